Background: an optimization exercise with open tools, aiming at small area. Do not read the settings as production practice. RTL that was checked went through simulation tests only; none was proved equivalent to the original. The runs stand in the order in which they began. Some may have run side by side, so a run need not build on the results above it, and the first need not be the original design. The series may have gaps, and a smaller design here may also do less where the tests do not look. Only the layout flow was run in runs 1, 2 and 6; the RTL was not checked for function there.

**design/flow/design.v**
```verilog
package data_mem_pkg;
  typedef enum logic {S_CLEAR, S_IDLE} mem_state_t;
  localparam logic [63:0] CLR_VAL_DEFAULT = '0;
endpackage
module data_mem_bit (
  input  logic clk_i,
  input  logic sel_i,
  input  logic hold_i,
  input  logic d_i,
  output logic q_o
);
  always_ff @(posedge clk_i) begin
    q_o <= (sel_i & d_i) | (hold_i & q_o);
  end
endmodule
module data_mem_rd3 (
  input  logic [2:0] sel_i,
  input  logic [2:0] d_i,
  output logic       y_no
);
  assign y_no = ~|(sel_i & d_i);
endmodule
module data_mem_array #(
  parameter int unsigned AW = 8,
  parameter int unsigned DW = 8
) (
  input  logic          clk_i,
  input  logic          clr_i,
  input  logic [DW-1:0] clr_val_i,
  input  logic          we_i,
  input  logic [AW-1:0] addr_i,
  input  logic [DW-1:0] wdata_i,
  output logic [DW-1:0] rdata_o
);
  localparam int unsigned NW = 1 << AW;
  localparam int unsigned LW = AW / 2;         
  localparam int unsigned HW = AW - LW;
  localparam int unsigned NG = (NW + 2) / 3;   
  logic [DW-1:0]       mem_q [NW];
  logic [(1<<LW)-1:0]  lo_sel;
  logic [(1<<HW)-1:0]  hi_sel;
  logic [3*NG-1:0]     sel;
  logic [DW-1:0]       wd;
  always_comb begin
    for (int k = 0; k < (1 << LW); k++) begin
      lo_sel[k] = clr_i | (addr_i[LW-1:0] == LW'(k));
    end
    for (int j = 0; j < (1 << HW); j++) begin
      hi_sel[j] = clr_i | (addr_i[AW-1:LW] == HW'(j));
    end
  end
  for (genvar i = 0; i < 3 * NG; i++) begin : g_sel
    if (i < NW) begin : g_word
      assign sel[i] = hi_sel[i >> LW] & lo_sel[i % (1 << LW)];
    end else begin : g_pad
      assign sel[i] = 1'b0;
    end
  end
  for (genvar i = 0; i < NW; i++) begin : g_word
    for (genvar b = 0; b < DW; b++) begin : g_bit
      data_mem_bit u_bit (
        .clk_i (clk_i),
        .sel_i (sel[i]),
        .hold_i(~sel[i]),
        .d_i   (wd[b]),
        .q_o   (mem_q[i][b])
      );
    end
  end
  for (genvar b = 0; b < DW; b++) begin : g_rd
    logic [3*NG-1:0] col;
    logic [NG-1:0]   part_n;
    for (genvar i = 0; i < 3 * NG; i++) begin : g_col
      if (i < NW) begin : g_word
        assign col[i] = mem_q[i][b];
      end else begin : g_pad
        assign col[i] = 1'b0;
      end
    end
    for (genvar g = 0; g < NG; g++) begin : g_slice
      data_mem_rd3 u_rd3 (
        .sel_i(sel[3*g +: 3]),
        .d_i  (col[3*g +: 3]),
        .y_no (part_n[g])
      );
    end
    assign rdata_o[b] = ~&part_n;
  end
  assign wd = clr_i ? clr_val_i : (we_i ? wdata_i : rdata_o);
endmodule
module data_mem_bank #(
  parameter int unsigned   AW       = 8,
  parameter int unsigned   DW       = 8,
  parameter bit            REG_READ = 1'b1,
  parameter logic [DW-1:0] CLR_VAL  = DW'(data_mem_pkg::CLR_VAL_DEFAULT)
) (
  input  logic          CLK,
  input  logic          RST_N,
  input  logic [AW-1:0] DataAddress,
  input  logic          ReadMem,
  input  logic          WriteMem,
  input  logic [DW-1:0] DataIn,
  input  logic          ClearMem,
  output logic [DW-1:0] DataOut,
  output logic          Busy,
  output logic          AccessErr
);
  logic          busy_q;
  logic [AW-1:0] clr_ptr_q;
  logic          access_err_q;
  logic [DW-1:0] rd_data;
  always_ff @(posedge CLK or negedge RST_N) begin
    if (!RST_N) begin
      busy_q       <= 1'b1;
      clr_ptr_q    <= '0;
      access_err_q <= 1'b0;
    end else begin
      access_err_q <= (ReadMem | WriteMem) & busy_q;
      if (busy_q) begin
        clr_ptr_q <= clr_ptr_q + AW'(1);
        if (clr_ptr_q == '1) busy_q <= 1'b0;
      end else if (ClearMem) begin
        busy_q    <= 1'b1;
        clr_ptr_q <= '0;
      end
    end
  end
  assign Busy      = busy_q;
  assign AccessErr = access_err_q;
  data_mem_array #(
    .AW(AW),
    .DW(DW)
  ) u_array (
    .clk_i    (CLK),
    .clr_i    (busy_q),
    .clr_val_i(CLR_VAL),
    .we_i     (WriteMem),
    .addr_i   (DataAddress),
    .wdata_i  (DataIn),
    .rdata_o  (rd_data)
  );
  if (REG_READ) begin : g_reg_read
    logic [DW-1:0] dout_q;
    always_ff @(posedge CLK or negedge RST_N) begin
      if (!RST_N) begin
        dout_q <= '0;
      end else if (!busy_q && ReadMem) begin
        dout_q <= WriteMem ? DataIn : rd_data;
      end
    end
    assign DataOut = dout_q;
  end else begin : g_comb_read
    assign DataOut = rd_data;
  end
endmodule
```
**design/flow/run.sh**
```bash
#!/bin/bash
# synth_recipe.tcl (not shown) runs the flow's synth.tcl, then flattens the netlist and writes it again
# the make line also repeats each setting of config.mk as NAME=value (left out here)
make -C /OpenROAD-flow-scripts/flow DESIGN_CONFIG=/design/flow/config.mk WORK_HOME=/design/flow/orfs CLKGATE_MAP_FILE= SYNTH_SCRIPT=/design/flow/synth_recipe.tcl finish
```
**design/flow/config.mk**
```make
export PLATFORM = sky130hd
export DESIGN_NAME = data_mem_bank
export DESIGN_NICKNAME = data_mem_bank
export VERILOG_FILES = /design/flow/design.v
export SDC_FILE = /design/flow/constraint.sdc
export NUM_CORES = 4
export LEC_CHECK = 0
export CAP_MARGIN = 20
export CORE_MARGIN = 2
export CORE_UTILIZATION = 50
export PLACE_DENSITY = 0.6
export SLEW_MARGIN = 20
export SYNTH_HIERARCHICAL = 1
```
**design/flow/constraint.sdc**
```tcl
create_clock -name core_clock -period 5.0 [get_ports {CLK}]
set_input_delay 1.0000 -clock core_clock [delete_from_list [all_inputs] [get_ports {CLK}]]
set_output_delay 1.0000 -clock core_clock [all_outputs]
set_load 0.01 [all_outputs]
```
==> out/qor.csv, run 1 <==
metric,value,unit
CP Cell Sequence,"inv_2, nand2_2, buf_12, buf_4, nand2_1, inv_2, buf_4, a222oi_1, nand4_1, nor4_1, and4_1, a21oi_4, buf_12, a22o_1",
Synth cell types,37,
Worst slew margin,31.4,%
CTS H-Tree Depth,4,
1st-iter DRT viols,11156,
nets,7482,
Max-Cap Viols,0,
CTS tree,done,
Top Ports,31,
hold crit path type,reg2reg,
crit path launch,busy_q$_DFF_PN1_,
unrepaired setup endpoints after global routing,true,
share of cells above drive strength 1,24.4,%
cell row count,139,
final non-filler cell total,9535,
DP Cell Count,9152,
vias in the first global route,60209,
CP peak stage delay,0.57,ns
Final Skew,0.0245,ns
antenna-violating nets left,0,
Tcrit/Tclk final,103,%
Initial Util,50.3,%
largest net degree at the start of global routing,86,
"Min Clock Period, post-route",5.15,ns
Routed WL per cell,28.8,um
Fin. Hold Viols,0,
gpl congestion,0.969,
First-pass DRT Iterations,9,
reg-to-reg setup timing slack,-0.15,ns
Post-DP HPWL,189,mm
RR Endpoint,u_array.g_word[102].g_bit[7].u_bit.q_o$_DFF_P_,
final setup vio count,258,
area of the core,143000,sq um
first-pass GRT wire length,403,mm
synthesized area,72200,sq um
worst setup path category,reg2reg,
Port-buffer cells,30,
worst slew pin tran,1.03,ns
status,"complete, but fails checks",
yosys warns,10,
Skew-Pair Late Insertion Delay,0.84,ns
FILL cells,11496,
Post-Route Setup TNS,-17.65,ns
Critical Path End Type,flop,
Worst Path Max Fanout,64,
DP Worst Slack,-0.736,ns
R2R Path Start,busy_q$_DFF_PN1_,
slowest cell on the critical path,nor4_1,
clk slew on worst S/H paths,0.06,ns
R2R cell count,14,
hold path depth,1,
Root Buffer,clkbuf_16,
total die area,148000,sq um
Worst Path Arrival,5.87,ns
# clock sinks,2066,
CP Launch Type,flop,
GRT Total Usage,35.9,%
"Seq/Total Area, Yosys",57.4,%
number of CTS-inserted buffers,207,
WHS Endpoint,u_array.g_word[241].g_bit[7].u_bit.q_o$_DFF_P_,
via count,65252,
synthesized flop and latch total,2066,
initial antenna violation count,13,
Max Clock Freq,194,MHz
Setup WS post-layout,-0.150,ns
die height,384,um
"commonest non-fill, non-tap cells in the layout","a22o_1, dfxtp_1, buf_4",
Die W,384,um
Syn Area/Cell,12.1,sq um
drc violations,0,
CTS Buffer Depth,3,
Via density,6.84,
pins over their slew limit,0,
Hold Startpoint,u_array.g_word[241].g_bit[7].u_bit.q_o$_DFF_P_,
Post-CTS Hold Buffers,0,
final worst hold slack,0.467,ns
CP required,5.72,ns
GR Overflow Total,0,
Post-Synthesis Cells,5979,
Layout area overhead,28.2,%
Failing Checks,negative setup slack,
Final Routed Wirelength,275,mm
Yosys stat by module, one instance, submodules excluded, excerpt:
module         flip-flops and latches  area, sq um  cells  times used
data_mem_bank                      18          872     80           1
data_mem_bit                        1         28.8      2        2048
data_mem_rd3                        0         10.0      1         688
stage by stage:
| step | util, % | cell area [sq um] |
|---|---|---|
| floorplan | - | 72800 |
| global placement | 59.6 | 85500 |
| detailed placement | 59.6 | 85500 |
| CTS | 64.5 | 92600 |
| global route | 64.5 | 92600 |
| finish | 64.5 | 92600 |
flip-flops by register name, summed over array words and instances (netlist names):
name	cells
g_reg_read.dout_q	8
u_array.g_word.g_bit.u_bit.q_o	2048
clr_ptr_q	8
busy_q	1
access_err_q	1
layer usage:
layer	global-route usage, %	up-vias	wire [um]
li1	-	28814	-
met1	53.1	32473	122000
met2	51.1	3484	114000
met3	8.15	469	28800
met4	11.9	12	9560
met5	0	-	77
worst max-delay path by stage:
stage | endpoint | slack, ns | cells after the start
after global placement | u_array.g_word[104].g_bit[7].u_bit.q_o$_DFF_P_ | -0.72 | 17
after floorplan | u_array.g_word[0].g_bit[6].u_bit.q_o$_DFF_P_ | -1.03 | 12
final | u_array.g_word[102].g_bit[7].u_bit.q_o$_DFF_P_ | -0.15 | 14
after detailed placement | u_array.g_word[8].g_bit[6].u_bit.q_o$_DFF_P_ | -0.74 | 15
after global routing | u_array.g_word[143].g_bit[7].u_bit.q_o$_DFF_P_ | -0.04 | 14
after CTS | u_array.g_word[102].g_bit[7].u_bit.q_o$_DFF_P_ | 0.002 | 14
cells in the mapped netlist:
cell type / number / area, sq um
o211ai_1: 3 / 22.5
nor4_1: 80 / 500
nand3b_1: 1 / 7.51
a41oi_1: 1 / 8.76
nand2_1: 326 / 1220
a21o_1: 1 / 7.51
inv_1: 257 / 965
and4_1: 16 / 140
o22a_1: 1 / 8.76
nor3b_1: 1 / 7.51
nor2_1: 22 / 82.6
a41o_1: 2 / 20.0
and2b_1: 8 / 60.1
a222oi_1: 688 / 6890
o21ai_0: 12 / 60.1
nand2b_4: 1 / 13.8
a21oi_1: 9 / 45.0
buf_2: 9 / 45.0
o21a_1: 1 / 7.51
nand4_4: 1 / 21.3
xnor2_1: 1 / 8.76
dfstp_2: 1 / 26.3
o31ai_1: 3 / 22.5
a22o_1: 2048 / 17900
ha_1: 1 / 12.5
xor2_1: 1 / 8.76
nand4_1: 330 / 2060
nand2_2: 7 / 43.8
buf_4: 30 / 225
mux2i_1: 9 / 90.1
conb_1: 2 / 7.51
nand3_1: 22 / 110
dfxtp_1: 2048 / 41000
nand2b_1: 4 / 25.0
and3_1: 8 / 50.1
dfrtp_1: 17 / 425
o22ai_1: 7 / 43.8
logic make-up (layout without fill, tap and decap cells):
logic type,count (synthesis),after routing,share of synthesized area [%]
buffers and inverters,296,1910,1.71
other,2,41,0.0104
AOI/OAI and AO/OA,2776,2776,34.7
adders and majority gates,1,1,0.0173
DFF,2066,2066,57.4
xor gates and xnor gates,2,2,0.0243
and+or+nand+nor,827,827,6.02
muxes,9,9,0.125
cell type report:
class | instances | area (sq um) | share of cell area (%)
Sequential cell | 2066 | 41500 | 44.8
Multi-Input combinational cell | 3655 | 29900 | 32.3
Tap cell | 1903 | 2380 | 2.57
Inverter | 257 | 1180 | 1.27
Clock inverter | 76 | 1000 | 1.08
Clock buffer | 304 | 6060 | 6.55
Timing Repair Buffer | 1273 | 10600 | 11.4
Antenna cell | 1 | 2.50 | 0.00270
critical path: cells and delay by family, from the launching register on:
kind,cells,cell delay [ns]
DFF,1,0.50
and+or+nand+nor,5,1.86
AOI/OAI and AO/OA,3,1.06
buffers and inverters,6,1.53
repair_timing:
item,CTS,global route
setup buffers,0,2
resized for setup,0,2
endpoints found under the setup margin,0,362
Power of run 1 is not shown: the default activity estimate is doubtful for this run.
==> inputs of run 2 (changes only) <==
--- a/design/flow/config.mk
+++ b/design/flow/config.mk
@@ -8,6 +8,7 @@
 export CAP_MARGIN = 20
 export CORE_MARGIN = 2
 export CORE_UTILIZATION = 50
+export CTS_BUF_LIST = sky130_fd_sc_hd__clkbuf_4 sky130_fd_sc_hd__clkbuf_8
 export PLACE_DENSITY = 0.6
 export SLEW_MARGIN = 20
 export SYNTH_HIERARCHICAL = 1
==> run 2 against run 1 <==
Setup slack better by 0.25 ns. First-iteration DRC count down 1.4%. Sequential share of layout area about the same. Highest routed layer unchanged. Fmax up 5.1%. Synthesized area unchanged. The run now finishes clean.
==> out/qor.csv, run 2 <==
metric,value,unit,change
via count,66150,,+1.4%
die height,384,um,unchanged
share of the synthesized area in the top cell type,56.8,%,unchanged
Top Ports,31,,unchanged
Syn Area/Cell,12.1,sq um,unchanged
slowest cell on the critical path,nor4_1,,
worst slew pin tran,0.991,ns,-0.0379 ns
CP required,5.87,ns,+0.15 ns
Port-buffer cells,30,,unchanged
reg-to-reg setup timing slack,0.10,ns,+0.25 ns
GRT Total Usage,36.0,%,+0.17 points
CTS tree,done,,
Fin. Hold Viols,0,,unchanged
"delay-heaviest family, CP",simple AND/OR/NAND/NOR gates,,
Worst slew margin,33.9,%,+2.5 points
antenna-violating nets left,0,,unchanged
share of cells above drive strength 1,26.9,%,+2.6 points
"Most flops, register",u_array.g_word.g_bit.u_bit.q_o,,
Buf/Inv on CP,6,,unchanged
CP Launch Type,flop,,
clk slew on worst S/H paths,0.06,ns,about the same
gpl congestion,0.969,,unchanged
Worst Path Max Fanout,64,,unchanged
Tcrit/Tclk final,98.0,%,-5.0 points
Post-synth top cells,"a22o_1, dfxtp_1, a222oi_1, nand4_1, nand2_1",,
Critical Path End Type,flop,,
hold crit path type,in2async,,
max FFs per register,2048,,unchanged
Post-Synthesis Cells,5979,,unchanged
final core utilization,64.5,%,about the same
crit path launch,busy_q$_DFF_PN1_,,
1st-iter DRT viols,11005,,-1.4%
largest net degree at the start of global routing,86,,unchanged
FILL cells,11596,,+0.87%
unrepaired setup endpoints after global routing,false,,
synthesized area,72200,sq um,unchanged
"Seq/Total Area, Yosys",57.4,%,unchanged
Synth cell types,37,,unchanged
worst setup path category,reg2reg,,
DP Cell Count,9152,,unchanged
biggest regs,"u_array.g_word.g_bit.u_bit.q_o x2048, clr_ptr_q x8, g_reg_read.dout_q x8",,
Skew-Pair Late Insertion Delay,1.01,ns,+0.17 ns
Die W,384,um,unchanged
Final Skew,0.0383,ns,+0.0138 ns
total die area,148000,sq um,unchanged
final non-filler cell total,9746,,+2.2%
Max Clock Freq,204,MHz,+5.1%
RR Endpoint,u_array.g_word[143].g_bit[7].u_bit.q_o$_DFF_P_,,
Root Buffer,clkbuf_8,,
number of CTS-inserted buffers,348,,+68%
final setup vio count,0,,-100%
"FFs w/ async S/R, synth",0.871,%,unchanged
Post-DP HPWL,189,mm,unchanged
Worst Path Arrival,5.77,ns,-0.10 ns
cell taking the most area after synthesis,dfxtp_1,,
Layout area overhead,28.2,%,about the same
area of the core,143000,sq um,unchanged
CTS Buffer Depth,4,,+1
pins over their slew limit,0,,unchanged
ys flop type,dfxtp_1,,
Max-Cap Viols,0,,unchanged
yosys warns,10,,unchanged
Routed WL per cell,28.4,um,-1.6%
cell row count,139,,unchanged
"commonest non-fill, non-tap cells in the layout","a22o_1, dfxtp_1, buf_4",,
area post-placement,85500,sq um,unchanged
vias in the first global route,61179,,+1.6%
final worst hold slack,0.396,ns,-0.0706 ns
R2R cell count,14,,unchanged
initial antenna violation count,18,,+5
Initial Util,50.3,%,unchanged
# clock sinks,2066,,unchanged
First-pass DRT Iterations,13,,+4
status,no timing/DRC/antenna violations,,
CP Cell Sequence,"inv_4, nand2_2, buf_12, buf_4, nand2_1, inv_2, buf_4, a222oi_1, nand4_1, nor4_1, and4_1, a21oi_4, buf_12, a22o_1",,
R2R Path Start,busy_q$_DFF_PN1_,,
Via density,6.79,,-0.82%
synthesized flop and latch total,2066,,unchanged
drc violations,0,,unchanged
synth top area cells,"dfxtp_1, a22o_1, a222oi_1",,
Final Routed Wirelength,276,mm,+0.60%
first-pass GRT wire length,405,mm,+0.59%
final instance area,92600,sq um,about the same
CP peak stage delay,0.55,ns,-0.02 ns
CTS H-Tree Depth,5,,+1
"EDFF count, synth",0,,unchanged
nets,7622,,+1.9%
"Min Clock Period, post-route",4.90,ns,-0.252 ns
GR Overflow Total,0,,unchanged
[run 2: cell counts after synthesis]
Identical to the previous run, type by type.
[run 2: how the worst max path moves through the flow]
| stage | end | slack (ns) | depth (start not counted) |
|---|---|---|---|
| global route | u_array.g_word[218].g_bit[6].u_bit.q_o$_DFF_P_ | 0.10 | 16 |
| detailed placement | u_array.g_word[8].g_bit[6].u_bit.q_o$_DFF_P_ | -0.74 | 15 |
| global placement | u_array.g_word[104].g_bit[7].u_bit.q_o$_DFF_P_ | -0.72 | 17 |
| finish | u_array.g_word[143].g_bit[7].u_bit.q_o$_DFF_P_ | 0.10 | 14 |
| CTS | u_array.g_word[100].g_bit[7].u_bit.q_o$_DFF_P_ | 0.02 | 14 |
| floorplan | u_array.g_word[0].g_bit[6].u_bit.q_o$_DFF_P_ | -1.03 | 12 |
[run 2: repair_timing]
action | in CTS | in global routing
gates resized for setup | 0 | 3
setup buffers | 0 | 1
endpoints found under the setup margin | 0 | 424
hold buffers | 0 | 0
[run 2: per-stage QoR]
| step | setup TNS (ns) | setup slack [ns] |
|---|---|---|
| floorplan | -1972.28 | -1.03 |
| global placement | -942.13 | -0.723 |
| detailed placement | -969.04 | -0.736 |
| CTS | 0 | 0.0196 |
| global route | 0 | 0.104 |
| finish | 0 | 0.102 |
[run 2: final cells by class]
type	instances	area (sq um)	area share, %
antenna	4	10.0	0.0108
clock buffer	550	6860	7.40
clock inverter	39	236	0.255
inverter	257	1180	1.27
multi-input combinational	3655	29900	32.3
sequential	2066	41500	44.8
tap	1903	2380	2.57
timing repair buffer	1272	10600	11.4
[run 2: modules after synthesis, one instance, submodules excluded, excerpt]
| module | area (sq um) | cells | flip-flops and latches |
|---|---|---|---|
| data_mem_rd3 | 10.0 | 1 | 0 |
| data_mem_bank | 872 | 80 | 18 |
| data_mem_bit | 28.8 | 2 | 1 |
[run 2: worst register-to-register path: stages (launching register included)]
cell and delay [ns]:
dfstp_2 0.51, inv_4 0.34, nand2_2 0.37, buf_12 0.31, buf_4 0.18, nand2_1 0.09
inv_2 0.12, buf_4 0.18, a222oi_1 0.54, nand4_1 0.28, nor4_1 0.56, and4_1 0.44
a21oi_4 0.22, buf_12 0.28, a22o_1 0.36
[run 2: cell families after synthesis]
kind of cell    share of synthesized area, %
compound gates                          34.7
flops                                   57.4
simple gates                            6.02
buf+inv                                 1.71
mux                                    0.125
other cells                           0.0104
xor+xnor                              0.0243
fa+ha+maj                             0.0173
[run 2: routing by layer]
layer | share of wire [%] | track usage, %
met1 | 44 | 53.4
met2 | 41 | 50.8
met3 | 11 | 7.96
met4 | 3.7 | 13.1
met5 | 0.090 | 0.682
Power of run 2 is not shown: the default activity estimate is doubtful for this run.
==> inputs of run 3 (changes only) <==
--- a/design/flow/design.v
+++ b/design/flow/design.v
@@ -13,20 +13,96 @@
     q_o <= (sel_i & d_i) | (hold_i & q_o);
   end
 endmodule
-module data_mem_rd3 (
-  input  logic [2:0] sel_i,
-  input  logic [2:0] d_i,
-  output logic       y_no
+module data_mem_wsel (
+  input  logic hi_ni,
+  input  logic lo_ni,
+  input  logic hi_we_i,
+  input  logic lo_i,
+  output logic sel_o,
+  output logic hold_o
+);
+  assign sel_o  = ~(hi_ni | lo_ni);
+  assign hold_o = ~(hi_we_i & lo_i);
+endmodule
+module data_mem_rd #(
+  parameter int unsigned W = 3
+) (
+  input  logic [W-1:0] sel_i,
+  input  logic [W-1:0] d_i,
+  output logic         y_no
 );
   assign y_no = ~|(sel_i & d_i);
 endmodule
+module data_mem_rdgate #(
+  parameter int unsigned W    = 4,
+  parameter bit          OR_N = 1'b0
+) (
+  input  logic [W-1:0] a_i,
+  output logic         y_o
+);
+  assign y_o = OR_N ? ~|a_i : ~&a_i;
+endmodule
+module data_mem_rdtree #(
+  parameter int unsigned N = 86
+) (
+  input  logic [N-1:0] in_ni,
+  output logic         y_o
+);
+  function automatic integer fanin(input integer lvl);
+    fanin = (lvl % 2 == 0) ? 4 : 2;
+  endfunction
+  function automatic integer cnt(input integer lvl);
+    integer c;
+    c = N;
+    for (integer l = 0; l < 32; l = l + 1) begin
+      if (l < lvl) c = (c + fanin(l) - 1) / fanin(l);
+    end
+    cnt = c;
+  endfunction
+  function automatic integer levels(input integer n);
+    integer c, l;
+    c = n;
+    l = 0;
+    for (integer i = 0; i < 32; i = i + 1) begin
+      if (c > 1) begin
+        c = (c + fanin(l) - 1) / fanin(l);
+        l = l + 1;
+      end
+    end
+    levels = l;
+  endfunction
+  localparam int unsigned NL = levels(N);
+  logic [N-1:0] lvl [NL+1];
+  assign lvl[0] = in_ni;
+  for (genvar l = 0; l < NL; l++) begin : g_lvl
+    localparam int unsigned F = fanin(l);
+    for (genvar g = 0; g < cnt(l + 1); g++) begin : g_gate
+      localparam int unsigned W = (cnt(l) - F * g < F) ? cnt(l) - F * g : F;
+      data_mem_rdgate #(
+        .W   (W),
+        .OR_N(l % 2 == 1)
+      ) u_gate (
+        .a_i(lvl[l][F*g +: W]),
+        .y_o(lvl[l+1][g])
+      );
+    end
+    if (cnt(l + 1) < N) begin : g_pad
+      assign lvl[l+1][N-1:cnt(l+1)] = '0;
+    end
+  end
+  if (NL % 2 == 1) begin : g_pos
+    assign y_o = lvl[NL][0];
+  end else begin : g_neg
+    assign y_o = ~lvl[NL][0];
+  end
+endmodule
 module data_mem_array #(
-  parameter int unsigned AW = 8,
-  parameter int unsigned DW = 8
+  parameter int unsigned   AW      = 8,
+  parameter int unsigned   DW      = 8,
+  parameter logic [DW-1:0] CLR_VAL = '0
 ) (
   input  logic          clk_i,
   input  logic          clr_i,
-  input  logic [DW-1:0] clr_val_i,
   input  logic          we_i,
   input  logic [AW-1:0] addr_i,
   input  logic [DW-1:0] wdata_i,
@@ -36,57 +112,65 @@
   localparam int unsigned LW = AW / 2;         
   localparam int unsigned HW = AW - LW;
   localparam int unsigned NG = (NW + 2) / 3;   
+  localparam bit          CLR_SEL = (CLR_VAL != '0);
   logic [DW-1:0]       mem_q [NW];
-  logic [(1<<LW)-1:0]  lo_sel;
-  logic [(1<<HW)-1:0]  hi_sel;
-  logic [3*NG-1:0]     sel;
+  logic [(1<<LW)-1:0]  lo_n, lo_wr;
+  logic [(1<<HW)-1:0]  hi_n, hi_wr;
+  logic [NW-1:0]       sel, hold;
   logic [DW-1:0]       wd;
   always_comb begin
     for (int k = 0; k < (1 << LW); k++) begin
-      lo_sel[k] = clr_i | (addr_i[LW-1:0] == LW'(k));
+      lo_n[k]  = ~((CLR_SEL & clr_i) | (addr_i[LW-1:0] == LW'(k)));
+      lo_wr[k] = clr_i | (addr_i[LW-1:0] == LW'(k));
     end
     for (int j = 0; j < (1 << HW); j++) begin
-      hi_sel[j] = clr_i | (addr_i[AW-1:LW] == HW'(j));
-    end
-  end
-  for (genvar i = 0; i < 3 * NG; i++) begin : g_sel
-    if (i < NW) begin : g_word
-      assign sel[i] = hi_sel[i >> LW] & lo_sel[i % (1 << LW)];
-    end else begin : g_pad
-      assign sel[i] = 1'b0;
-    end
-  end
+      hi_n[j]  = ~((CLR_SEL & clr_i) | (addr_i[AW-1:LW] == HW'(j)));
+      hi_wr[j] = clr_i | (we_i & (addr_i[AW-1:LW] == HW'(j)));
+    end
+  end
+  assign wd = clr_i ? CLR_VAL : (we_i ? wdata_i : '0);
   for (genvar i = 0; i < NW; i++) begin : g_word
+    data_mem_wsel u_wsel (
+      .hi_ni  (hi_n[i >> LW]),
+      .lo_ni  (lo_n[i % (1 << LW)]),
+      .hi_we_i(hi_wr[i >> LW]),
+      .lo_i   (lo_wr[i % (1 << LW)]),
+      .sel_o  (sel[i]),
+      .hold_o (hold[i])
+    );
     for (genvar b = 0; b < DW; b++) begin : g_bit
       data_mem_bit u_bit (
         .clk_i (clk_i),
         .sel_i (sel[i]),
-        .hold_i(~sel[i]),
+        .hold_i(hold[i]),
         .d_i   (wd[b]),
         .q_o   (mem_q[i][b])
       );
     end
   end
   for (genvar b = 0; b < DW; b++) begin : g_rd
-    logic [3*NG-1:0] col;
-    logic [NG-1:0]   part_n;
-    for (genvar i = 0; i < 3 * NG; i++) begin : g_col
-      if (i < NW) begin : g_word
-        assign col[i] = mem_q[i][b];
-      end else begin : g_pad
-        assign col[i] = 1'b0;
-      end
+    logic [NW-1:0] col;
+    logic [NG-1:0] part_n;
+    for (genvar i = 0; i < NW; i++) begin : g_col
+      assign col[i] = mem_q[i][b];
     end
     for (genvar g = 0; g < NG; g++) begin : g_slice
-      data_mem_rd3 u_rd3 (
-        .sel_i(sel[3*g +: 3]),
-        .d_i  (col[3*g +: 3]),
+      localparam int unsigned W = (NW - 3 * g < 3) ? NW - 3 * g : 3;
+      data_mem_rd #(
+        .W(W)
+      ) u_rd (
+        .sel_i(sel[3*g +: W]),
+        .d_i  (col[3*g +: W]),
         .y_no (part_n[g])
       );
     end
-    assign rdata_o[b] = ~&part_n;
-  end
-  assign wd = clr_i ? clr_val_i : (we_i ? wdata_i : rdata_o);
+    data_mem_rdtree #(
+      .N(NG)
+    ) u_tree (
+      .in_ni(part_n),
+      .y_o  (rdata_o[b])
+    );
+  end
 endmodule
 module data_mem_bank #(
   parameter int unsigned   AW       = 8,
@@ -120,8 +204,7 @@
         clr_ptr_q <= clr_ptr_q + AW'(1);
         if (clr_ptr_q == '1) busy_q <= 1'b0;
       end else if (ClearMem) begin
-        busy_q    <= 1'b1;
-        clr_ptr_q <= '0;
+        busy_q <= 1'b1;
       end
     end
   end
@@ -129,11 +212,11 @@
   assign AccessErr = access_err_q;
   data_mem_array #(
     .AW(AW),
-    .DW(DW)
+    .DW     (DW),
+    .CLR_VAL(CLR_VAL)
   ) u_array (
     .clk_i    (CLK),
     .clr_i    (busy_q),
-    .clr_val_i(CLR_VAL),
     .we_i     (WriteMem),
     .addr_i   (DataAddress),
     .wdata_i  (DataIn),
==> design/flow/config.mk (replaced) <==
export PLATFORM = sky130hd
export DESIGN_NAME = data_mem_bank
export DESIGN_NICKNAME = data_mem_bank
export VERILOG_FILES = /design/flow/design.v
export SDC_FILE = /design/flow/constraint.sdc
export NUM_CORES = 4
export LEC_CHECK = 0
export CAP_MARGIN = 20
export CORE_MARGIN = 2
export CORE_UTILIZATION = 55
export CTS_BUF_LIST = sky130_fd_sc_hd__clkbuf_16
export CTS_CLUSTER_DIAMETER = 100
export CTS_CLUSTER_SIZE = 30
export GPL_TIMING_DRIVEN = 0
export PLACE_DENSITY = 0.65
export SLEW_MARGIN = 20
export SYNTH_HIERARCHICAL = 1
==> run 3 against run 2 <==
Now fails the layout checks on negative setup slack. Highest routed layer is now met4. Cell count shrank 22%. Die area down 11%. Clock skew fell by 0.015 ns. Setup slack worse by 0.16 ns. Synthesized area decreased by 1.9%. Register-to-register slack improved by 1.5 ns.
==> out/qor.csv, run 3 <==
metric,value,unit,change
Worst Path Max Fanout,16,,-75%
Synth cell types,38,,+2.7%
CTS tree,done,,
First-pass DRT Iterations,10,,-3
Max Clock Freq,198,MHz,-3.1%
cell taking the most area after synthesis,dfxtp_1,,
area occupied by multi-input gates,29500,sq um,-1.4%
Syn Area/Cell,12.3,sq um,+1.4%
GRT Total Usage,33.4,%,-2.6 points
area of the core,128000,sq um,-11%
GR Overflow Total,0,,unchanged
Max-Cap Viols,0,,unchanged
CTS H-Tree Depth,3,,-2
worst setup path category,in2reg,,
post-CTS setup buffer count,0,,unchanged
CP Launch Type,input pin,,
routing usage on met2,49.1,%,-1.8 points
compound-cell area share of the yosys netlist,35.4,%,+0.67 points
die height,363,um,-5.5%
adder-cell share of the synthesized area,0.0177,%,+0.00033 points
"Min Clock Period, post-route",5.05,ns,+0.155 ns
Layout area overhead,8.68,%,
Critical Path End Type,flop,,
Root Buffer,clkbuf_16,,
"delay-heaviest family, CP",simple AND/OR/NAND/NOR gates,,
final setup vio count,3,,+3
Port-buffer cells,25,,-17%
vias in the first global route,51634,,-16%
Top Ports,31,,unchanged
Simple-Gate Fraction of Synth Area,5.62,%,-0.40 points
"EDFF count, synth",0,,unchanged
CP peak stage delay,0.69,ns,+0.14 ns
post-synthesis xor/xnor area fraction,0.0865,%,+0.062 points
Skew-Pair Late Insertion Delay,0.73,ns,-0.28 ns
GR Util met1,48.9,%,-4.5 points
Post-synth top cells,"a22o_1, dfxtp_1, a222oi_1, nor2_1, nand2_1",,
number of CTS-inserted buffers,78,,-78%
biggest regs,"u_array.g_word.g_bit.u_bit.q_o x2048, clr_ptr_q x8, g_reg_read.dout_q x8",,
hold crit path type,reg2reg,,
Failing Checks,negative setup slack,,
nets,5983,,-22%
Fin. Hold Viols,0,,unchanged
Tcrit/Tclk final,101,%,+3.1 points
R2R cell count,4,,-10
worst slew pin tran,1.22,ns,+0.225 ns
Buf/Inv on CP,3,,-3
Die W,363,um,-5.5%
DP Cell Count,7530,,-18%
final instance area,77000,sq um,-17%
gpl congestion,0.824,,-15%
final non-filler cell total,7629,,-22%
unrepaired setup endpoints after global routing,false,,
largest net degree at the start of global routing,59,,-31%
Post-DP HPWL,141,mm,-25%
Post-Route Setup TNS,-0.0927,ns,-0.0927 ns
reg-to-reg setup timing slack,1.56,ns,+1.46 ns
CP Cell Sequence,"clkdlybuf4s50_1, buf_6, nor2b_4, buf_6, nand2_1, nor2_1, a222oi_1, nand4_1, nor2_1, nand4_1, nor2_1, nand2_1, mux2i_1, o21ai_1",,
CP Depth,14,,unchanged
first-pass GRT wire length,340,mm,-16%
area post-placement,74800,sq um,-13%
"FFs w/ async S/R, synth",0.871,%,unchanged
hold path depth,1,,
Final Skew,0.0233,ns,-0.0151 ns
Worst Setup EP,g_reg_read.dout_q[4]$_DFFE_PN0P_,,
"commonest non-fill, non-tap cells in the layout","a22o_1, dfxtp_1, a222oi_1",,
synthesized flop and latch total,2066,,unchanged
Worst Path Arrival,5.67,ns,-0.10 ns
slowest cell on the critical path,a222oi_1,,
Post-CTS Hold Buffers,0,,unchanged
gr busiest metal,met2,,
clk slew on worst S/H paths,0.11,ns,+0.05 ns
1st-iter DRT viols,9617,,-13%
cell row count,131,,-5.8%
Via density,7.44,,+9.7%
"Seq/Total Area, Yosys",58.5,%,+1.1 points
synth top area cells,"dfxtp_1, a22o_1, a222oi_1",,
max FFs per register,2048,,unchanged
yosys warns,13,,+3
initial antenna violation count,2,,-16
share of the synthesized area in the top cell type,57.8,%,+1.1 points
FF/Latch Area,41500,sq um,unchanged
# clock sinks,2066,,unchanged
RR Endpoint,u_array.g_word[203].g_bit[4].u_bit.q_o$_DFF_P_,,
drc violations,0,,unchanged
status,"complete, but fails checks",,
FILL cells,10464,,-9.8%
combinational family with the most area after synthesis,compound AO/OA/AOI/OAI gates,,
CTS Buffer Depth,3,,-1
fraction of synthesized area in multiplexers,0.129,%,+0.0042 points
crit path launch,DataAddress[6],,
pins over their slew limit,0,,unchanged
Post-Synthesis Cells,5783,,-3.3%
R2R Path Start,busy_q$_DFF_PN1_,,
Routed WL per cell,30.2,um,+6.7%
antenna-violating nets left,0,,unchanged
Worst slew margin,18.9,%,-15 points
synthesized area,70900,sq um,-1.9%
total die area,132000,sq um,-11%
CP required,5.61,ns,-0.26 ns
share of cells above drive strength 1,4.61,%,-22 points
Initial Util,55.5,%,+5.2 points
Setup WS post-layout,-0.0536,ns,-0.155 ns
via count,56782,,-14%
"Most flops, register",u_array.g_word.g_bit.u_bit.q_o,,
ys flop type,dfxtp_1,,
CP most frequent cell,nor2_1,,
Final Routed Wirelength,231,mm,-17%
met3 usage,5.65,%,-2.3 points
==> run 3: cell types whose count changed in the layout (fill, tap and decap cells not counted), moves of 54 or more <==
cell / change
buf_4: -1151
clkbuf_16: +81
clkbuf_4: -114
clkbuf_8: -436
inv_2: -117
inv_4: -86
nand2_2: -54
nand4_1: -145
nor2_1: +293
nor4_1: -78
==> run 3: worst min-delay path by stage <==
stage | start | endpoint | slack, ns
2_1_floorplan | u_array.g_word[0].g_bit[0].u_bit.q_o$_DFF_P_ | u_array.g_word[0].g_bit[0].u_bit.q_o$_DFF_P_ | 0.44
3_3_place_gp | u_array.g_word[201].g_bit[2].u_bit.q_o$_DFF_P_ | u_array.g_word[201].g_bit[2].u_bit.q_o$_DFF_P_ | 0.45
3_5_place_dp | u_array.g_word[171].g_bit[3].u_bit.q_o$_DFF_P_ | u_array.g_word[171].g_bit[3].u_bit.q_o$_DFF_P_ | 0.45
4_1_cts | u_array.g_word[232].g_bit[7].u_bit.q_o$_DFF_P_ | u_array.g_word[232].g_bit[7].u_bit.q_o$_DFF_P_ | 0.48
5_1_grt | u_array.g_word[226].g_bit[5].u_bit.q_o$_DFF_P_ | u_array.g_word[226].g_bit[5].u_bit.q_o$_DFF_P_ | 0.49
6_report | u_array.g_word[94].g_bit[7].u_bit.q_o$_DFF_P_ | u_array.g_word[94].g_bit[7].u_bit.q_o$_DFF_P_ | 0.48
==> run 3: Yosys stat by module, one instance, submodules excluded, a selection <==
| module | cells | flops+latches | cell area [sq um] | copies in the design |
|---|---|---|---|---|
| data_mem_bit | 2 | 1 | 28.8 | 2048 |
| data_mem_bank | 69 | 18 | 820 | 1 |
| data_mem_wsel | 2 | 0 | 7.51 | 256 |
==> run 3: cell families (layout without fill, tap and decap cells) <==
| kind of cell | Yosys count | in the layout |
|---|---|---|
| AO/OA/AOI/OAI | 2769 | 2769 |
| XOR/XNOR | 7 | 7 |
| adder cells (fa/ha/maj) | 1 | 1 |
| buffers and inverters | 31 | 214 |
| flip-flops | 2066 | 2066 |
| multiplexers | 9 | 9 |
| other | 0 | 1 |
| AND/OR/NAND/NOR | 900 | 900 |
==> run 3: per-stage QoR <==
| step | hold WS, ns | util (%) | setup slack, ns |
|---|---|---|---|
| finish | 0.481 | 60.3 | -0.0536 |
| global route | 0.489 | 60.3 | 0.0153 |
| CTS | 0.483 | 60.2 | 0.0249 |
| detailed placement | 0.451 | 58.5 | -0.755 |
| global placement | 0.450 | 57.3 | -2.34 |
| floorplan | 0.438 | - | 0.958 |
==> run 3: layout make-up <==
cell class | count | area share (%)
clock buffer | 81 | 2.63
inverter | 8 | 0.0390
tap | 1662 | 2.70
sequential | 2066 | 53.8
clock inverter | 4 | 0.0536
antenna | 1 | 0.00325
multi-input combinational | 3686 | 38.3
buffer | 23 | 0.227
timing repair buffer | 98 | 2.20
==> run 3: what timing repair did <==
item	in CTS	in global routing
setup endpoints to repair	0	7
endpoints found under the hold margin	0	0
resized for setup	0	2
==> run 3: metal layers <==
layer	routed length (um)	part of all wire, %	vias to the layer above
met5	0	0	-
met4	10100	4.4	0
met3	20500	8.9	418
met2	99500	43	2645
met1	101000	44	28531
li1	-	-	25188
Power of run 3 is not shown: the default activity estimate is doubtful for this run.
==> inputs of run 4 (changes only) <==
--- a/design/flow/config.mk
+++ b/design/flow/config.mk
@@ -8,9 +8,9 @@
 export CAP_MARGIN = 20
 export CORE_MARGIN = 2
 export CORE_UTILIZATION = 55
-export CTS_BUF_LIST = sky130_fd_sc_hd__clkbuf_16
-export CTS_CLUSTER_DIAMETER = 100
-export CTS_CLUSTER_SIZE = 30
+export CTS_BUF_LIST = sky130_fd_sc_hd__clkbuf_8
+export CTS_CLUSTER_DIAMETER = 80
+export CTS_CLUSTER_SIZE = 18
 export GPL_TIMING_DRIVEN = 0
 export PLACE_DENSITY = 0.65
 export SLEW_MARGIN = 20
==> run 4 against run 3 <==
Still fails the layout checks on negative setup slack. Worst hold slack worse by 0.0017 ns. Flip-flop and latch count did not move. Synthesized area stayed put. Sequential share of layout area barely moved. Design area hardly changed. Critical path type unchanged.
==> out/qor.csv, run 4 <==
metric,value,unit,change
CTS Buffer Depth,3,,unchanged
number of CTS-inserted buffers,133,,+71%
combinational family with the most area after synthesis,compound AO/OA/AOI/OAI gates,,
final worst hold slack,0.479,ns,-0.00174 ns
initial antenna violation count,4,,+2
Post-CTS Hold Buffers,0,,unchanged
share of the synthesized area in the top cell type,57.8,%,unchanged
ys flop type,dfxtp_1,,
"Most flops, register",u_array.g_word.g_bit.u_bit.q_o,,
worst setup path category,in2reg,,
fraction of synthesized area in multiplexers,0.129,%,unchanged
Root Buffer,clkbuf_8,,
adder-cell share of the synthesized area,0.0177,%,unchanged
Simple-Gate Fraction of Synth Area,5.62,%,unchanged
yosys warns,13,,unchanged
final setup vio count,4,,+1
Failing Checks,negative setup slack,,
Final Skew,0.0300,ns,+0.00676 ns
Worst Path Arrival,5.87,ns,+0.20 ns
synthesized flop and latch total,2066,,unchanged
gpl congestion,0.824,,unchanged
CP required,5.79,ns,+0.18 ns
Critical Path End Type,flop,,
"commonest non-fill, non-tap cells in the layout","a22o_1, dfxtp_1, a222oi_1",,
unrepaired setup endpoints after global routing,false,,
Post-synth top cells,"a22o_1, dfxtp_1, a222oi_1, nor2_1, nand2_1",,
largest net degree at the start of global routing,59,,unchanged
Max Clock Freq,197,MHz,-0.62%
Synth cell types,38,,unchanged
status,"complete, but fails checks",,
compound-cell area share of the yosys netlist,35.4,%,unchanged
Layout area overhead,8.67,%,about the same
Initial Util,55.5,%,unchanged
Post-Synthesis Cells,5783,,unchanged
GR Util met1,49.2,%,+0.27 points
first-pass GRT wire length,342,mm,+0.63%
Max-Cap Viols,0,,unchanged
Final Routed Wirelength,232,mm,+0.59%
GRT Total Usage,33.8,%,+0.34 points
Port-buffer cells,25,,unchanged
worst slew pin tran,1.22,ns,+0.00490 ns
FF/Latch Area,41500,sq um,unchanged
met3 usage,5.72,%,+0.069 points
Skew-Pair Late Insertion Delay,0.90,ns,+0.17 ns
# clock sinks,2066,,unchanged
max FFs per register,2048,,unchanged
CTS tree,done,,
"FFs w/ async S/R, synth",0.871,%,unchanged
First-pass DRT Iterations,7,,-3
"Min Clock Period, post-route",5.09,ns,+0.0317 ns
routing usage on met2,49.3,%,+0.25 points
area post-placement,74800,sq um,unchanged
area occupied by multi-input gates,29500,sq um,unchanged
post-synthesis xor/xnor area fraction,0.0865,%,unchanged
Routed WL per cell,30.1,um,-0.33%
hold crit path type,reg2reg,,
biggest regs,"u_array.g_word.g_bit.u_bit.q_o x2048, clr_ptr_q x8, g_reg_read.dout_q x8",,
share of cells above drive strength 1,5.65,%,+1.0 points
area of the core,128000,sq um,unchanged
FILL cells,10474,,+0.096%
vias in the first global route,52060,,+0.83%
Syn Area/Cell,12.3,sq um,unchanged
Tcrit/Tclk final,102,%,+0.63 points
"EDFF count, synth",0,,unchanged
cell row count,131,,unchanged
1st-iter DRT viols,9482,,-1.4%
pins over their slew limit,0,,unchanged
Post-DP HPWL,141,mm,unchanged
final instance area,77000,sq um,about the same
reg-to-reg setup timing slack,1.57,ns,about the same
DP Worst Slack,-0.755,ns,unchanged
CTS H-Tree Depth,4,,+1
cell taking the most area after synthesis,dfxtp_1,,
Die W,363,um,unchanged
synthesized area,70900,sq um,unchanged
gr busiest metal,met2,,
Via density,7.43,,-0.21%
GR Overflow Total,0,,unchanged
total die area,132000,sq um,unchanged
post-CTS setup buffer count,0,,unchanged
Fin. Hold Viols,0,,unchanged
Worst Path Max Fanout,16,,unchanged
synth top area cells,"dfxtp_1, a22o_1, a222oi_1",,
Worst slew margin,18.6,%,-0.33 points
CP Launch Type,input pin,,
via count,57181,,+0.70%
drc violations,0,,unchanged
die height,363,um,unchanged
Top Ports,31,,unchanged
Setup WS post-layout,-0.0852,ns,-0.0317 ns
antenna-violating nets left,0,,unchanged
nets,6038,,+0.92%
number of gates resized after cts,0,,unchanged
"Seq/Total Area, Yosys",58.5,%,unchanged
clk slew on worst S/H paths,0.11,ns,about the same
[run 4: cell counts after synthesis]
Identical to the previous run, type by type.
[run 4: final timing paths]
kind	to	cells after the start	from
max	g_reg_read.dout_q[1]$_DFFE_PN0P_	13	DataAddress[6]
min	u_array.g_word[178].g_bit[4].u_bit.q_o$_DFF_P_	1	u_array.g_word[178].g_bit[4].u_bit.q_o$_DFF_P_
max reg2reg	u_array.g_word[203].g_bit[4].u_bit.q_o$_DFF_P_	4	busy_q$_DFF_PN1_
min reg2reg	u_array.g_word[178].g_bit[4].u_bit.q_o$_DFF_P_	1	u_array.g_word[178].g_bit[4].u_bit.q_o$_DFF_P_
max in group asynchronous	clr_ptr_q[2]$_DFFE_PN0P_	1	RST_N
min in group asynchronous	g_reg_read.dout_q[4]$_DFFE_PN0P_	1	RST_N
[run 4: Yosys stat by module, one instance, submodules excluded, a selection]
module	copies in the design	cells
data_mem_wsel	256	2
data_mem_bit	2048	2
data_mem_bank	1	69
[run 4: logic make-up (layout without fill, tap and decap cells)]
family / Yosys count / in the layout
compound gates: 2769 / 2769
flops: 2066 / 2066
simple gates: 900 / 900
buf+inv: 31 / 282
mux: 9 / 9
xor+xnor: 7 / 7
fa+ha+maj: 1 / 1
other cells: 0 / 3
[run 4: critical path: stages]
cell	delay, ns
clkdlybuf4s50_1	0.71
buf_6	0.21
nor2_4	0.09
nand2_1	0.68
nor2_1	0.47
a222oi_1	0.79
nand4_1	0.30
nor2_1	0.41
nand4_1	0.37
nor2_1	0.21
nand2_1	0.07
mux2i_1	0.41
o21ai_1	0.10
[run 4: through the flow]
stage | instances | setup TNS, ns | util, %
2_1_floorplan | 5783 | 0 | -
3_3_place_gp | 7470 | -3507.37 | 57.3
3_5_place_dp | 7530 | -5.29 | 58.5
4_1_cts | 7683 | 0 | 60.2
5_1_grt | 7698 | 0 | 60.3
6_report | 7699 | -0.175 | 60.3
[run 4: per-layer routing]
layer / up-vias / part of all wire [%]
met5: - / 0
met4: 0 / 4.2
met3: 428 / 9.2
met2: 2899 / 43
met1: 28568 / 43
li1: 25286 / -
[run 4: area by class of cell]
type                       count  share of cell area [%]
multi-input combinational   3686                    38.3
antenna                        3                 0.00975
clock inverter                11                   0.140
buffer                        23                   0.227
tap                         1662                    2.70
timing repair buffer          98                    2.20
clock buffer                 142                    2.54
inverter                       8                  0.0390
sequential                  2066                    53.8
Power of run 4 is not shown: the default activity estimate is doubtful for this run.
==> inputs of run 5 (changes only) <==
--- a/design/flow/config.mk
+++ b/design/flow/config.mk
@@ -7,11 +7,12 @@
 export LEC_CHECK = 0
 export CAP_MARGIN = 20
 export CORE_MARGIN = 2
-export CORE_UTILIZATION = 55
+export CORE_UTILIZATION = 45
 export CTS_BUF_LIST = sky130_fd_sc_hd__clkbuf_8
 export CTS_CLUSTER_DIAMETER = 80
 export CTS_CLUSTER_SIZE = 18
 export GPL_TIMING_DRIVEN = 0
-export PLACE_DENSITY = 0.65
+export PLACE_DENSITY = 0.6
+export SETUP_SLACK_MARGIN = 0.3
 export SLEW_MARGIN = 20
 export SYNTH_HIERARCHICAL = 1
==> run 5 against run 4 <==
Now clean on timing, DRC and antenna. Fmax rose by 9.1%. Synthesized cell count did not move. First-iteration DRC count shrank 7.3%. Cell count is 5.1% higher. Non-clock buffer count shrank 4. Core utilization down 11 points. Count of clock-buffer cells in the layout is 6 lower. Clock skew up 0.0094 ns. Worst hold slack worse by 0.0011 ns. Critical path depth unchanged. Via count decreased by 0.47%.
==> out/qor.csv, run 5 <==
metric,value,unit,change
unrepaired setup endpoints after global routing,false,,
Root Buffer,clkbuf_8,,
Final Routed Wirelength,237,mm,+2.1%
Syn Area/Cell,12.3,sq um,unchanged
Simple-Gate Fraction of Synth Area,5.62,%,unchanged
final non-filler cell total,8094,,+5.1%
adder-cell share of the synthesized area,0.0177,%,unchanged
FILL cells,13869,,+32%
total die area,161000,sq um,+22%
worst slew pin tran,1.24,ns,+0.0159 ns
Max Clock Freq,215,MHz,+9.1%
R2R Path Start,busy_q$_DFF_PN1_,,
final setup vio count,0,,-4
Max-Cap Viols,0,,unchanged
reg-to-reg setup timing slack,1.78,ns,+0.21 ns
Top Ports,31,,unchanged
combinational family with the most area after synthesis,compound AO/OA/AOI/OAI gates,,
Synth cell types,38,,unchanged
Worst Path Max Fanout,16,,unchanged
hold crit path type,reg2reg,,
# clock sinks,2066,,unchanged
die height,401,um,+10%
RR Endpoint,u_array.g_word[80].g_bit[7].u_bit.q_o$_DFF_P_,,
Setup WS post-layout,0.339,ns,+0.425 ns
ys flop type,dfxtp_1,,
cell row count,145,,+11%
largest net degree at the start of global routing,59,,unchanged
CTS tree,done,,
vias in the first global route,52321,,+0.50%
number of CTS-inserted buffers,133,,unchanged
"EDFF count, synth",0,,unchanged
Worst slew margin,17.2,%,-1.4 points
yosys warns,13,,unchanged
first-pass GRT wire length,349,mm,+1.9%
fraction of synthesized area in multiplexers,0.129,%,unchanged
post-synthesis xor/xnor area fraction,0.0865,%,unchanged
"commonest non-fill, non-tap cells in the layout","a22o_1, dfxtp_1, a222oi_1",,
clk slew on worst S/H paths,0.11,ns,about the same
gpl congestion,0.817,,-0.83%
synth top area cells,"dfxtp_1, a22o_1, a222oi_1",,
R2R cell count,4,,unchanged
CP Launch Type,input pin,,
status,no timing/DRC/antenna violations,,
compound-cell area share of the yosys netlist,35.4,%,unchanged
antenna-violating nets left,0,,unchanged
synthesized flop and latch total,2066,,unchanged
First-pass DRT Iterations,15,,+8
Post-Synthesis Cells,5783,,unchanged
"Seq/Total Area, Yosys",58.5,%,unchanged
Fin. Hold Viols,0,,unchanged
initial antenna violation count,5,,+1
GR Overflow Total,0,,unchanged
Routed WL per cell,29.3,um,-2.9%
Critical Path End Type,flop,,
Layout area overhead,9.44,%,
DP Worst Slack,-0.734,ns,+0.0214 ns
via count,56910,,-0.47%
crit path launch,DataAddress[7],,
Via density,7.03,,-5.3%
1st-iter DRT viols,8786,,-7.3%
max FFs per register,2048,,unchanged
biggest regs,"u_array.g_word.g_bit.u_bit.q_o x2048, clr_ptr_q x8, g_reg_read.dout_q x8",,
Post-DP HPWL,145,mm,+2.1%
Port-buffer cells,25,,unchanged
CTS H-Tree Depth,4,,unchanged
Die W,401,um,+10%
Tcrit/Tclk final,93.2,%,-8.5 points
share of cells above drive strength 1,6.05,%,+0.40 points
GRT Total Usage,28.1,%,-5.7 points
Initial Util,45.3,%,-10 points
Skew-Pair Late Insertion Delay,0.92,ns,+0.02 ns
pins over their slew limit,0,,unchanged
Worst Setup EP,g_reg_read.dout_q[1]$_DFFE_PN0P_,,
drc violations,0,,unchanged
"Min Clock Period, post-route",4.66,ns,-0.425 ns
Final Skew,0.0394,ns,+0.00938 ns
CP required,5.81,ns,+0.02 ns
synthesized area,70900,sq um,unchanged
Worst Path Arrival,5.47,ns,-0.40 ns
CTS Buffer Depth,3,,unchanged
area of the core,156000,sq um,+22%
"FFs w/ async S/R, synth",0.871,%,unchanged
cell taking the most area after synthesis,dfxtp_1,,
DP Cell Count,7925,,+5.2%
Post-CTS Hold Buffers,0,,unchanged
Post-synth top cells,"a22o_1, dfxtp_1, a222oi_1, nor2_1, nand2_1",,
worst setup path category,in2reg,,
share of the synthesized area in the top cell type,57.8,%,unchanged
nets,6034,,-0.066%
"Most flops, register",u_array.g_word.g_bit.u_bit.q_o,,
==> run 5: cells by family after synthesis <==
| family | count (synthesis) |
|---|---|
| simple gates | 900 |
| flops | 2066 |
| mux | 9 |
| compound gates | 2769 |
| xor+xnor | 7 |
| buf+inv | 31 |
| fa+ha+maj | 1 |
==> run 5: worst min path at each step <==
stage,start,to,slack (ns),cells after the start
6_report,u_array.g_word[219].g_bit[5].u_bit.q_o$_DFF_P_,u_array.g_word[219].g_bit[5].u_bit.q_o$_DFF_P_,0.48,1
5_1_grt,WriteMem,access_err_q$_DFF_PN0_,0.47,2
4_1_cts,WriteMem,access_err_q$_DFF_PN0_,0.42,2
3_5_place_dp,u_array.g_word[72].g_bit[6].u_bit.q_o$_DFF_P_,u_array.g_word[72].g_bit[6].u_bit.q_o$_DFF_P_,0.45,1
3_3_place_gp,u_array.g_word[198].g_bit[1].u_bit.q_o$_DFF_P_,u_array.g_word[198].g_bit[1].u_bit.q_o$_DFF_P_,0.45,1
2_1_floorplan,u_array.g_word[0].g_bit[0].u_bit.q_o$_DFF_P_,u_array.g_word[0].g_bit[0].u_bit.q_o$_DFF_P_,0.44,1
==> run 5: modules after synthesis, one instance, submodules excluded, excerpt <==
module / cell area (sq um) / flops+latches / cells / times used
data_mem_wsel: 7.51 / 0 / 2 / 256
data_mem_bit: 28.8 / 1 / 2 / 2048
data_mem_bank: 820 / 18 / 69 / 1
==> run 5: final cells by class <==
class	count	area, sq um	share of cell area (%)
plain buffers	23	175	0.226
diodes	4	10.0	0.0129
repair buffers	94	1700	2.20
well taps	2058	2570	3.32
multi-input cells	3686	29600	38.2
clock buffers	136	1870	2.41
inverters	8	30.0	0.0387
flip-flops and latches	2066	41500	53.4
clock inverters	19	131	0.169
==> run 5: critical path, cell delays in order <==
cell	delay, ns
clkdlybuf4s50_1	0.68
buf_6	0.20
nor2_4	0.10
nand2_2	0.42
nor2_1	0.38
a222oi_1	0.65
nand4_1	0.27
nor2_1	0.43
nand4_1	0.38
nor2_1	0.45
nand2_1	0.19
mux2i_1	0.18
o21ai_1	0.08
==> run 5: repair_timing <==
item	in CTS	in global routing
setup endpoints to repair	1	8
pin swaps	0	0
resized for setup	1	6
setup buffers	0	0
==> run 5: through the flow <==
stage           TNS, ns  util, %  hold slack, ns  area (sq um)
4_1_cts               0     49.4           0.422         77300
6_report              0     49.6           0.478         77600
3_5_place_dp      -5.35     48.2           0.451         75300
5_1_grt               0     49.6           0.466         77600
2_1_floorplan         0        -           0.438         70900
3_3_place_gp   -3540.46     47.1           0.450         73700
==> run 5: per-layer routing <==
metal / global-route usage [%] / vias to the layer above / share of wire, %
li1: - / 25261 / -
met1: 41.0 / 28455 / 45
met2: 40.4 / 2811 / 43
met3: 5.49 / 381 / 8.8
met4: 11.1 / 2 / 3.9
met5: 0 / - / 0.0055
Power of run 5 is not shown: the default activity estimate is doubtful for this run.
==> inputs of run 6 (changes only) <==
--- a/design/flow/design.v
+++ b/design/flow/design.v
@@ -109,7 +109,7 @@
   output logic [DW-1:0] rdata_o
 );
   localparam int unsigned NW = 1 << AW;
-  localparam int unsigned LW = AW / 2;         
+  localparam int unsigned LW = (AW >= 4) ? AW / 2 - 1 : AW / 2;   
   localparam int unsigned HW = AW - LW;
   localparam int unsigned NG = (NW + 2) / 3;   
   localparam bit          CLR_SEL = (CLR_VAL != '0);
==> design/flow/config.mk (replaced) <==
export PLATFORM = sky130hd
export DESIGN_NAME = data_mem_bank
export DESIGN_NICKNAME = data_mem_bank
export VERILOG_FILES = /design/flow/design.v
export SDC_FILE = /design/flow/constraint.sdc
export NUM_CORES = 4
export LEC_CHECK = 0
export CAP_MARGIN = 5
export CORE_MARGIN = 2
export CORE_UTILIZATION = 45
export CTS_BUF_LIST = sky130_fd_sc_hd__clkbuf_8
export CTS_CLUSTER_DIAMETER = 80
export CTS_CLUSTER_SIZE = 15
export GPL_TIMING_DRIVEN = 0
export PLACE_DENSITY = 0.6
export SETUP_SLACK_MARGIN = 0.3
export SLEW_MARGIN = 5
export SYNTH_HIERARCHICAL = 1
==> run 6 against run 5 <==
Worst hold slack got worse by 0.0035 ns. First-iteration DRC count rose by 7.0%. Clock skew fell by 0.0089 ns. Cell count rose by 0.47%. Global-route usage fell by 0.55 points. Critical path depth did not move. Still clean on timing, DRC and antenna. Synthesized area rose by 0.34%. Critical endpoint is now g_reg_read.dout_q[2]$_DFFE_PN0P_. Synthesized cell count rose by 0.42%. Via count rose by 0.57%. Setup slack got worse by 0.071 ns. Die area rose by 0.33%. Core utilization rose by 0.16 points.
==> out/qor.csv, run 6 <==
metric,value,unit,change
initial antenna violation count,7,,+2
die height,402,um,+0.17%
Final Skew,0.0305,ns,-0.00890 ns
worst setup path category,in2reg,,
First-pass DRT Iterations,10,,-5
Post-Synthesis Cells,5807,,+0.42%
slowest cell on the critical path,clkdlybuf4s50_1,,
"EDFF count, synth",0,,unchanged
Routed WL per cell,28.6,um,-2.3%
"Most flops, register",u_array.g_word.g_bit.u_bit.q_o,,
number of CTS-inserted buffers,156,,+17%
Top Ports,31,,unchanged
Post-Route Setup TNS,0,ns,unchanged
reg-to-reg setup timing slack,1.95,ns,+0.17 ns
R2R Path Start,busy_q$_DFF_PN1_,,
pins over their slew limit,0,,unchanged
Skew-Pair Late Insertion Delay,0.93,ns,about the same
yosys warns,13,,unchanged
CTS Buffer Depth,3,,unchanged
cell taking the most area after synthesis,dfxtp_1,,
synthesized area,71100,sq um,+0.34%
CP Launch Type,input pin,,
Worst Path Max Fanout,16,,unchanged
area of the core,157000,sq um,+0.12%
antenna-violating nets left,0,,unchanged
CP peak stage delay,0.70,ns,+0.02 ns
CP required,5.82,ns,about the same
"Min Clock Period, post-route",4.73,ns,+0.0707 ns
# clock sinks,2066,,unchanged
RR Endpoint,u_array.g_word[79].g_bit[1].u_bit.q_o$_DFF_P_,,
Die W,402,um,+0.17%
Max Clock Freq,211,MHz,-1.5%
CP Cell Sequence,"clkdlybuf4s50_1, buf_6, and4bb_1, nand2b_1, nor2_1, a222oi_1, nand4_1, nor2_1, nand4_1, nor2_1, nand2_1, mux2i_1, o21ai_1",,
Max-Cap Viols,0,,unchanged
synth top area cells,"dfxtp_1, a22o_1, a222oi_1",,
vias in the first global route,52669,,+0.67%
largest net degree at the start of global routing,70,,+19%
Via density,7.04,,about the same
Hold Startpoint,u_array.g_word[235].g_bit[0].u_bit.q_o$_DFF_P_,,
final worst hold slack,0.474,ns,-0.00355 ns
hold crit path type,reg2reg,,
nets,6075,,+0.68%
Syn Area/Cell,12.2,sq um,about the same
Root Buffer,clkbuf_8,,
R2R cell count,6,,+2
final setup vio count,0,,unchanged
"commonest non-fill, non-tap cells in the layout","a22o_1, dfxtp_1, a222oi_1",,
Fin. Hold Viols,0,,unchanged
CTS tree,done,,
CTS H-Tree Depth,4,,unchanged
status,no timing/DRC/antenna violations,,
CP most frequent cell,nor2_1,,
hold path depth,1,,unchanged
drc violations,0,,unchanged
share of cells above drive strength 1,5.04,%,-1.0 points
"Seq/Total Area, Yosys",58.3,%,-0.20 points
Port-buffer cells,29,,+16%
ys flop type,dfxtp_1,,
unrepaired setup endpoints after global routing,false,,
cell row count,145,,unchanged
synthesized flop and latch total,2066,,unchanged
Final Routed Wirelength,233,mm,-1.8%
GRT Total Usage,27.5,%,-0.55 points
max FFs per register,2048,,unchanged
Tcrit/Tclk final,94.6,%,+1.4 points
Initial Util,45.4,%,+0.099 points
Post-DP HPWL,144,mm,about the same
gpl congestion,0.831,,+1.7%
Layout area overhead,9.54,%,about the same
GR Overflow Total,0,,unchanged
biggest regs,"u_array.g_word.g_bit.u_bit.q_o x2048, clr_ptr_q x8, g_reg_read.dout_q x8",,
Critical Path End Type,flop,,
via count,57232,,+0.57%
Worst Path Arrival,5.55,ns,+0.08 ns
share of the synthesized area in the top cell type,57.7,%,-0.19 points
Worst slew margin,15.7,%,-1.5 points
clk slew on worst S/H paths,0.10,ns,about the same
worst slew pin tran,1.26,ns,+0.0222 ns
Post-synth top cells,"a22o_1, dfxtp_1, a222oi_1, nor2_1, nand2_1",,
total die area,161000,sq um,+0.33%
Synth cell types,45,,+18%
first-pass GRT wire length,347,mm,-0.42%
1st-iter DRT viols,9399,,+7.0%
post-CTS setup buffer count,0,,unchanged
WHS Endpoint,u_array.g_word[235].g_bit[0].u_bit.q_o$_DFF_P_,,
"FFs w/ async S/R, synth",0.871,%,unchanged
## run 6: cell types whose count changed after synthesis, moves of 5 or more
cell | previous run | this run
a41o_1 | 0 | 8
a31o_2 | 10 | 4
nand2b_1 | 1 | 14
nand3b_1 | 0 | 5
a21o_1 | 9 | 15
## run 6: logic make-up after synthesis
logic type | Yosys count | share of synthesized area (%)
XOR/XNOR | 7 | 0.0862
AO/OA/AOI/OAI | 2771 | 35.3
multiplexers | 9 | 0.128
adder cells (fa/ha/maj) | 1 | 0.0176
buffers and inverters | 32 | 0.297
flip-flops | 2066 | 58.3
AND/OR/NAND/NOR | 921 | 5.92
## run 6: critical path, delay by kind of cell
family / cells / cell delay, ns
muxes: 1 / 0.21
AOI/OAI and AO/OA: 2 / 0.67
and+or+nand+nor: 8 / 2.72
buffers and inverters: 2 / 0.92
## run 6: worst max path at each step
stage,start,endpoint
final,DataAddress[5],g_reg_read.dout_q[2]$_DFFE_PN0P_
after global routing,DataAddress[5],g_reg_read.dout_q[1]$_DFFE_PN0P_
after CTS,DataAddress[7],g_reg_read.dout_q[4]$_DFFE_PN0P_
after detailed placement,DataAddress[7],g_reg_read.dout_q[6]$_DFFE_PN0P_
after global placement,DataAddress[2],u_array.g_word[158].g_bit[2].u_bit.q_o$_DFF_P_
after floorplan,WriteMem,u_array.g_word[0].g_bit[0].u_bit.q_o$_DFF_P_
## run 6: cell type report
type	count	area, sq um
diodes	4	10.0
flip-flops and latches	2066	41500
plain buffers	24	183
well taps	2058	2570
clock buffers	162	2230
repair buffers	88	1710
inverters	8	30.0
fillers	13782	78700
clock inverters	13	90.1
multi-input cells	3709	29600
## run 6: modules after synthesis, one instance, submodules excluded, excerpt
module / area, sq um / copies in the design / flip-flops and latches
data_mem_bank: 820 / 1 / 18
data_mem_wsel: 7.51 / 256 / 0
data_mem_bit: 28.8 / 2048 / 1
## run 6: through the flow
stage | util [%] | instances | instance area (sq um) | worst slack (ns)
finish | 49.8 | 8132 | 77900 | 0.269
global route | 49.8 | 8131 | 77900 | 0.324
CTS | 49.7 | 8128 | 77900 | 0.403
detailed placement | 48.2 | 7953 | 75500 | -0.821
global placement | 47.3 | 7894 | 74000 | -5.22
floorplan | - | 5807 | 71100 | 1.01
## run 6: what timing repair did
item / in CTS / in global routing
hold buffers: 0 / 0
endpoints found under the setup margin: 7 / 8
cloned: 0 / 0
resized for setup: 9 / 14
## run 6: metal layers
metal / vias to the layer above / share of wire [%] / global-route usage (%)
met5: - / 0 / 0
met4: 0 / 3.0 / 8.14
met3: 362 / 8.3 / 4.11
met2: 2642 / 43 / 40.2
met1: 28841 / 46 / 41.6
li1: 25387 / - / -
Power of run 6 is not shown: the default activity estimate is doubtful for this run.
==> inputs of run 7 (changes only) <==
--- a/design/flow/design.v
+++ b/design/flow/design.v
@@ -109,7 +109,7 @@
   output logic [DW-1:0] rdata_o
 );
   localparam int unsigned NW = 1 << AW;
-  localparam int unsigned LW = (AW >= 4) ? AW / 2 - 1 : AW / 2;   
+  localparam int unsigned LW = AW / 2;         
   localparam int unsigned HW = AW - LW;
   localparam int unsigned NG = (NW + 2) / 3;   
   localparam bit          CLR_SEL = (CLR_VAL != '0);
==> design/flow/config.mk (replaced) <==
export PLATFORM = sky130hd
export DESIGN_NAME = data_mem_bank
export DESIGN_NICKNAME = data_mem_bank
export VERILOG_FILES = /design/flow/design.v
export SDC_FILE = /design/flow/constraint.sdc
export NUM_CORES = 4
export LEC_CHECK = 0
export CAP_MARGIN = 20
export CORE_MARGIN = 2
export CORE_UTILIZATION = 60
export CTS_BUF_LIST = sky130_fd_sc_hd__clkbuf_8
export CTS_CLUSTER_DIAMETER = 80
export CTS_CLUSTER_SIZE = 15
export GPL_TIMING_DRIVEN = 0
export PLACE_DENSITY = 0.75
export SETUP_SLACK_MARGIN = 0.3
export SLEW_MARGIN = 20
export SYNTH_HIERARCHICAL = 1
==> run 7 against run 6 <==
Still clean. Flip-flop and latch count stayed put. Worst hold slack gained 0.0015 ns. Wire length is 3.5% lower. Critical endpoint is now g_reg_read.dout_q[5]$_DFFE_PN0P_.
==> out/qor.csv, run 7 <==
metric,value,unit,change
CTS H-Tree Depth,4,,unchanged
Initial Util,60.3,%,+15 points
Syn Area/Cell,12.3,sq um,about the same
RR Endpoint,u_array.g_word[188].g_bit[6].u_bit.q_o$_DFF_P_,,
Post-DP HPWL,137,mm,-4.9%
crit path launch,DataAddress[4],,
FILL cells,8833,,-36%
Layout area overhead,9.03,%,
share of the synthesized area in the top cell type,57.8,%,+0.19 points
CTS Buffer Depth,3,,unchanged
via count,57907,,+1.2%
CP Depth,13,,unchanged
Routed WL per cell,29.6,um,+3.3%
Tcrit/Tclk final,94.5,%,-0.11 points
cell taking the most area after synthesis,dfxtp_1,,
synthesized flop and latch total,2066,,unchanged
# clock sinks,2066,,unchanged
antenna-violating nets left,0,,unchanged
gpl congestion,0.862,,+3.7%
"commonest non-fill, non-tap cells in the layout","a22o_1, dfxtp_1, a222oi_1",,
CP peak stage delay,0.63,ns,-0.07 ns
first-pass GRT wire length,333,mm,-3.9%
die height,348,um,-13%
Die W,348,um,-13%
Post-Synthesis Cells,5783,,-0.41%
CP Launch Type,input pin,,
CP most frequent cell,nor2_1,,
First-pass DRT Iterations,11,,+1
Worst Setup EP,g_reg_read.dout_q[5]$_DFFE_PN0P_,,
worst slew pin tran,1.32,ns,+0.0563 ns
cell row count,126,,-13%
largest net degree at the start of global routing,62,,-11%
Worst slew margin,12.3,%,-3.4 points
CTS tree,done,,
"delay-heaviest family, CP",simple AND/OR/NAND/NOR gates,,
Port-buffer cells,25,,-14%
initial antenna violation count,9,,+2
Post-Route Setup TNS,0,ns,unchanged
hold crit path type,reg2reg,,
Worst Path Arrival,5.50,ns,-0.05 ns
synth top area cells,"dfxtp_1, a22o_1, a222oi_1",,
GRT Total Usage,35.4,%,+7.9 points
post-CTS setup buffer count,0,,unchanged
R2R cell count,4,,-2
GR Overflow Total,0,,unchanged
"FFs w/ async S/R, synth",0.871,%,unchanged
"Min Clock Period, post-route",4.73,ns,-0.00536 ns
Root Buffer,clkbuf_8,,
Buf/Inv on CP,2,,unchanged
number of CTS-inserted buffers,155,,-0.64%
Critical Path End Type,flop,,
area of the core,118000,sq um,-25%
final worst hold slack,0.476,ns,+0.00153 ns
vias in the first global route,52855,,+0.35%
synthesized area,70900,sq um,-0.33%
Synth cell types,38,,-16%
unrepaired setup endpoints after global routing,true,,
total die area,121000,sq um,-25%
met1 wire length,92.4,mm,-13%
R2R Path Start,busy_q$_DFF_PN1_,,
Worst Path Max Fanout,16,,unchanged
Fin. Hold Viols,0,,unchanged
ys flop type,dfxtp_1,,
yosys warns,13,,unchanged
Final Routed Wirelength,225,mm,-3.5%
"Most flops, register",u_array.g_word.g_bit.u_bit.q_o,,
worst setup path category,in2reg,,
1st-iter DRT viols,10706,,+14%
biggest regs,"u_array.g_word.g_bit.u_bit.q_o x2048, clr_ptr_q x8, g_reg_read.dout_q x8",,
final setup vio count,0,,unchanged
nets,6055,,-0.33%
"EDFF count, synth",0,,unchanged
CP required,5.78,ns,-0.04 ns
wire length on met3,24.4,mm,+26%
"Seq/Total Area, Yosys",58.5,%,+0.20 points
Max Clock Freq,212,MHz,+0.11%
reg-to-reg setup timing slack,1.65,ns,-0.30 ns
CP Cell Sequence,"clkdlybuf4s50_1, and2_1, buf_2, nand2_1, nor2_1, a222oi_1, nand4_1, nor2_1, nand4_1, nor2_1, nand2_1, mux2i_1, o21ai_1",,
met2 routed WL,96.6,mm,-2.9%
max FFs per register,2048,,unchanged
status,no timing/DRC/antenna violations,,
Via density,7.62,,+8.3%
clk slew on worst S/H paths,0.11,ns,about the same
Skew-Pair Late Insertion Delay,0.88,ns,-0.05 ns
slowest cell on the critical path,nand2_1,,
share of cells above drive strength 1,6.66,%,+1.6 points
Post-CTS Hold Buffers,0,,unchanged
Top Ports,31,,unchanged
Final Skew,0.0323,ns,+0.00178 ns
Max-Cap Viols,0,,unchanged
max layer used,met5,,
Post-synth top cells,"a22o_1, dfxtp_1, a222oi_1, nor2_1, nand2_1",,
pins over their slew limit,0,,unchanged
drc violations,0,,unchanged
==> run 7: repair_timing <==
item / 4_1_cts / 5_1_grt
pin swaps: 0 / 0
endpoints found under the setup margin: 5 / 8
gates resized for setup: 16 / 45
==> run 7: modules after synthesis, one instance, submodules excluded, a selection <==
module / cell area, sq um / copies in the design
data_mem_bank: 820 / 1
data_mem_bit: 28.8 / 2048
data_mem_wsel: 7.51 / 256
==> run 7: per-layer routing <==
layer / vias to the layer above / track usage (%)
met1: 28572 / 49.8
li1: 25329 / -
met2: 3436 / 51.4
met4: 8 / 17.2
met3: 562 / 8.19
met5: - / 0
==> run 7: worst min path at each step <==
stage | cells after the start | from | slack [ns] | endpoint
finish | 1 | u_array.g_word[92].g_bit[7].u_bit.q_o$_DFF_P_ | 0.48 | u_array.g_word[92].g_bit[7].u_bit.q_o$_DFF_P_
global route | 1 | u_array.g_word[150].g_bit[6].u_bit.q_o$_DFF_P_ | 0.49 | u_array.g_word[150].g_bit[6].u_bit.q_o$_DFF_P_
CTS | 1 | u_array.g_word[104].g_bit[6].u_bit.q_o$_DFF_P_ | 0.48 | u_array.g_word[104].g_bit[6].u_bit.q_o$_DFF_P_
detailed placement | 1 | u_array.g_word[63].g_bit[6].u_bit.q_o$_DFF_P_ | 0.45 | u_array.g_word[63].g_bit[6].u_bit.q_o$_DFF_P_
global placement | 1 | u_array.g_word[12].g_bit[3].u_bit.q_o$_DFF_P_ | 0.45 | u_array.g_word[12].g_bit[3].u_bit.q_o$_DFF_P_
floorplan | 1 | u_array.g_word[0].g_bit[0].u_bit.q_o$_DFF_P_ | 0.44 | u_array.g_word[0].g_bit[0].u_bit.q_o$_DFF_P_
==> run 7: final cells by class <==
| cell class | instances | area (sq um) | share of cell area [%] |
|---|---|---|---|
| multi-input cells | 3686 | 29600 | 38.3 |
| inverters | 8 | 30.0 | 0.0389 |
| flip-flops and latches | 2066 | 41500 | 53.6 |
| diodes | 9 | 22.5 | 0.0291 |
| clock inverters | 11 | 91.3 | 0.118 |
| well taps | 1536 | 1920 | 2.49 |
| plain buffers | 23 | 175 | 0.227 |
| clock buffers | 164 | 2260 | 2.92 |
| repair buffers | 93 | 1720 | 2.23 |
==> run 7: logic make-up after synthesis <==
group / synth area share [%]
flip-flops: 58.5
multiplexers: 0.129
AO/OA/AOI/OAI: 35.4
buffers and inverters: 0.290
AND/OR/NAND/NOR: 5.62
adder cells (fa/ha/maj): 0.0177
XOR/XNOR: 0.0865
==> run 7: per-stage QoR <==
stage                     util (%)  cell area (sq um)  setup slack, ns  std cells
after global routing          65.7              77300            0.250       7590
after global placement        62.1              73100            -1.63       7344
after CTS                     65.5              77000            0.331       7577
after detailed placement      63.4              74600           -0.702       7402
final                         65.7              77300            0.274       7596
after floorplan                  -              70900            0.958       5783
Power of run 7 is not shown: the default activity estimate is doubtful for this run.
==> inputs of run 8 (changes only) <==
==> design/flow/config.mk (replaced) <==
export PLATFORM = sky130hd
export DESIGN_NAME = data_mem_bank
export DESIGN_NICKNAME = data_mem_bank
export VERILOG_FILES = /design/flow/design.v
export SDC_FILE = /design/flow/constraint.sdc
export NUM_CORES = 4
export LEC_CHECK = 0
export CAP_MARGIN = 20
export CORE_MARGIN = 2
export CORE_UTILIZATION = 45
export CTS_BUF_LIST = sky130_fd_sc_hd__clkbuf_8 sky130_fd_sc_hd__clkbuf_16
export CTS_CLUSTER_DIAMETER = 50
export CTS_CLUSTER_SIZE = 20
export GPL_TIMING_DRIVEN = 0
export PLACE_DENSITY = 0.6
export SETUP_SLACK_MARGIN = 0.3
export SLEW_MARGIN = 20
export SYNTH_HIERARCHICAL = 1
==> run 8 against run 7 <==
Still clean on timing, DRC and antenna. Core utilization fell by 14 points. Cell count rose by 8.5%. Clock skew rose by 0.00061 ns. Register-to-register slack improved by 0.13 ns. Via count fell by 0.82%. Die area rose by 33%. Flip-flop and latch count did not move. Count of clock-buffer cells in the layout rose by 18. Sequential share of layout area fell by 2.8 points. First-iteration DRC count fell by 17%. Synthesized area did not move. Critical endpoint is now g_reg_read.dout_q[3]$_DFFE_PN0P_. Largest cell class unchanged.
==> out/qor.csv, run 8 <==
metric,value,unit,change
combinational family with the most area after synthesis,compound AO/OA/AOI/OAI gates,,
Worst Path Arrival,5.54,ns,+0.04 ns
die height,401,um,+15%
Max-Cap Viols,0,,unchanged
adder-cell share of the synthesized area,0.0177,%,unchanged
final worst hold slack,0.470,ns,-0.00593 ns
clk slew on worst S/H paths,0.07,ns,-0.04 ns
worst setup path category,in2reg,,
post-synthesis xor/xnor area fraction,0.0865,%,unchanged
First-pass DRT Iterations,12,,+1
Via density,6.97,,-8.6%
Port-buffer cells,25,,unchanged
Simple-Gate Fraction of Synth Area,5.62,%,unchanged
CP required,5.69,ns,-0.09 ns
Tcrit/Tclk final,97.0,%,+2.5 points
"Most flops, register",u_array.g_word.g_bit.u_bit.q_o,,
share of cells above drive strength 1,8.56,%,+1.9 points
Synth cell types,38,,unchanged
fraction of synthesized area in multiplexers,0.129,%,unchanged
Layout area overhead,15.0,%,
Top Ports,31,,unchanged
area of the core,156000,sq um,+33%
CTS tree,done,,
cell taking the most area after synthesis,dfxtp_1,,
"FFs w/ async S/R, synth",0.871,%,unchanged
yosys warns,13,,unchanged
nets,6063,,+0.13%
hold path depth,1,,unchanged
compound-cell area share of the yosys netlist,35.4,%,unchanged
final setup vio count,0,,unchanged
largest net degree at the start of global routing,59,,-4.8%
R2R cell count,4,,unchanged
biggest regs,"u_array.g_word.g_bit.u_bit.q_o x2048, clr_ptr_q x8, g_reg_read.dout_q x8",,
synth top area cells,"dfxtp_1, a22o_1, a222oi_1",,
RR Endpoint,u_array.g_word[80].g_bit[2].u_bit.q_o$_DFF_P_,,
Final Routed Wirelength,238,mm,+6.0%
vias in the first global route,52918,,+0.12%
Skew-Pair Late Insertion Delay,0.83,ns,-0.05 ns
Initial Util,45.3,%,-15 points
Root Buffer,clkbuf_16,,
CTS Buffer Depth,3,,unchanged
Post-synth top cells,"a22o_1, dfxtp_1, a222oi_1, nor2_1, nand2_1",,
Worst Path Max Fanout,16,,unchanged
ys flop type,dfxtp_1,,
GRT Total Usage,28.2,%,-7.2 points
WHS Endpoint,u_array.g_word[253].g_bit[7].u_bit.q_o$_DFF_P_,,
Worst slew margin,20.6,%,+8.3 points
share of the synthesized area in the top cell type,57.8,%,unchanged
reg-to-reg setup timing slack,1.78,ns,+0.13 ns
Max Clock Freq,206,MHz,-2.6%
Fin. Hold Viols,0,,unchanged
Die W,401,um,+15%
pins over their slew limit,0,,unchanged
Syn Area/Cell,12.3,sq um,unchanged
CTS H-Tree Depth,4,,unchanged
gpl congestion,0.817,,-5.2%
number of CTS-inserted buffers,166,,+7.1%
Post-DP HPWL,145,mm,+5.2%
drc violations,0,,unchanged
GR Overflow Total,0,,unchanged
CP Launch Type,input pin,,
status,no timing/DRC/antenna violations,,
worst slew pin tran,1.19,ns,-0.128 ns
first-pass GRT wire length,351,mm,+5.2%
via count,57432,,-0.82%
antenna-violating nets left,0,,unchanged
unrepaired setup endpoints after global routing,true,,
"EDFF count, synth",0,,unchanged
initial antenna violation count,7,,-2
1st-iter DRT viols,8908,,-17%
area post-placement,75300,sq um,+0.95%
# clock sinks,2066,,unchanged
Final Skew,0.0329,ns,+0.000606 ns
Hold Startpoint,u_array.g_word[253].g_bit[7].u_bit.q_o$_DFF_P_,,
total die area,161000,sq um,+33%
final instance area,81500,sq um,+5.4%
"commonest non-fill, non-tap cells in the layout","a22o_1, dfxtp_1, a222oi_1",,
max FFs per register,2048,,unchanged
"Min Clock Period, post-route",4.85,ns,+0.126 ns
Critical Path End Type,flop,,
post-CTS setup buffer count,0,,unchanged
synthesized flop and latch total,2066,,unchanged
R2R Path Start,busy_q$_DFF_PN1_,,
"Seq/Total Area, Yosys",58.5,%,unchanged
hold crit path type,reg2reg,,
cell row count,145,,+15%
Post-Synthesis Cells,5783,,unchanged
Routed WL per cell,28.9,um,-2.3%
synthesized area,70900,sq um,unchanged
[run 8: through the flow]
stage	utilization (%)	instances	setup slack (ns)	TNS [ns]
floorplan	-	5783	0.958	0
global placement	47.1	7866	-3.05	-3540.46
detailed placement	48.2	7925	-0.734	-5.35
global route	52.1	8240	0.298	0
finish	52.1	8242	0.148	0
CTS	52.0	8234	0.293	0
[run 8: cells by family after synthesis]
logic type	Yosys count
AND/OR/NAND/NOR	900
AO/OA/AOI/OAI	2769
XOR/XNOR	7
flip-flops	2066
adder cells (fa/ha/maj)	1
multiplexers	9
buffers and inverters	31
[run 8: layout make-up]
type                    instances  area, sq um
fillers                     13484        74900
flip-flops and latches       2066        41500
multi-input cells            3686        29700
clock buffers                 182         4430
well taps                    2058         2570
repair buffers                 90         1670
clock inverters               127         1470
plain buffers                  23          175
inverters                       8         30.0
diodes                          2         5.00
[run 8: modules after synthesis (local to each module, per instance), excerpt]
module / area [sq um] / flops+latches / copies in the design
data_mem_bank: 820 / 18 / 1
data_mem_wsel: 7.51 / 0 / 256
data_mem_bit: 28.8 / 1 / 2048
[run 8: worst max-delay path by stage]
stage	start	endpoint	slack [ns]	cells after the start
floorplan	WriteMem	u_array.g_word[0].g_bit[0].u_bit.q_o$_DFF_P_	0.96	4
global placement	DataAddress[3]	u_array.g_word[239].g_bit[1].u_bit.q_o$_DFF_P_	-3.05	5
detailed placement	DataAddress[6]	g_reg_read.dout_q[1]$_DFFE_PN0P_	-0.73	13
CTS	DataAddress[5]	g_reg_read.dout_q[5]$_DFFE_PN0P_	0.29	12
global route	DataAddress[6]	g_reg_read.dout_q[3]$_DFFE_PN0P_	0.30	14
finish	DataAddress[6]	g_reg_read.dout_q[3]$_DFFE_PN0P_	0.15	14
[run 8: critical path, stage by stage]
cell and delay (ns):
clkdlybuf4s50_1 0.59, buf_6 0.24, nor2b_4 0.12, buf_6 0.17, nand2_2 0.41, nor2_1 0.37
a222oi_1 0.59, nand4_1 0.32, nor2_1 0.36, nand4_1 0.33, nor2_1 0.54, nand2_1 0.21
mux2i_1 0.17, o21ai_1 0.07
[run 8: what timing repair did]
action / 4_1_cts / 5_1_grt
hold buffers: 0 / 0
pin swaps: 0 / 0
gates resized for setup: 24 / 7
endpoints found under the setup margin: 8 / 8
[run 8: layer usage]
metal	global-route usage (%)	vias to the layer above	wire (um)	share of wire (%)
met5	0	-	39	0.016
met4	11.6	6	9740	4.1
met3	5.93	457	22100	9.3
met2	40.7	2808	102000	43
met1	40.8	28625	105000	44
li1	-	25536	-	-
Power of run 8 is not shown: the default activity estimate is doubtful for this run.
==> inputs of run 9 (changes only) <==
==> design/flow/config.mk (replaced) <==
export PLATFORM = sky130hd
export DESIGN_NAME = data_mem_bank
export DESIGN_NICKNAME = data_mem_bank
export VERILOG_FILES = /design/flow/design.v
export SDC_FILE = /design/flow/constraint.sdc
export NUM_CORES = 4
export LEC_CHECK = 0
export CAP_MARGIN = 20
export CORE_MARGIN = 2
export CORE_UTILIZATION = 35
export CTS_BUF_LIST = sky130_fd_sc_hd__clkbuf_8
export CTS_CLUSTER_DIAMETER = 80
export CTS_CLUSTER_SIZE = 16
export GPL_TIMING_DRIVEN = 0
export PLACE_DENSITY = 0.5
export SETUP_SLACK_MARGIN = 0.3
export SLEW_MARGIN = 20
export SYNTH_HIERARCHICAL = 1
==> run 9 against run 8 <==
Still clean. Via count shrank 1.3%. Count of clock-buffer cells in the layout fell by 29. Fmax rose by 3.3%. Synthesized area stayed put.
==> out/qor.csv, run 9 <==
metric,value,unit,change
Routed WL per cell,29.2,um,+1.0%
Post-synth top cells,"a22o_1, dfxtp_1, a222oi_1, nor2_1, nand2_1",,
Max-Cap Viols,0,,unchanged
Max Clock Freq,213,MHz,+3.3%
unrepaired setup endpoints after global routing,false,,
Initial Util,35.1,%,-10 points
compound-cell area share of the yosys netlist,35.4,%,unchanged
synth top area cells,"dfxtp_1, a22o_1, a222oi_1",,
via count,56674,,-1.3%
Synth cell types,38,,unchanged
Skew-Pair Late Insertion Delay,0.97,ns,+0.14 ns
Final Routed Wirelength,255,mm,+7.1%
FILL cells,19222,,+43%
largest net degree at the start of global routing,58,,-1.7%
Fin. Hold Viols,0,,unchanged
number of CTS-inserted buffers,149,,-10%
"FFs w/ async S/R, synth",0.871,%,unchanged
antenna-violating nets left,0,,unchanged
Worst slew margin,20.0,%,-0.55 points
Final Skew,0.0421,ns,+0.00924 ns
Post-Synthesis Cells,5783,,unchanged
Post-DP HPWL,153,mm,+5.8%
clk slew on worst S/H paths,0.11,ns,+0.04 ns
Via density,6.49,,-6.9%
DP Cell Count,8532,,+7.7%
Layout area overhead,11.2,%,
first-pass GRT wire length,367,mm,+4.7%
slowest cell on the critical path,clkdlybuf4s50_1,,
CP Cell Sequence,"clkdlybuf4s50_1, buf_6, nor2b_4, buf_6, nand2_2, nor2_1, a222oi_1, nand4_1, nor2_1, nand4_1, nor2_2, nand2_1, mux2i_1, o21ai_1",,
ys flop type,dfxtp_1,,
share of cells above drive strength 1,7.53,%,-1.0 points
Simple-Gate Fraction of Synth Area,5.62,%,unchanged
cell row count,165,,+14%
final instance area,78800,sq um,-3.3%
hold crit path type,in2reg,,
Syn Area/Cell,12.3,sq um,unchanged
area of the core,202000,sq um,+29%
cell taking the most area after synthesis,dfxtp_1,,
"commonest non-fill, non-tap cells in the layout","a22o_1, dfxtp_1, a222oi_1",,
biggest regs,"u_array.g_word.g_bit.u_bit.q_o x2048, clr_ptr_q x8, g_reg_read.dout_q x8",,
GR Overflow Total,0,,unchanged
Top Ports,31,,unchanged
initial antenna violation count,10,,+3
synthesized area,70900,sq um,unchanged
synthesized flop and latch total,2066,,unchanged
nets,6049,,-0.23%
adder-cell share of the synthesized area,0.0177,%,unchanged
Buf/Inv on CP,3,,unchanged
post-synthesis xor/xnor area fraction,0.0865,%,unchanged
Die W,454,um,+13%
CP Launch Type,input pin,,
Critical Path End Type,flop,,
share of the synthesized area in the top cell type,57.8,%,unchanged
gpl congestion,0.790,,-3.3%
worst setup path category,in2reg,,
GRT Total Usage,23.5,%,-4.7 points
Post-CTS Hold Buffers,0,,unchanged
CP peak stage delay,0.73,ns,+0.14 ns
CTS tree,done,,
pins over their slew limit,0,,unchanged
First-pass DRT Iterations,7,,-5
1st-iter DRT viols,8297,,-6.9%
vias in the first global route,52679,,-0.45%
"Most flops, register",u_array.g_word.g_bit.u_bit.q_o,,
status,no timing/DRC/antenna violations,,
CTS Buffer Depth,3,,unchanged
"Min Clock Period, post-route",4.70,ns,-0.156 ns
Worst Path Max Fanout,16,,unchanged
"EDFF count, synth",0,,unchanged
die height,454,um,+13%
# clock sinks,2066,,unchanged
final non-filler cell total,8738,,+6.0%
"Seq/Total Area, Yosys",58.5,%,unchanged
CP required,5.87,ns,+0.18 ns
post-CTS setup buffer count,0,,unchanged
CTS H-Tree Depth,4,,unchanged
area post-placement,75900,sq um,+0.84%
worst slew pin tran,1.20,ns,+0.00829 ns
Worst Path Arrival,5.56,ns,+0.02 ns
final setup vio count,0,,unchanged
Tcrit/Tclk final,93.9,%,-3.1 points
max FFs per register,2048,,unchanged
yosys warns,13,,unchanged
Root Buffer,clkbuf_8,,
Port-buffer cells,25,,unchanged
total die area,206000,sq um,+28%
fraction of synthesized area in multiplexers,0.129,%,unchanged
drc violations,0,,unchanged
"delay-heaviest family, CP",simple AND/OR/NAND/NOR gates,,
combinational family with the most area after synthesis,compound AO/OA/AOI/OAI gates,,
[run 9: cell counts after synthesis]
Identical to the previous run, type by type.
[run 9: final timing paths]
path	startpoint	to	slack (ns)	cells after the start
max	DataAddress[6]	g_reg_read.dout_q[6]$_DFFE_PN0P_	0.30	14
min	WriteMem	access_err_q$_DFF_PN0_	0.46	2
max reg2reg	busy_q$_DFF_PN1_	u_array.g_word[86].g_bit[1].u_bit.q_o$_DFF_P_	1.82	4
min reg2reg	u_array.g_word[92].g_bit[6].u_bit.q_o$_DFF_P_	u_array.g_word[92].g_bit[6].u_bit.q_o$_DFF_P_	0.48	1
max in group asynchronous	RST_N	clr_ptr_q[1]$_DFFE_PN0P_	3.98	1
min in group asynchronous	RST_N	g_reg_read.dout_q[3]$_DFFE_PN0P_	0.49	1
[run 9: layout make-up]
class	instances	area, sq um	share of cell area, %
tap	2672	3340	4.24
inverter	8	30.0	0.0381
antenna	10	25.0	0.0318
clock inverter	27	245	0.311
clock buffer	153	2110	2.67
timing repair buffer	93	1560	1.99
sequential	2066	41500	52.6
buffer	23	175	0.222
multi-input combinational	3686	29800	37.9
[run 9: logic make-up (layout without fill, tap and decap cells)]
group,Yosys count,in the layout
flip-flops,2066,2066
AND/OR/NAND/NOR,900,900
adder cells (fa/ha/maj),1,1
buffers and inverters,31,304
multiplexers,9,9
other,0,10
XOR/XNOR,7,7
AO/OA/AOI/OAI,2769,2769
[run 9: routing by layer]
metal | routed length, um | vias to the layer above | GRT usage [%] | share of wire [%]
li1 | - | 25327 | - | -
met5 | 20 | - | 0 | 0.0078
met2 | 113000 | 2406 | 35.6 | 44
met1 | 114000 | 28597 | 33.5 | 45
met3 | 19700 | 342 | 4.57 | 7.7
met4 | 7750 | 2 | 7.83 | 3.0
[run 9: modules after synthesis, one instance, submodules excluded, a selection]
module         cells inside  flops+latches  cell area (sq um)  times used
data_mem_wsel             2              0               7.51         256
data_mem_bank            69             18                820           1
data_mem_bit              2              1               28.8        2048
[run 9: stage by stage]
stage                     utilization [%]  hold WS (ns)  setup slack, ns  setup TNS [ns]
after CTS                            38.8         0.382            0.344               0
after global routing                 39.1         0.411            0.294               0
after detailed placement             37.7         0.451            -1.03           -7.80
after floorplan                         -         0.438            0.958               0
final                                39.1         0.458            0.304               0
after global placement               36.9         0.451            -2.65        -3970.05
[run 9: timing repair]
action | in CTS | in global routing
setup endpoints to repair | 8 | 8
pin swaps | 0 | 1
gates resized for setup | 25 | 19
[run 9: worst reg2reg max path, stage by stage, from the launching register on]
cell	delay (ns)
dfstp_2	0.69
clkbuf_1	0.62
a31o_1	0.91
nand2_1	0.51
a22o_1	0.33
Power of run 9 is not shown: the default activity estimate is doubtful for this run.
==> inputs of run 10 (changes only) <==
==> design/flow/config.mk (replaced) <==
export PLATFORM = sky130hd
export DESIGN_NAME = data_mem_bank
export DESIGN_NICKNAME = data_mem_bank
export VERILOG_FILES = /design/flow/design.v
export SDC_FILE = /design/flow/constraint.sdc
export NUM_CORES = 4
export LEC_CHECK = 0
export CAP_MARGIN = 5
export CORE_MARGIN = 2
export CORE_UTILIZATION = 45
export CTS_BUF_LIST = sky130_fd_sc_hd__clkbuf_8
export CTS_CLUSTER_DIAMETER = 80
export CTS_CLUSTER_SIZE = 15
export GPL_TIMING_DRIVEN = 0
export PLACE_DENSITY = 0.6
export SETUP_SLACK_MARGIN = 0.3
export SLEW_MARGIN = 5
export SYNTH_HIERARCHICAL = 1
==> run 10 against run 9 <==
Cell count down 7.3%. Count of clock-buffer cells in the layout increased by 10. Still clean. Die area shrank 22%. Wire length decreased by 6.6%. Synthesized cell count stayed put. Critical path type unchanged. Design area down 1.4%. Register-to-register slack worse by 0.33 ns. Highest routed layer unchanged. Non-clock buffer count is 8 lower. Critical path depth stayed put. Largest cell class unchanged. Worst hold slack better by 0.018 ns. Fmax decreased by 1.7%. Sequential share of layout area rose by 0.75 points.
==> out/qor.csv, run 10 <==
metric,value,unit,change
status,no timing/DRC/antenna violations,,
reg-to-reg setup timing slack,1.49,ns,-0.33 ns
vias in the first global route,52813,,+0.25%
yosys warns,13,,unchanged
cell row count,145,,-12%
drc violations,0,,unchanged
"delay-heaviest family, CP",simple AND/OR/NAND/NOR gates,,
Final Routed Wirelength,238,mm,-6.6%
ys flop type,dfxtp_1,,
biggest regs,"u_array.g_word.g_bit.u_bit.q_o x2048, clr_ptr_q x8, g_reg_read.dout_q x8",,
area occupied by multi-input gates,29500,sq um,-1.1%
nets,6047,,-0.033%
Routed WL per cell,29.4,um,+0.80%
hold path depth,1,,-1
combinational family with the most area after synthesis,compound AO/OA/AOI/OAI gates,,
antenna-violating nets left,0,,unchanged
area post-placement,75200,sq um,-0.95%
clk slew on worst S/H paths,0.11,ns,about the same
GR Overflow Total,0,,unchanged
synth top area cells,"dfxtp_1, a22o_1, a222oi_1",,
Hold Startpoint,u_array.g_word[34].g_bit[5].u_bit.q_o$_DFF_P_,,
post-synthesis xor/xnor area fraction,0.0865,%,unchanged
R2R cell count,4,,unchanged
compound-cell area share of the yosys netlist,35.4,%,unchanged
number of CTS-inserted buffers,155,,+4.0%
Final Skew,0.0338,ns,-0.00837 ns
Max Clock Freq,209,MHz,-1.7%
share of the synthesized area in the top cell type,57.8,%,unchanged
slowest cell on the critical path,nor2_1,,
adder-cell share of the synthesized area,0.0177,%,unchanged
Worst slew margin,4.73,%,-15 points
CP required,5.79,ns,-0.08 ns
cell taking the most area after synthesis,dfxtp_1,,
via count,56861,,+0.33%
CP Launch Type,input pin,,
Fin. Hold Viols,0,,unchanged
"Seq/Total Area, Yosys",58.5,%,unchanged
"commonest non-fill, non-tap cells in the layout","a22o_1, dfxtp_1, a222oi_1",,
Max-Cap Viols,0,,unchanged
max FFs per register,2048,,unchanged
CTS H-Tree Depth,4,,unchanged
final setup vio count,0,,unchanged
largest net degree at the start of global routing,68,,+17%
FILL cells,13853,,-28%
"Most flops, register",u_array.g_word.g_bit.u_bit.q_o,,
Buf/Inv on CP,3,,unchanged
First-pass DRT Iterations,13,,+6
"Min Clock Period, post-route",4.78,ns,+0.0802 ns
Worst Path Arrival,5.57,ns,about the same
Post-Synthesis Cells,5783,,unchanged
RR Endpoint,u_array.g_word[7].g_bit[4].u_bit.q_o$_DFF_P_,,
pins over their slew limit,0,,unchanged
FF/Latch Area,41500,sq um,unchanged
first-pass GRT wire length,351,mm,-4.6%
Initial Util,45.3,%,+10 points
synthesized area,70900,sq um,unchanged
hold crit path type,reg2reg,,
worst slew pin tran,1.43,ns,+0.233 ns
Simple-Gate Fraction of Synth Area,5.62,%,unchanged
CTS Buffer Depth,3,,unchanged
initial antenna violation count,9,,-1
GRT Total Usage,28.2,%,+4.7 points
die height,401,um,-12%
R2R Path Start,busy_q$_DFF_PN1_,,
Post-DP HPWL,146,mm,-4.2%
synthesized flop and latch total,2066,,unchanged
final instance area,77700,sq um,-1.4%
Syn Area/Cell,12.3,sq um,unchanged
Synth cell types,38,,unchanged
Post-synth top cells,"a22o_1, dfxtp_1, a222oi_1, nor2_1, nand2_1",,
unrepaired setup endpoints after global routing,false,,
Top Ports,31,,unchanged
CP peak stage delay,0.60,ns,-0.13 ns
# clock sinks,2066,,unchanged
1st-iter DRT viols,9276,,+12%
gpl congestion,0.817,,+3.4%
fraction of synthesized area in multiplexers,0.129,%,unchanged
Skew-Pair Late Insertion Delay,0.91,ns,-0.06 ns
Worst Path Max Fanout,16,,unchanged
Critical Path End Type,flop,,
"FFs w/ async S/R, synth",0.871,%,unchanged
Root Buffer,clkbuf_8,,
CP Cell Sequence,"clkdlybuf4s50_1, buf_6, nor2b_4, buf_6, nand2_2, nor2_2, a222oi_1, nand4_1, nor2_1, nand4_1, nor2_1, nand2_1, mux2i_1, o21ai_1",,
CTS tree,done,,
Die W,401,um,-12%
Post-CTS Hold Buffers,0,,unchanged
final core utilization,49.7,%,+11 points
Layout area overhead,9.60,%,
"EDFF count, synth",0,,unchanged
share of cells above drive strength 1,6.21,%,-1.3 points
area of the core,156000,sq um,-22%
Via density,7.02,,+8.3%
total die area,161000,sq um,-22%
worst setup path category,in2reg,,
WHS Endpoint,u_array.g_word[34].g_bit[5].u_bit.q_o$_DFF_P_,,
Tcrit/Tclk final,95.5,%,+1.6 points
Port-buffer cells,25,,unchanged
run 10: cell counts after synthesis:
No cell type changed its count.
run 10: how the worst max path moves through the flow:
stage	slack, ns	from	to	depth (start not counted)
2_1_floorplan	0.96	WriteMem	u_array.g_word[0].g_bit[0].u_bit.q_o$_DFF_P_	4
3_3_place_gp	-3.05	DataAddress[3]	u_array.g_word[239].g_bit[1].u_bit.q_o$_DFF_P_	5
3_5_place_dp	-0.74	DataAddress[5]	g_reg_read.dout_q[2]$_DFFE_PN0P_	12
4_1_cts	0.31	DataAddress[6]	g_reg_read.dout_q[2]$_DFFE_PN0P_	14
5_1_grt	0.38	DataAddress[6]	g_reg_read.dout_q[4]$_DFFE_PN0P_	14
6_report	0.22	DataAddress[6]	g_reg_read.dout_q[3]$_DFFE_PN0P_	14
run 10: cell families after synthesis:
group / count (synthesis)
AO/OA/AOI/OAI: 2769
XOR/XNOR: 7
buffers and inverters: 31
multiplexers: 9
flip-flops: 2066
adder cells (fa/ha/maj): 1
AND/OR/NAND/NOR: 900
run 10: final cells by class:
cell class | count | share of cell area [%]
Inverter | 8 | 0.0387
Tap cell | 2058 | 3.31
Clock buffer | 163 | 2.89
Buffer | 23 | 0.225
Antenna cell | 3 | 0.00966
Timing Repair Buffer | 85 | 2.15
Multi-Input combinational cell | 3686 | 38.0
Clock inverter | 4 | 0.0193
Sequential cell | 2066 | 53.4
run 10: layer usage:
| metal | vias up | GRT usage [%] | share of wire [%] |
|---|---|---|---|
| li1 | 25296 | - | - |
| met1 | 28335 | 41.0 | 44 |
| met2 | 2760 | 40.3 | 42 |
| met3 | 464 | 5.84 | 8.9 |
| met4 | 6 | 12.1 | 4.4 |
| met5 | - | 0 | 0.017 |
run 10: per-stage QoR:
step	setup slack [ns]	hold WS, ns	TNS (ns)	cells
final	0.224	0.476	0	8096
after floorplan	0.958	0.438	0	5783
after global placement	-3.05	0.450	-3540.46	7866
after global routing	0.378	0.485	0	8094
after CTS	0.308	0.461	0	8093
after detailed placement	-0.740	0.451	-5.56	7926
run 10: Yosys stat by module (local to each module, per instance), a selection:
module	copies in the design	cell area [sq um]	cells	flops+latches
data_mem_bit	2048	28.8	2	1
data_mem_bank	1	820	69	18
data_mem_wsel	256	7.51	2	0
run 10: what timing repair did:
action	in CTS	in global routing
setup endpoints to repair	6	8
gates resized for setup	20	54
setup buffers	0	0
Power of run 10 is not shown: the default activity estimate is doubtful for this run.
==> inputs of run 11 (changes only) <==
==> design/flow/config.mk (replaced) <==
export PLATFORM = sky130hd
export DESIGN_NAME = data_mem_bank
export DESIGN_NICKNAME = data_mem_bank
export VERILOG_FILES = /design/flow/design.v
export SDC_FILE = /design/flow/constraint.sdc
export NUM_CORES = 4
export LEC_CHECK = 0
export CAP_MARGIN = 20
export CORE_MARGIN = 2
export CORE_UTILIZATION = 45
export CTS_BUF_LIST = sky130_fd_sc_hd__clkbuf_8
export CTS_CLUSTER_DIAMETER = 80
export CTS_CLUSTER_SIZE = 17
export GPL_ROUTABILITY_DRIVEN = 0
export GPL_TIMING_DRIVEN = 0
export PLACE_DENSITY = 0.6
export SETUP_SLACK_MARGIN = 0.3
export SLEW_MARGIN = 20
export SYNTH_HIERARCHICAL = 1
==> run 11 against run 10 <==
Still clean on timing, DRC and antenna. First-iteration DRC count fell by 2.0%. Worst hold slack improved by 0.0020 ns. Via count barely moved. Global-route usage fell by 0.12 points. Largest cell class unchanged.
==> out/qor.csv, run 11 <==
metric,value,unit,change
GR Overflow Total,0,,unchanged
ys flop type,dfxtp_1,,
clk slew on worst S/H paths,0.11,ns,about the same
"Most flops, register",u_array.g_word.g_bit.u_bit.q_o,,
Root Buffer,clkbuf_8,,
DP Worst Slack,-0.734,ns,+0.00616 ns
synth top area cells,"dfxtp_1, a22o_1, a222oi_1",,
initial antenna violation count,8,,-1
biggest regs,"u_array.g_word.g_bit.u_bit.q_o x2048, clr_ptr_q x8, g_reg_read.dout_q x8",,
R2R Path Start,busy_q$_DFF_PN1_,,
Final Skew,0.0348,ns,+0.00105 ns
final instance area,77700,sq um,about the same
"Min Clock Period, post-route",4.72,ns,-0.0557 ns
GRT Total Usage,28.1,%,-0.12 points
vias in the first global route,52476,,-0.64%
First-pass DRT Iterations,9,,-4
final worst hold slack,0.478,ns,+0.00197 ns
"commonest non-fill, non-tap cells in the layout","a22o_1, dfxtp_1, a222oi_1",,
via count,56808,,-0.093%
CP most frequent cell,nor2_1,,
Fin. Hold Viols,0,,unchanged
unrepaired setup endpoints after global routing,false,,
Initial Util,45.3,%,unchanged
FF/Latch Area,41500,sq um,unchanged
share of cells above drive strength 1,6.06,%,-0.15 points
# clock sinks,2066,,unchanged
worst setup path category,in2reg,,
Tcrit/Tclk final,94.4,%,-1.1 points
RR Endpoint,u_array.g_word[80].g_bit[0].u_bit.q_o$_DFF_P_,,
Post-Synthesis Cells,5783,,unchanged
total die area,161000,sq um,unchanged
area occupied by multi-input gates,29600,sq um,+0.31%
Worst slew margin,20.8,%,+16 points
nets,6038,,-0.15%
die height,401,um,unchanged
cell row count,145,,unchanged
synthesized area,70900,sq um,unchanged
Final Routed Wirelength,238,mm,-0.23%
area post-placement,75300,sq um,+0.12%
CTS Buffer Depth,3,,unchanged
"Seq/Total Area, Yosys",58.5,%,unchanged
Synth cell types,38,,unchanged
first-pass GRT wire length,349,mm,-0.42%
antenna-violating nets left,0,,unchanged
CTS H-Tree Depth,4,,unchanged
Via density,7.01,,-0.14%
yosys warns,13,,unchanged
number of CTS-inserted buffers,139,,-10%
Die W,401,um,unchanged
worst slew pin tran,1.18,ns,-0.245 ns
share of the synthesized area in the top cell type,57.8,%,unchanged
Syn Area/Cell,12.3,sq um,unchanged
Routed WL per cell,29.3,um,-0.28%
Max-Cap Viols,0,,unchanged
hold crit path type,reg2reg,,
CTS tree,done,,
Setup WS post-layout,0.279,ns,+0.0557 ns
hold path depth,1,,unchanged
Post-DP HPWL,145,mm,-1.3%
Post-synth top cells,"a22o_1, dfxtp_1, a222oi_1, nor2_1, nand2_1",,
Top Ports,31,,unchanged
WHS Endpoint,u_array.g_word[55].g_bit[4].u_bit.q_o$_DFF_P_,,
Post-Route Setup TNS,0,ns,unchanged
status,no timing/DRC/antenna violations,,
synthesized flop and latch total,2066,,unchanged
Hold Startpoint,u_array.g_word[55].g_bit[4].u_bit.q_o$_DFF_P_,,
"delay-heaviest family, CP",simple AND/OR/NAND/NOR gates,,
reg-to-reg setup timing slack,1.77,ns,+0.28 ns
Worst Path Arrival,5.52,ns,-0.05 ns
slowest cell on the critical path,clkdlybuf4s50_1,,
"EDFF count, synth",0,,unchanged
"FFs w/ async S/R, synth",0.871,%,unchanged
drc violations,0,,unchanged
FILL cells,13866,,+0.094%
CP Launch Type,input pin,,
R2R cell count,4,,unchanged
Layout area overhead,9.57,%,about the same
Critical Path End Type,flop,,
Port-buffer cells,25,,unchanged
1st-iter DRT viols,9091,,-2.0%
area of the core,156000,sq um,unchanged
CP required,5.79,ns,about the same
Max Clock Freq,212,MHz,+1.2%
CP Cell Sequence,"clkdlybuf4s50_1, buf_6, nor2b_4, buf_6, nand2_1, nor2_1, a222oi_1, nand4_1, nor2_1, nand4_1, nor2_1, nand2_1, mux2i_1, o21ai_1",,
final setup vio count,0,,unchanged
Worst Path Max Fanout,16,,unchanged
cell taking the most area after synthesis,dfxtp_1,,
pins over their slew limit,0,,unchanged
Buf/Inv on CP,3,,unchanged
CP peak stage delay,0.59,ns,about the same
max FFs per register,2048,,unchanged
largest net degree at the start of global routing,59,,-13%
Skew-Pair Late Insertion Delay,0.93,ns,+0.02 ns
run 11: cell counts after synthesis:
Identical to the previous run, type by type.
run 11: final cells by class:
class / count / area share (%)
Tap cell: 2058 / 3.32
Buffer: 23 / 0.226
Inverter: 8 / 0.0387
Sequential cell: 2066 / 53.4
Multi-Input combinational cell: 3686 / 38.1
Antenna cell: 4 / 0.0129
Timing Repair Buffer: 92 / 2.17
Clock buffer: 148 / 2.62
Clock inverter: 15 / 0.108
run 11: worst max path at each step:
stage               cells past startpoint                                        endpoint  slack [ns]            from
floorplan                               4    u_array.g_word[0].g_bit[0].u_bit.q_o$_DFF_P_        0.96        WriteMem
global placement                        5  u_array.g_word[239].g_bit[1].u_bit.q_o$_DFF_P_       -3.05  DataAddress[3]
detailed placement                     13                g_reg_read.dout_q[1]$_DFFE_PN0P_       -0.73  DataAddress[6]
CTS                                    12                g_reg_read.dout_q[2]$_DFFE_PN0P_        0.31  DataAddress[5]
global route                           14                g_reg_read.dout_q[3]$_DFFE_PN0P_        0.34  DataAddress[6]
finish                                 14                g_reg_read.dout_q[4]$_DFFE_PN0P_        0.28  DataAddress[6]
run 11: what timing repair did:
item / 4_1_cts / 5_1_grt
setup buffers: 0 / 0
hold endpoints to repair: 0 / 0
gates resized for setup: 1 / 6
hold buffers: 0 / 0
pin swaps: 0 / 0
setup endpoints to repair: 1 / 8
run 11: kinds of logic after synthesis:
logic type	count (synthesis)	synth area share [%]
simple gates	900	5.62
compound gates	2769	35.4
mux	9	0.129
flops	2066	58.5
xor+xnor	7	0.0865
fa+ha+maj	1	0.0177
buf+inv	31	0.290
run 11: metal layers:
layer	GRT usage, %	vias up	wire length (um)
met5	0	-	13
met4	11.0	2	9540
met3	5.38	417	22100
met2	40.4	2835	101000
met1	41.2	28283	105000
li1	-	25271	-
run 11: metrics by stage:
stage	util [%]	cells
after floorplan	-	5783
after global placement	47.1	7866
after detailed placement	48.2	7925
after CTS	49.5	8088
after global routing	49.7	8097
final	49.7	8100
run 11: per-module statistics from Yosys, one instance, submodules excluded, a selection:
| module | copies in the design | cell area [sq um] | flops+latches |
|---|---|---|---|
| data_mem_wsel | 256 | 7.51 | 0 |
| data_mem_bank | 1 | 820 | 18 |
| data_mem_bit | 2048 | 28.8 | 1 |
Power of run 11 is not shown: the default activity estimate is doubtful for this run.

[separate check: timing with driven ports]
The flow's constraints put no driver on any port. The routed layouts listed below were extracted and timed again, unchanged, in two steps.
Step 1 (the two cells are an assumption about what drives the block):
set clk [get_ports {CLK}]
set_driving_cell -lib_cell sky130_fd_sc_hd__clkbuf_16 $clk
set_driving_cell -lib_cell sky130_fd_sc_hd__buf_2 [delete_from_list [all_inputs] $clk]
Step 2 times the ports against the registers' clock, not the clock port: input delays grow and output delays shrink by t, the midpoint of the rising clock arrivals with the driver on.
a / b / c = ideal / step 1 / step 2; a / b = the first two.
run	t, ns	setup WS [ns]	clock arrival spread, ns
run 1	0.923	-0.150 / -0.150 / -0.882	0.025 / 0.025
run 2	1.067	0.102 / 0.102 / -0.918	0.038 / 0.039
run 3	0.796	-0.054 / 0.005 / -0.791	0.030 / 0.030
run 4	0.967	-0.085 / -0.037 / -1.004	0.037 / 0.038
run 5	0.984	0.339 / 0.383 / -0.601	0.050 / 0.050
run 6	1.002	0.269 / 0.319 / -0.682	0.054 / 0.053
run 7	0.949	0.274 / 0.283 / -0.666	0.043 / 0.044
run 8	0.891	0.148 / 0.203 / -0.688	0.043 / 0.043
run 9	1.025	0.304 / 0.349 / -0.676	0.046 / 0.046
run 10	0.974	0.224 / 0.277 / -0.697	0.039 / 0.039
run 11	0.976	0.279 / 0.329 / -0.648	0.055 / 0.055
Met with ideal ports but missed after step 2: setup timing in 8 of these runs. For run 2, which loses most, drivers alone change the setup slack by 0.000 ns; drivers and shift together by -1.020 ns.
